Background: an optimization exercise with open tools, aiming at small area, a short achievable clock period and few clock cycles. Do not read the settings as production practice.
Function was checked by simulation only, so behaviour that the tests miss may differ from the original.
Order is by start time. A run may have started before the one above it ended, and the first run may already hold edits.
Some runs may be left out. An edit can pass the tests and still lose a function that they never use.
Power and IR drop assume default switching activity.

===== design.v =====
`default_nettype none
package bias_pkg;
	typedef logic [(4 * 16)-1:0] ddr_word_t;
	typedef logic signed [16-1:0] bias_t;
	typedef logic signed [20-1:0] bias_out_t;
	typedef logic [4*20-1:0] bias_vec_t;  
	typedef logic [7-1:0] bb_addr_t;
	typedef logic [5-1:0] shift_t;
	typedef logic [8-1:0] word_cnt_t;
	typedef enum logic [1:0] {
		FETCH_IDLE,
		FETCH_PULL,    
		FETCH_WRITE,   
		FETCH_DONE     
	} fetch_state_t;
	typedef enum logic [1:0] {
		READ_IDLE,
		READ_READ,     
		READ_HOLD,     
		READ_DONE      
	} reader_state_t;
endpackage
`default_nettype wire
`timescale 1ns/100ps
`default_nettype none
module bias_fetch (
	input  logic                 clk,
	input  logic                 rst,
	input  logic                 cfg_req,
	input  bias_pkg::word_cnt_t  cfg_count,
	input  bias_pkg::bb_addr_t   cfg_addr,
	output logic                 cfg_ack,
	output logic                 fetch_busy,
	input  logic                 fifo_empty,
	output logic                 fifo_req,
	input  bias_pkg::ddr_word_t  fifo_data,
	output logic                 wr_en,
	output bias_pkg::bb_addr_t   wr_addr,
	output bias_pkg::ddr_word_t  wr_data
);
	bias_pkg::fetch_state_t state, state_next;
	bias_pkg::word_cnt_t cnt_q;  
	bias_pkg::bb_addr_t addr_q;
	always_ff @(posedge clk) begin
		if (rst) begin
			state <= bias_pkg::FETCH_IDLE;
		end else begin
			state <= state_next;
		end
	end
	always_comb begin
		state_next = state;
		case (state)
			bias_pkg::FETCH_IDLE: begin
				if (cfg_req) begin
					if (cfg_count == '0) begin
						state_next = bias_pkg::FETCH_DONE;
					end else begin
						state_next = bias_pkg::FETCH_PULL;
					end
				end
			end
			bias_pkg::FETCH_PULL: begin
				if (!fifo_empty) begin
					state_next = bias_pkg::FETCH_WRITE;
				end
			end
			bias_pkg::FETCH_WRITE: begin
				if (cnt_q == bias_pkg::word_cnt_t'(1)) begin
					state_next = bias_pkg::FETCH_DONE;  
				end else begin
					state_next = bias_pkg::FETCH_PULL;
				end
			end
			bias_pkg::FETCH_DONE: begin
				if (!cfg_req) begin
					state_next = bias_pkg::FETCH_IDLE;
				end
			end
			default: state_next = bias_pkg::FETCH_IDLE;
		endcase
	end
	always_ff @(posedge clk) begin
		if (state == bias_pkg::FETCH_IDLE && cfg_req) begin
			cnt_q  <= cfg_count;
			addr_q <= cfg_addr;
		end else if (state == bias_pkg::FETCH_WRITE) begin
			cnt_q  <= cnt_q - bias_pkg::word_cnt_t'(1);
			addr_q <= addr_q + bias_pkg::bb_addr_t'(1);  
		end
	end
	assign fifo_req = (state == bias_pkg::FETCH_PULL) && !fifo_empty;
	assign wr_en   = (state == bias_pkg::FETCH_WRITE);
	assign wr_addr = addr_q;
	assign wr_data = fifo_data;
	assign cfg_ack    = (state == bias_pkg::FETCH_DONE);
	assign fetch_busy = (state != bias_pkg::FETCH_IDLE);
endmodule
`default_nettype wire
`timescale 1ns/100ps
`default_nettype none
module bias_buffer (
	input  logic                 clk,
	input  logic                 wr_en,
	input  bias_pkg::bb_addr_t   wr_addr,
	input  bias_pkg::ddr_word_t  wr_data,
	input  bias_pkg::bb_addr_t   rd_addr,
	output bias_pkg::ddr_word_t  rd_data
);
	bias_pkg::ddr_word_t mem [(1 << 7)];
	always_ff @(posedge clk) begin
		if (wr_en) begin
			mem[wr_addr] <= wr_data;
		end
	end
	always_ff @(posedge clk) begin
		rd_data <= mem[rd_addr];
	end
endmodule
`default_nettype wire
`timescale 1ns/100ps
`default_nettype none
module bias_reader (
	input  logic                 clk,
	input  logic                 rst,
	input  logic                 rd_req,
	input  bias_pkg::bb_addr_t   rd_addr_in,
	input  bias_pkg::shift_t     rd_shift,
	input  logic                 fetch_busy,  
	output logic                 rd_ack,
	output bias_pkg::bias_vec_t  bias_out,
	output bias_pkg::bb_addr_t   buf_addr,
	input  bias_pkg::ddr_word_t  buf_data
);
	bias_pkg::reader_state_t state, state_next;
	bias_pkg::bb_addr_t addr_q;
	bias_pkg::shift_t shift_q;
	bias_pkg::bias_vec_t scaled;
	bias_pkg::bias_vec_t bias_q;
	logic accept;
	assign accept = (state == bias_pkg::READ_IDLE) && rd_req && !fetch_busy;
	always_ff @(posedge clk) begin
		if (rst) begin
			state <= bias_pkg::READ_IDLE;
		end else begin
			state <= state_next;
		end
	end
	always_comb begin
		state_next = state;
		case (state)
			bias_pkg::READ_IDLE: if (accept) state_next = bias_pkg::READ_READ;
			bias_pkg::READ_READ: state_next = bias_pkg::READ_HOLD;
			bias_pkg::READ_HOLD: state_next = bias_pkg::READ_DONE;
			bias_pkg::READ_DONE: if (!rd_req) state_next = bias_pkg::READ_IDLE;
			default:             state_next = bias_pkg::READ_IDLE;
		endcase
	end
	always_comb begin
		bias_pkg::bias_t lane;
		bias_pkg::bias_out_t ext;
		scaled = '0;
		for (int k = 0; k < 4; k++) begin
			lane = buf_data[k*16 +: 16];
			ext  = bias_pkg::bias_out_t'(lane);
			scaled[k*20 +: 20] = ext << shift_q;
		end
	end
	always_ff @(posedge clk) begin
		if (accept) begin
			addr_q  <= rd_addr_in;
			shift_q <= rd_shift;
		end
		if (state == bias_pkg::READ_HOLD) begin
			bias_q <= scaled;  
		end
	end
	assign buf_addr = addr_q;
	assign rd_ack   = (state == bias_pkg::READ_DONE);
	assign bias_out = bias_q;
endmodule
`default_nettype wire
`timescale 1ns/100ps
`default_nettype none
module bias_path_top (
	input  logic                 clk,
	input  logic                 rst,
	input  logic                 cfg_req,
	input  bias_pkg::word_cnt_t  cfg_count,
	input  bias_pkg::bb_addr_t   cfg_addr,
	output logic                 cfg_ack,
	input  logic                 fifo_empty,
	output logic                 fifo_req,
	input  bias_pkg::ddr_word_t  fifo_data,
	input  logic                 rd_req,
	input  bias_pkg::bb_addr_t   rd_addr,
	input  bias_pkg::shift_t     rd_shift,
	output logic                 rd_ack,
	output bias_pkg::bias_vec_t  bias_out
);
	logic fetch_busy;
	logic wr_en;
	bias_pkg::bb_addr_t wr_addr;
	bias_pkg::ddr_word_t wr_data;
	bias_pkg::bb_addr_t buf_addr;
	bias_pkg::ddr_word_t buf_data;
	bias_fetch fetch0 (
		.clk        (clk),
		.rst        (rst),
		.cfg_req    (cfg_req),
		.cfg_count  (cfg_count),
		.cfg_addr   (cfg_addr),
		.cfg_ack    (cfg_ack),
		.fetch_busy (fetch_busy),
		.fifo_empty (fifo_empty),
		.fifo_req   (fifo_req),
		.fifo_data  (fifo_data),
		.wr_en      (wr_en),
		.wr_addr    (wr_addr),
		.wr_data    (wr_data)
	);
	bias_buffer buffer0 (
		.clk     (clk),
		.wr_en   (wr_en),
		.wr_addr (wr_addr),
		.wr_data (wr_data),
		.rd_addr (buf_addr),
		.rd_data (buf_data)
	);
	bias_reader reader0 (
		.clk        (clk),
		.rst        (rst),
		.rd_req     (rd_req),
		.rd_addr_in (rd_addr),
		.rd_shift   (rd_shift),
		.fetch_busy (fetch_busy),
		.rd_ack     (rd_ack),
		.bias_out   (bias_out),
		.buf_addr   (buf_addr),
		.buf_data   (buf_data)
	);
endmodule
`default_nettype wire

===== run.sh =====
#!/bin/bash
# synth_recipe.tcl (not shown) runs the flow's synth.tcl, then flattens the netlist and writes it again
# the make line also repeats each setting of config.mk as NAME=value (left out here)
make -C /OpenROAD-flow-scripts/flow DESIGN_CONFIG=/design/flow/config.mk WORK_HOME=/design/flow/orfs CLKGATE_MAP_FILE= SYNTH_SCRIPT=/design/flow/synth_recipe.tcl finish

===== config.mk =====
export PLATFORM = sky130hd
export DESIGN_NAME = bias_path_top
export DESIGN_NICKNAME = bias_path_top
export VERILOG_FILES = /design/flow/design.v
export SDC_FILE = /design/flow/constraint.sdc
export NUM_CORES = 4
export LEC_CHECK = 0
export CAP_MARGIN = 20
export CORE_MARGIN = 2
export CORE_UTILIZATION = 40
export SLEW_MARGIN = 20
export SYNTH_MEMORY_MAX_BITS = 16384

===== constraint.sdc =====
create_clock -name core_clock -period 5.5 [get_ports {clk}]
set_input_delay 1.1000 -clock core_clock [delete_from_list [all_inputs] [get_ports {clk}]]
set_output_delay 1.1000 -clock core_clock [all_outputs]
set_load 0.01 [all_outputs]

==> impl_results.md, run 1 <==
* Status: complete, no violations
* Starting density of the core at 40.2%
* Maxcap violations at 0
* Area growth syn-to-layout at 14.1%
* Die area at 804,000 um^2
* Die extent in x at 897 um
* Fmax achieved at 233 MHz
* Reg area at 251,000 um^2
* Critical Path AT at 5.32 ns
* Setup TNS at 0 ns
* Yosys warnings at 3
* Clk_skew at 0.0790 ns
* IO Pins at 179
* H-tree Lvls at 6
* Switching pwr at 35.2 mW
* 1st-pass router iterations at 5
* Gpl congestion at 0.781
* # Post-CTS Setup Buffers at 0
* WL/cell at 36.3 um
* Area of the multi-input gates at 66,400 um^2
* Rel. slew slack at 19.8%
* Prevailing post-synth register cell: edfxtp_1
* CTS Root Cell: clkbuf_16
* Post-synthesis mux area share at 19.7%
* Row cnt at 327
* Fillers at 64,300
* WHS at 0.195 ns
* Element type at the critical path start: flop
* Post-synthesis simple-gate area fraction at 0.452%
* Post-layout minimum cycle time at 4.29 ns
* Clock power share at 37.2%
* Most frequent cells in the layout: edfxtp_1 (8,299), mux4_2 (2,739), clkbuf_16 (805)
* Leak at 110 nW
* Total GRT Usage at 21.7%
* Reg power frac at 49.8%
* Sequential area share after synthesis at 78.6%
* Post-synthesis cell area at 319,000 um^2
* Crit. End Element: flop
* # DRC at 0
* Worst vdd ir at 0.316 mV
* Gate Count Post-Synth at 12,400
* DRT Wirelength at 887,000 um
* Largest family of logic cells by synthesized area: multiplexers
* Dpl cell area at 338,000 um^2
* Post-route cell area at 364,000 um^2
* PwrDens at 397 nW/um^2
* Adder-cell area share of the yosys netlist at 0.0275%
* Core ar. at 793,000 um^2
* Post-synth ARST share at 0%
* Final Hold Violating Endpoints at 0
* Num CTS Buffers at 795
* Post-synthesis area per instance at 25.8 um^2
* Number of clock sinks at 8,367
* Vias in the first global route at 146,000
* Final setup fails at 0
* Initial antenna violation count at 51
* Gate power share at 13.0%
* Routed Antenna Nets at 0
* Dpl hpwl at 476,000 um
* Compound-Gate Fraction of Synth Area at 0.275%
* Port buffer count at 178
* Unrepaired setup endpoints after global routing: false
* Resized cells post-CTS at 0
* Clock Path Buffers at 4
* Cell Int Power at 109 mW
* Crit-path max FO at 60
* XOR/XNOR Fraction of Synth Area at 0.0302%
* Most common cell after layout, fill and taps aside: edfxtp_1
* Vias at 146,000
* Switching Fraction at 24.4%
* Clk pin slew, worst setup/hold paths at 0.07 ns
* Fin. max-slew vios at 0
* Worst EP required at 6.53 ns
* Fraction of layout cells with a size suffix above 1 at 33.5%
* GR Overflow Total at 0
* Distinct cells, synth at 40
* CTS tree: built
* Part of the cycle the worst path needs at 78.0%
* Die height at 897 um
* First-pass GRT wire length at 1,220,000 um
* Clock latency at the later pin of the worst-skew pair at 1.18 ns
* Hold buffer count at CTS at 0
* Vias per inst at 5.96
* Min-Delay Path Class: input port to flop
* Critical path type: flop to flop
* Synth Register Bits at 8,367
* Slew @ Worst Pin at 1.20 ns
* Final nets at 13,300
* DR iter-0 viols at 20,600
* Post-synth EDFFs at 8,299
* Pin count of the biggest net entering global routing at 120
==> logic make-up (layout without fill, tap and decap cells) <==
group | count (synthesis) | in the layout
other | 0 | 76
xor gates and xnor gates | 11 | 11
DFF | 8367 | 8367
AOI/OAI and AO/OA | 128 | 128
adders and majority gates | 7 | 7
and+or+nand+nor | 331 | 331
buffers and inverters | 680 | 2162
muxes | 2846 | 2846
==> power groups by stage <==
stage / logic, mW / registers (mW) / clock network, mW
final: 18.8 / 71.9 / 53.7
after detailed placement: 19.1 / 73.1 / 0
after global routing: 19.7 / 71.9 / 56.7
after global placement: 19.0 / 73.1 / 0
after CTS: 19.1 / 71.8 / 54.4
after floorplan: 11.9 / 72.4 / 0
==> cells in the mapped netlist, drive strengths merged (9+ instances only) <==
cell type,instances,share of area [%]
inv,9,0.011
mux4,2739,19
o21ai,17,0.027
a21oi,23,0.036
o32ai,9,0.025
nand2,71,0.084
and3,34,0.067
a211oi,52,0.12
buf,273,0.40
nor2b,15,0.029
mux2i,35,0.11
dfxtp,68,0.43
nand3,14,0.022
mux2,72,0.25
edfxtp,8299,78
clkbuf,398,0.47
nor2,175,0.21
==> critical path: stages, from the launching register on <==
cell      delay [ns]
edfxtp_1        0.67
buf_12          0.32
buf_12          0.21
buf_12          0.37
mux4_2          0.61
mux4_2          0.56
mux4_2          0.67
mux2_2          0.45
==> worst paths after layout <==
check	cells after the start	to	start	slack [ns]
max	7	buffer0.rd_data[43]	reader0.addr_q[0]	1.21
min	1	buffer0.mem[39][62]	fifo_data[62]	0.19
max reg2reg	7	buffer0.rd_data[43]	reader0.addr_q[0]	1.21
min reg2reg	2	reader0.state[0]	reader0.state[0]	0.53
==> metrics by stage <==
stage          power (mW)  instances  setup WS, ns  util, %
6_report              144      24500          1.21     45.8
5_1_grt               148      24400          1.10     45.8
4_1_cts               145      24400          1.16     45.8
3_5_place_dp         92.2      22900          1.17     42.6
3_3_place_gp         92.1      22900          1.19     42.6
2_1_floorplan        84.2      12400          1.06        -
==> flip-flops by register name (all words and copies together), names as in the netlist <==
register / cells
fetch0.state: 2
reader0.state: 2
reader0.bias_q: 80
fetch0.addr_q: 7
buffer0.rd_data: 64
reader0.shift_q: 5
fetch0.cnt_q: 8
reader0.addr_q: 7
buffer0.mem: 8192
==> area by class of cell <==
type	instances	share of cell area, %
antenna	76	0.0523
clock buffer	1004	5.80
clock inverter	455	1.14
inverter	9	0.00929
multi-input combinational	3323	18.3
sequential	8367	68.9
tap	10500	3.62
timing repair buffer	694	2.22
==> metal layers <==
metal | global-route usage, % | wire [um] | vias up
met5 | 0 | 137 | -
met1 | 30.3 | 353000 | 81600
met3 | 4.05 | 76500 | 1201
met2 | 35.1 | 430000 | 6854
li1 | - | - | 56200
met4 | 6.47 | 27900 | 24
Testbench counts, summed over its fixed seeds: cycles 21,952.
==> run 2, diff against run 1 <==
==> design.v (replaced) <==
`default_nettype none
package bias_pkg;
	typedef logic [(4 * 16)-1:0] ddr_word_t;
	typedef logic signed [16-1:0] bias_t;
	typedef logic signed [20-1:0] bias_out_t;
	typedef logic [4*20-1:0] bias_vec_t;  
	typedef logic [7-1:0] bb_addr_t;
	typedef logic [5-1:0] shift_t;
	typedef logic [8-1:0] word_cnt_t;
	typedef enum logic [1:0] {
		FETCH_IDLE,
		FETCH_PULL,    
		FETCH_WRITE,   
		FETCH_DONE     
	} fetch_state_t;
	typedef enum logic [1:0] {
		READ_IDLE,
		READ_READ,     
		READ_HOLD,     
		READ_DONE      
	} reader_state_t;
endpackage
`default_nettype wire
`timescale 1ns/100ps
`default_nettype none
module bias_fetch (
	input  logic                 clk,
	input  logic                 rst,
	input  logic                 cfg_req,
	input  bias_pkg::word_cnt_t  cfg_count,
	input  bias_pkg::bb_addr_t   cfg_addr,
	output logic                 cfg_ack,
	output logic                 fetch_busy,
	input  logic                 fifo_empty,
	output logic                 fifo_req,
	output logic                 wr_en,
	output bias_pkg::bb_addr_t   wr_addr
);
	logic                active_q;   
	logic                pull_q;     
	logic                ack_q;
	logic                pend_q;     
	bias_pkg::word_cnt_t cnt_q;      
	bias_pkg::bb_addr_t  addr_q;     
	logic start, pop, last;
	assign start = cfg_req && !active_q;
	assign pop   = pull_q && !fifo_empty;
	assign last  = (cnt_q == bias_pkg::word_cnt_t'(1));
	always_ff @(posedge clk) begin
		if (rst) begin
			active_q <= 1'b0;
			pull_q   <= 1'b0;
			ack_q    <= 1'b0;
			pend_q   <= 1'b0;
		end else begin
			active_q <= cfg_req;
			pend_q   <= pop;
			if (start) begin
				pull_q <= (cfg_count != '0);
				ack_q  <= (cfg_count == '0);
			end else begin
				if (pop && last) pull_q <= 1'b0;
				if (!cfg_req) ack_q <= 1'b0;
				else if (pop && last) ack_q <= 1'b1;
			end
		end
	end
	always_ff @(posedge clk) begin
		if (start) begin
			cnt_q <= cfg_count;
		end else if (pop) begin
			cnt_q <= cnt_q - bias_pkg::word_cnt_t'(1);
		end
		if (start) begin
			addr_q <= cfg_addr;
		end else if (pend_q) begin
			addr_q <= addr_q + bias_pkg::bb_addr_t'(1);  
		end
	end
	assign fifo_req   = pop;
	assign wr_en      = pend_q;
	assign wr_addr    = addr_q;
	assign cfg_ack    = ack_q;
	assign fetch_busy = pull_q || pend_q;
endmodule
`default_nettype wire
`timescale 1ns/100ps
`default_nettype none
module bias_buffer (
	input  logic                 clk,
	input  logic                 wr_en,
	input  bias_pkg::bb_addr_t   wr_addr,
	input  bias_pkg::ddr_word_t  wr_data,
	input  logic [7-2:0] rd_addr,
	output bias_pkg::ddr_word_t  rd_lo,
	output bias_pkg::ddr_word_t  rd_hi
);
	bias_pkg::ddr_word_t mem [(1 << 7)];
	always_ff @(posedge clk) begin
		for (int i = 0; i < (1 << 7); i++) begin
			if (wr_en && wr_addr == bias_pkg::bb_addr_t'(i)) begin
				mem[i] <= wr_data;
			end
		end
	end
	assign rd_lo = mem[{1'b0, rd_addr}];
	assign rd_hi = mem[{1'b1, rd_addr}];
endmodule
`default_nettype wire
`timescale 1ns/100ps
`default_nettype none
module bias_reader (
	input  logic                 clk,
	input  logic                 rst,
	input  logic                 rd_req,
	input  bias_pkg::bb_addr_t   rd_addr_in,
	input  bias_pkg::shift_t     rd_shift,
	input  logic                 fetch_busy,  
	output logic                 rd_ack,
	output bias_pkg::bias_vec_t  bias_out,
	input  bias_pkg::ddr_word_t  buf_lo,
	input  bias_pkg::ddr_word_t  buf_hi
);
	logic                ack_q;
	logic                hi_q;
	bias_pkg::shift_t    shift_q;
	bias_pkg::ddr_word_t lo_q, hi_data_q;
	bias_pkg::ddr_word_t word;
	always_ff @(posedge clk) begin
		if (rst) begin
			ack_q <= 1'b0;
		end else begin
			ack_q <= rd_req && (ack_q || !fetch_busy);
		end
	end
	always_ff @(posedge clk) begin
		if (!ack_q) begin
			hi_q      <= rd_addr_in[7-1];
			shift_q   <= rd_shift;
			lo_q      <= buf_lo;
			hi_data_q <= buf_hi;
		end
	end
	assign word = hi_q ? hi_data_q : lo_q;
	always_comb begin
		bias_pkg::bias_t lane;
		bias_pkg::bias_out_t ext;
		bias_out = '0;
		for (int k = 0; k < 4; k++) begin
			lane = word[k*16 +: 16];
			ext  = bias_pkg::bias_out_t'(lane);
			bias_out[k*20 +: 20] = ext << shift_q;
		end
	end
	assign rd_ack = rd_req && ack_q;
endmodule
`default_nettype wire
`timescale 1ns/100ps
`default_nettype none
module bias_path_top (
	input  logic                 clk,
	input  logic                 rst,
	input  logic                 cfg_req,
	input  bias_pkg::word_cnt_t  cfg_count,
	input  bias_pkg::bb_addr_t   cfg_addr,
	output logic                 cfg_ack,
	input  logic                 fifo_empty,
	output logic                 fifo_req,
	input  bias_pkg::ddr_word_t  fifo_data,
	input  logic                 rd_req,
	input  bias_pkg::bb_addr_t   rd_addr,
	input  bias_pkg::shift_t     rd_shift,
	output logic                 rd_ack,
	output bias_pkg::bias_vec_t  bias_out
);
	logic fetch_busy;
	logic wr_en;
	bias_pkg::bb_addr_t wr_addr;
	bias_pkg::ddr_word_t buf_lo, buf_hi;
	bias_fetch fetch0 (
		.clk        (clk),
		.rst        (rst),
		.cfg_req    (cfg_req),
		.cfg_count  (cfg_count),
		.cfg_addr   (cfg_addr),
		.cfg_ack    (cfg_ack),
		.fetch_busy (fetch_busy),
		.fifo_empty (fifo_empty),
		.fifo_req   (fifo_req),
		.wr_en      (wr_en),
		.wr_addr    (wr_addr)
	);
	bias_buffer buffer0 (
		.clk     (clk),
		.wr_en   (wr_en),
		.wr_addr (wr_addr),
		.wr_data (fifo_data),
		.rd_addr (rd_addr[7-2:0]),
		.rd_lo   (buf_lo),
		.rd_hi   (buf_hi)
	);
	bias_reader reader0 (
		.clk        (clk),
		.rst        (rst),
		.rd_req     (rd_req),
		.rd_addr_in (rd_addr),
		.rd_shift   (rd_shift),
		.fetch_busy (fetch_busy),
		.rd_ack     (rd_ack),
		.bias_out   (bias_out),
		.buf_lo     (buf_lo),
		.buf_hi     (buf_hi)
	);
endmodule
`default_nettype wire
==> run 2 against run 1 <==
  * Now fails the layout checks on setup timing
  * Count of clock-buffer cells in the layout decreased by 19
  * Core utilization rose by 1.0 points
  * Die area is 4.2% lower
  * Power is 9.5% lower
  * First-iteration DRC count up 110%
  * Wire length is 46% higher
  * Hold slack improved by 0.042 ns
  * Non-clock buffer count rose by 660
  * Cell area shrank 2.0%
==> impl_results.md, run 2 <==
* Synth Register Bits at 8,346 (-0.25%)
* Yosys top cell area share at 82.0% (+3.9 points)
* Routed Antenna Nets at 0 (unchanged)
* Final Hold Violating Endpoints at 0 (unchanged)
* Maxcap violations at 0 (unchanged)
* Die area at 770,000 um^2 (-4.2%)
* Switching pwr at 29.2 mW (-17%)
* Gate Count Post-Synth at 16,200 (+31%)
* Vias per inst at 6.96 (+17%)
* Commonest cells in the netlist: edfxtp_1 (8,341), a22oi_1 (3,041), clkbuf_1 (545), nand4_1 (500), nand2_1 (450)
* Cell Int Power at 102 mW (-7.0%)
* Switching Fraction at 22.3% (-2.0 points)
* Gate power share at 4.3% (-8.7 points)
* DR iter-0 viols at 43,400 (+110%)
* Total GRT Usage at 32.5% (+11 points)
* Dpl hpwl at 753,000 um (+58%)
* Most common cell after layout, fill and taps aside: edfxtp_1
* Dominant cells by area after synthesis: edfxtp_1 (82%), a22oi_1 (7.5%), nand4_1 (1.0%)
* Largest registers: buffer0.mem x8192, reader0.hi_data_q x64, reader0.lo_q x64
* Cell with the most instances after synthesis: edfxtp_1
* SO Faults: setup timing
* Final Util at 46.9% (+1.0 points)
* GR Overflow Total at 0 (unchanged)
* Part of the cycle the worst path needs at 103% (+25 points)
* Initial antenna violation count at 132 (+160%)
* Sequential area share after synthesis at 82.1% (+3.5 points)
* Post-layout minimum cycle time at 5.65 ns (+1.36 ns)
* Final nets at 17,500 (+31%)
* Worst vdd ir at 0.304 mV (-3.8%)
* Clk_skew at 0.0655 ns (-0.0135 ns)
* Number of clock sinks at 8,346 (-0.25%)
* Clock Path Buffers at 4 (unchanged)
* Critical Path AT at 4.55 ns (-0.77 ns)
* Critical path type: flop to output port
* Min-Delay Path Class: input port to flop
* Synth area leader: edfxtp_1
* Slew @ Worst Pin at 1.36 ns (+0.160 ns)
* Element type at the critical path start: flop
* Final setup margin at -0.151 ns (-1.36 ns)
* Pin count of the biggest net entering global routing at 129 (+7.5%)
* Status: complete, but fails checks
* Post-synthesis area per instance at 18.8 um^2 (-27%)
* Yosys warnings at 4 (+1)
* CTS Root Cell: clkbuf_16
* Unrepaired setup endpoints after global routing: true
* Leak at 111 nW (+0.34%)
* Post-synth EDFFs at 8,341 (+0.51%)
* Area growth syn-to-layout at 16.7%
* Port buffer count at 178 (unchanged)
* Post-synthesis cell area at 305,000 um^2 (-4.2%)
* Rel. slew slack at 9.28% (-10 points)
* Clk pin slew, worst setup/hold paths at 0.06 ns (about the same)
* Starting density of the core at 40.2% (about the same)
* Min-delay src: fifo_data[46]
* Fin. max-slew vios at 0 (unchanged)
* Crit-path max FO at 6 (-90%)
* Final setup fails at 6 (+6)
* # DRC at 0 (unchanged)
* Vias at 197,000 (+35%)
* First-pass GRT wire length at 1,680,000 um (+38%)
* PwrDens at 367 nW/um^2 (-7.6%)
* H-tree Lvls at 6 (unchanged)
* Gpl congestion at 0.926 (+19%)
* Max reg flops at 8,192 (unchanged)
* Reg power frac at 54.4% (+4.6 points)
* Dpl ws at 0.437 ns (-0.734 ns)
* DRT Wirelength at 1,300,000 um (+46%)
* Fraction of layout cells with a size suffix above 1 at 15.6% (-18 points)
* IO Pins at 179 (unchanged)
* Clock latency at the later pin of the worst-skew pair at 1.21 ns (+0.03 ns)
* Setup TNS at -0.412 ns (-0.412 ns)
* Core ar. at 760,000 um^2 (-4.2%)
* Crit path from: reader0.lo_q[20]
* Distinct cells, synth at 79 (+98%)
* Worst EP required at 4.40 ns (-2.13 ns)
* Crit. End Element: output port
* Clock power share at 41.3% (+4.1 points)
* Die height at 878 um (-2.1%)
* 1st-pass router iterations at 8 (+3)
* Vias in the first global route at 177,000 (+21%)
* WHS at 0.236 ns (+0.0416 ns)
* WL/cell at 45.9 um (+26%)
* Prevailing post-synth register cell: edfxtp_1
* Largest register by flop count: buffer0.mem
* Num CTS Buffers at 799 (+0.50%)
* Die extent in x at 878 um (-2.1%)
* Row cnt at 320 (-2.1%)
* CTS tree: built
* Most frequent cells in the layout: edfxtp_1 (8,341), a22oi_1 (3,041), buf_4 (825)
* Fmax achieved at 177 MHz (-24%)
* Worst r2r src: fetch0.addr_q[2]
* Post-synth ARST share at 0% (unchanged)
-- run 2: cell count changes after synthesis, sizes merged, moves of 139 or more --
cell | before | now
a221oi | 0 | 267
a22o | 0 | 341
a22oi | 5 | 3041
and4 | 0 | 221
buf | 273 | 479
clkbuf | 398 | 545
mux2i | 35 | 174
mux4 | 2739 | 82
nand2 | 71 | 452
nand4 | 1 | 500
nor2 | 175 | 332
or4 | 1 | 155
-- run 2: metal layers --
| metal | global-route usage (%) | vias to the layer above | routed length (um) |
|---|---|---|---|
| met5 | 0 | - | 712 |
| met4 | 20.9 | 80 | 108000 |
| met3 | 11.1 | 4597 | 208000 |
| met2 | 47.4 | 20800 | 553000 |
| met1 | 41.5 | 100000 | 428000 |
| li1 | - | 71300 | - |
-- run 2: worst paths after layout --
| kind | slack (ns) | endpoint | cells after the start |
|---|---|---|---|
| max | -0.15 | bias_out[37] | 7 |
| min | 0.24 | buffer0.mem[122][46] | 1 |
| max reg2reg | 1.41 | buffer0.mem[29][47] | 4 |
| min reg2reg | 0.52 | reader0.lo_q[30] | 1 |
-- run 2: worst max-delay path, cell delays in order, from the launching register on --
cell             delay, ns
edfxtp_1              0.88
mux4_2                0.72
mux2i_1               0.28
nand2_1               0.08
o21ai_1               0.24
a2bb2oi_1             0.32
o21ai_0               0.23
clkdlybuf4s50_1       0.54
-- run 2: power groups by stage --
stage,clock [mW],combinational (mW),sequential (mW)
detailed placement,0,5.16,72.5
finish,54.0,5.56,71.2
floorplan,0,1.87,71.7
global placement,0,5.01,72.6
global route,56.2,5.53,71.0
CTS,53.8,5.26,71.1
-- run 2: layout make-up --
cell class,instances,area [um^2]
Antenna cell,134,335
Multi-Input combinational cell,6855,51900
Clock inverter,467,3980
Fill cell,63200,404000
Clock buffer,985,21000
Sequential cell,8346,251000
Timing Repair Buffer,1354,15700
Inverter,15,66.3
Tap cell,10100,12700
-- run 2: repair_timing --
item / in CTS / in global routing
hold endpoints to repair: 0 / 0
gates resized for setup: 8 / 4
setup endpoints to repair: 12 / 4
setup buffers: 7 / 2
hold buffers: 0 / 0
cloned: 0 / 0
-- run 2: stage by stage --
step           instances  instance area [um^2]  power [mW]
4_1_cts            28200                356000         130
3_3_place_gp       26700                330000        77.6
3_5_place_dp       26700                331000        77.7
6_report           28300                356000         131
2_1_floorplan      16200                305000        73.6
5_1_grt            28200                356000         133
-- run 2: cell families after synthesis --
kind of cell	count (synthesis)	share of synthesized area [%]
and+or+nand+nor	2266	4.24
adders and majority gates	6	0.0246
xor gates and xnor gates	11	0.0316
buffers and inverters	1039	1.49
DFF	8346	82.1
AOI/OAI and AO/OA	4196	10.5
muxes	376	1.62
Testbench counts for the RTL of run 2, summed over its fixed seeds: cycles 11,008.
==> run 3, diff against run 2 <==
==> design.v (replaced) <==
`default_nettype none
package bias_pkg;
	typedef logic [(4 * 16)-1:0] ddr_word_t;
	typedef logic signed [16-1:0] bias_t;
	typedef logic signed [20-1:0] bias_out_t;
	typedef logic [4*20-1:0] bias_vec_t;  
	typedef logic [7-1:0] bb_addr_t;
	typedef logic [5-1:0] shift_t;
	typedef logic [8-1:0] word_cnt_t;
	typedef enum logic [1:0] {
		FETCH_IDLE,
		FETCH_PULL,    
		FETCH_WRITE,   
		FETCH_DONE     
	} fetch_state_t;
	typedef enum logic [1:0] {
		READ_IDLE,
		READ_READ,     
		READ_HOLD,     
		READ_DONE      
	} reader_state_t;
endpackage
`default_nettype wire
`timescale 1ns/100ps
`default_nettype none
module bias_fetch (
	input  logic                 clk,
	input  logic                 rst,
	input  logic                 cfg_req,
	input  bias_pkg::word_cnt_t  cfg_count,
	input  bias_pkg::bb_addr_t   cfg_addr,
	output logic                 cfg_ack,
	output logic                 fetch_busy,
	input  logic                 fifo_empty,
	output logic                 fifo_req,
	input  bias_pkg::bb_addr_t   phase,
	output logic [(1 << 3)-1:0] wr_port
);
	localparam int SLOT_W = 7 - 3;  
	logic                active_q;   
	logic                pull_q;     
	logic                ack_q;
	logic                pend_q;     
	logic                go_q;       
	bias_pkg::word_cnt_t cnt_q;      
	bias_pkg::bb_addr_t  addr_q;     
	logic [(1 << 3)-1:0] port_q;
	logic start, pop, last, pull_next;
	bias_pkg::bb_addr_t land, land_next;
	assign start = cfg_req && !active_q;
	assign pop   = go_q && !fifo_empty;
	assign last  = (cnt_q == bias_pkg::word_cnt_t'(1));
	assign land      = phase + bias_pkg::bb_addr_t'(2) - addr_q;
	assign land_next = start ? phase + bias_pkg::bb_addr_t'(3) - cfg_addr
	                         : land + bias_pkg::bb_addr_t'(1);
	always_comb begin
		pull_next = pull_q;
		if (start) pull_next = (cfg_count != '0);
		else if (pop && last) pull_next = 1'b0;
	end
	always_ff @(posedge clk) begin
		if (rst) begin
			active_q <= 1'b0;
			pull_q   <= 1'b0;
			go_q     <= 1'b0;
			ack_q    <= 1'b0;
			pend_q   <= 1'b0;
			port_q   <= '0;
		end else begin
			active_q <= cfg_req;
			pend_q   <= pop;
			pull_q   <= pull_next;
			go_q     <= pull_next && ((pop && !start) || (land_next[SLOT_W-1:0] == '0));
			for (int k = 0; k < (1 << 3); k++) begin
				port_q[k] <= pop && (land[7-1:SLOT_W] == 3'(k));
			end
			if (start) begin
				ack_q <= (cfg_count == '0);
			end else if (!cfg_req) begin
				ack_q <= 1'b0;
			end else if (pop && last) begin
				ack_q <= 1'b1;
			end
		end
	end
	always_ff @(posedge clk) begin
		if (start) begin
			cnt_q  <= cfg_count;
			addr_q <= cfg_addr;
		end else if (pop) begin
			cnt_q  <= cnt_q - bias_pkg::word_cnt_t'(1);
			addr_q <= addr_q + bias_pkg::bb_addr_t'(1);  
		end
	end
	assign fifo_req   = pop;
	assign wr_port    = port_q;
	assign cfg_ack    = ack_q;
	assign fetch_busy = pull_q || pend_q;
endmodule
`default_nettype wire
`timescale 1ns/100ps
`default_nettype none
module bias_buffer (
	input  logic                 clk,
	input  logic                 rst,
	output bias_pkg::bb_addr_t   phase,
	input  logic [(1 << 3)-1:0] wr_port,
	input  bias_pkg::ddr_word_t  wr_data,
	input  bias_pkg::bb_addr_t   rd_addr,
	output bias_pkg::ddr_word_t  rd_data
);
	localparam int SLOT_W = 7 - 3;
	bias_pkg::ddr_word_t slot [(1 << 7)];
	bias_pkg::bb_addr_t  phase_q;
	bias_pkg::bb_addr_t  pos;
	always_ff @(posedge clk) begin
		if (rst) begin
			phase_q <= '0;
		end else begin
			phase_q <= phase_q + bias_pkg::bb_addr_t'(1);
		end
	end
	always_ff @(posedge clk) begin
		for (int i = 0; i < (1 << 7); i++) begin
			if (i % (1 << SLOT_W) == 0 && wr_port[i >> SLOT_W]) begin
				slot[i] <= wr_data;
			end else begin
				slot[i] <= slot[(i + (1 << 7) - 1) % (1 << 7)];
			end
		end
	end
	assign phase   = phase_q;
	assign pos     = phase_q - rd_addr;
	logic [(1 << 7)-1:0] sel;
	logic [(1 << 7)-1:0] col [(4 * 16)];
	always_comb begin
		for (int j = 0; j < (1 << 7); j++) begin
			sel[j] = (pos == bias_pkg::bb_addr_t'(j));
		end
	end
	for (genvar b = 0; b < (4 * 16); b++) begin : g_rd
		for (genvar j = 0; j < (1 << 7); j++) begin : g_col
			assign col[b][j] = slot[j][b];
		end
		bias_rdbit u_bit (.sel(sel), .d(col[b]), .y(rd_data[b]));
	end
endmodule
`default_nettype wire
module bias_ao222n (
	input  logic [2:0] a,
	input  logic [2:0] b,
	output logic       y_n
);
	assign y_n = ~|(a & b);
endmodule
module bias_ao22n (
	input  logic [1:0] a,
	input  logic [1:0] b,
	output logic       y_n
);
	assign y_n = ~|(a & b);
endmodule
module bias_nand4 (
	input  logic [3:0] a,
	output logic       y
);
	assign y = ~&a;
endmodule
module bias_nand3 (
	input  logic [2:0] a,
	output logic       y
);
	assign y = ~&a;
endmodule
module bias_nor4 (
	input  logic [3:0] a,
	output logic       y_n
);
	assign y_n = ~|a;
endmodule
module bias_nor3 (
	input  logic [2:0] a,
	output logic       y_n
);
	assign y_n = ~|a;
endmodule
module bias_rdbit (
	input  logic [127:0] sel,
	input  logic [127:0] d,
	output logic         y
);
	logic [42:0] l1_n;  
	logic [10:0] l2;    
	logic [2:0]  l3_n;  
	for (genvar g = 0; g < 42; g++) begin : g_l1
		bias_ao222n u (.a(sel[3*g +: 3]), .b(d[3*g +: 3]), .y_n(l1_n[g]));
	end
	bias_ao22n u_l1_last (.a(sel[127:126]), .b(d[127:126]), .y_n(l1_n[42]));
	for (genvar g = 0; g < 10; g++) begin : g_l2
		bias_nand4 u (.a(l1_n[4*g +: 4]), .y(l2[g]));
	end
	bias_nand3 u_l2_last (.a(l1_n[42:40]), .y(l2[10]));
	bias_nor4 u_l3_0 (.a(l2[3:0]), .y_n(l3_n[0]));
	bias_nor4 u_l3_1 (.a(l2[7:4]), .y_n(l3_n[1]));
	bias_nor3 u_l3_2 (.a(l2[10:8]), .y_n(l3_n[2]));
	bias_nand3 u_l4 (.a(l3_n), .y(y));
endmodule
`default_nettype wire
`timescale 1ns/100ps
`default_nettype none
module bias_reader (
	input  logic                 clk,
	input  logic                 rst,
	input  logic                 rd_req,
	input  bias_pkg::shift_t     rd_shift,
	input  logic                 fetch_busy,  
	output logic                 rd_ack,
	output bias_pkg::bias_vec_t  bias_out,
	input  bias_pkg::ddr_word_t  buf_data
);
	logic                ack_q;
	bias_pkg::bias_vec_t scaled;
	bias_pkg::bias_vec_t bias_q;
	always_ff @(posedge clk) begin
		if (rst) begin
			ack_q <= 1'b0;
		end else begin
			ack_q <= rd_req && (ack_q || !fetch_busy);
		end
	end
	always_comb begin
		bias_pkg::bias_t lane;
		bias_pkg::bias_out_t ext;
		scaled = '0;
		for (int k = 0; k < 4; k++) begin
			lane = buf_data[k*16 +: 16];
			ext  = bias_pkg::bias_out_t'(lane);
			scaled[k*20 +: 20] = ext << rd_shift;
		end
	end
	always_ff @(posedge clk) begin
		if (!ack_q) begin
			bias_q <= scaled;
		end
	end
	assign bias_out = bias_q;
	assign rd_ack   = rd_req && ack_q;
endmodule
`default_nettype wire
`timescale 1ns/100ps
`default_nettype none
module bias_path_top (
	input  logic                 clk,
	input  logic                 rst,
	input  logic                 cfg_req,
	input  bias_pkg::word_cnt_t  cfg_count,
	input  bias_pkg::bb_addr_t   cfg_addr,
	output logic                 cfg_ack,
	input  logic                 fifo_empty,
	output logic                 fifo_req,
	input  bias_pkg::ddr_word_t  fifo_data,
	input  logic                 rd_req,
	input  bias_pkg::bb_addr_t   rd_addr,
	input  bias_pkg::shift_t     rd_shift,
	output logic                 rd_ack,
	output bias_pkg::bias_vec_t  bias_out
);
	logic fetch_busy;
	logic [(1 << 3)-1:0] wr_port;
	bias_pkg::bb_addr_t phase;
	bias_pkg::ddr_word_t buf_data;
	bias_fetch fetch0 (
		.clk        (clk),
		.rst        (rst),
		.cfg_req    (cfg_req),
		.cfg_count  (cfg_count),
		.cfg_addr   (cfg_addr),
		.cfg_ack    (cfg_ack),
		.fetch_busy (fetch_busy),
		.fifo_empty (fifo_empty),
		.fifo_req   (fifo_req),
		.phase      (phase),
		.wr_port    (wr_port)
	);
	bias_buffer buffer0 (
		.clk     (clk),
		.rst     (rst),
		.phase   (phase),
		.wr_port (wr_port),
		.wr_data (fifo_data),
		.rd_addr (rd_addr),
		.rd_data (buf_data)
	);
	bias_reader reader0 (
		.clk        (clk),
		.rst        (rst),
		.rd_req     (rd_req),
		.rd_shift   (rd_shift),
		.fetch_busy (fetch_busy),
		.rd_ack     (rd_ack),
		.bias_out   (bias_out),
		.buf_data   (buf_data)
	);
endmodule
`default_nettype wire
--- a/config.mk
+++ b/config.mk
@@ -9,4 +9,5 @@
 export CORE_MARGIN = 2
 export CORE_UTILIZATION = 40
 export SLEW_MARGIN = 20
+export SYNTH_HIERARCHICAL = 1
 export SYNTH_MEMORY_MAX_BITS = 16384
==> run 3 against run 2 <==
  * Still fails the layout checks on setup timing
  * Register-to-register slack worse by 2.0 ns
  * Fmax is 7.2% lower
  * Wire length is 42% lower
  * Global-route usage is 5.9 points lower
  * Clock power is 0.7% higher
  * Non-clock buffer count is 1034 higher
  * Largest cell class unchanged
  * Highest routed layer unchanged
==> impl_results.md, run 3 <==
* Worst EP required at 6.37 ns (+1.97 ns)
* Row cnt at 268 (-16%)
* Vias at 145,000 (-27%)
* Post-synth EDFFs at 95 (-99%)
* Crit. End Element: flop
* Fraction of layout cells with a size suffix above 1 at 27.0% (+11 points)
* Rel. slew slack at 15.7% (+6.5 points)
* Sequential area share after synthesis at 78.3% (-3.8 points)
* DRT Wirelength at 757,000 um (-42%)
* H-tree Lvls at 6 (unchanged)
* Dominant cells by area after synthesis: dfxtp_1 (77%), a222oi_1 (13%), mux2_2 (2.8%)
* CTS tree: built
* Area growth syn-to-layout at 29.3%
* Cell with the most instances after synthesis: dfxtp_1
* Clock latency at the later pin of the worst-skew pair at 1.17 ns (-0.04 ns)
* XOR/XNOR Fraction of Synth Area at 0.155% (+0.12 points)
* Most common cell after layout, fill and taps aside: dfxtp_1
* Routed Antenna Nets at 0 (unchanged)
* Post-synthesis simple-gate area fraction at 4.07% (-0.17 points)
* Slowest-stage cell, CP: nor4_4
* Yosys warnings at 13 (+9)
* Reg area at 167,000 um^2 (-33%)
* Gate Count Post-Synth at 13,400 (-17%)
* Maxcap violations at 0 (unchanged)
* Largest family of logic cells by synthesized area: compound AO/OA/AOI/OAI gates
* Pin count of the biggest net entering global routing at 75 (-42%)
* Setup TNS at -27.15 ns (-26.74 ns)
* Dpl hpwl at 529,000 um (-30%)
* Compound-Gate Fraction of Synth Area at 13.5% (+3.0 points)
* Prevailing post-synth register cell: dfxtp_1
* Fillers at 43,400 (-31%)
* Die area at 540,000 um^2 (-30%)
* Synth Register Bits at 8,308 (-0.46%)
* First-pass GRT wire length at 1,040,000 um (-38%)
* Critical path type: flop to flop
* IO Pins at 179 (unchanged)
* Most frequent cells in the layout: dfxtp_1 (8,204), a222oi_1 (2,688), buf_4 (1,616)
* Post-layout minimum cycle time at 6.09 ns (+0.436 ns)
* Die extent in x at 735 um (-16%)
* Post-synthesis area per instance at 15.9 um^2 (-15%)
* Post-synth ARST share at 0% (unchanged)
* Area of the multi-input gates at 48,800 um^2 (-6.0%)
* DR iter-0 viols at 28,000 (-36%)
* Num CTS Buffers at 763 (-4.5%)
* Largest registers: buffer0.slot x8192, reader0.bias_q x80
* Fin. max-slew vios at 0 (unchanged)
* Post-synthesis mux area share at 3.45% (+1.8 points)
* # DRC at 0 (unchanged)
* Die height at 735 um (-16%)
* Final Hold Violating Endpoints at 0 (unchanged)
* Post-synthesis cell area at 214,000 um^2 (-30%)
* Worst vdd ir at 0.381 mV (+25%)
* Crit path buffers/inverters at 8 (+7)
* Clk pin slew, worst setup/hold paths at 0.07 ns (about the same)
* WL/cell at 31.4 um (-32%)
* SO Faults: setup timing
* Starting density of the core at 40.1% (-0.054 points)
* Vias per inst at 6.00 (-14%)
* Synth area leader: dfxtp_1
* Hold buffer count at CTS at 0 (unchanged)
* Element type at the critical path start: flop
* Initial antenna violation count at 110 (-17%)
* Fmax achieved at 164 MHz (-7.2%)
* Slowest stage delay, CP at 0.64 ns (-0.24 ns)
* Yosys top cell area share at 77.0% (-5.1 points)
* Critical Path AT at 6.96 ns (+2.41 ns)
* Final nets at 16,500 (-5.3%)
* Final setup margin at -0.587 ns (-0.436 ns)
* Gpl congestion at 0.915 (-1.2%)
* Adder-cell area share of the yosys netlist at 0.180% (+0.16 points)
* Distinct cells, synth at 76 (-3.8%)
* GR Overflow Total at 0 (unchanged)
* Unrepaired setup endpoints after global routing: true
* Worst path top cell family by delay: compound AO/OA/AOI/OAI gates
* 1st-pass router iterations at 12 (+4)
* Vias in the first global route at 140,000 (-21%)
* Leak at 107 nW (-3.8%)
* Total GRT Usage at 26.6% (-5.9 points)
* Clk_skew at 0.120 ns (+0.0546 ns)
* Tot Pwr at 119 mW (-9.2%)
* Core ar. at 532,000 um^2 (-30%)
* Final setup fails at 76 (+70)
* Slew @ Worst Pin at 1.26 ns (-0.101 ns)
* Max reg flops at 8,192 (unchanged)
* Number of clock sinks at 8,308 (-0.46%)
* Part of the cycle the worst path needs at 111% (+7.9 points)
* Commonest cells in the netlist: dfxtp_1 (8,213), a222oi_1 (2,688), nand4_1 (644), mux2_2 (530), nand3_1 (145)
* Min-Delay Path Class: flop to flop
* Crit-path max FO at 9 (+3)
* Clock Path Buffers at 4 (unchanged)
* CTS Root Cell: clkbuf_16
* CP Cell Sequence: inv_4 > ha_4 > inv_2 > fa_2 > a211o_1 > a31o_1 > a21oi_4 > buf_6 > xnor2_4 > buf_6 > buf_16 > nor3_4 > buf_12 > a222oi_1 > nand4_1 > nor4_4 > buf_4 > nand3_4 > buf_12 > mux2_4 > mux4_2 > a2bb2oi_2 > o21ai_1
* Port buffer count at 178 (unchanged)
* Largest register by flop count: buffer0.slot
* PwrDens at 430 nW/um^2 (+17%)
* Status: complete, but fails checks
==> run 3: cell families (layout without fill, tap and decap cells) <==
family,after synthesis,after routing
flops,8308,8308
compound gates,2909,2909
simple gates,1328,1328
mux,621,621
buf+inv,175,3813
xor+xnor,37,37
fa+ha+maj,29,29
other cells,0,43
==> run 3: area by class of cell <==
type,instances,share of cell area [%]
inverters,32,0.0507
multi-input cells,4924,17.7
clock inverters,261,1.37
diodes,43,0.0390
clock buffers,1132,8.17
flip-flops and latches,8308,60.6
well taps,7020,3.18
repair buffers,2388,8.94
==> run 3: per-layer routing <==
layer	track usage [%]	wire length, um
met5	0	173
met2	40.0	324000
met4	9.73	32100
met3	6.01	87500
met1	37.4	313000
==> run 3: what timing repair did <==
item,4_1_cts,5_1_grt
gates resized for setup,317,173
pin swaps,243,189
setup buffers,185,86
endpoints found under the setup margin,80,78
cloned,14,12
==> run 3: worst register-to-register path, delay by kind of cell, from the launching register on <==
kind / cells / cell delay (ns)
fa+ha+maj: 2 / 0.47
mux: 2 / 0.80
flops: 1 / 0.34
xor+xnor: 1 / 0.20
buf+inv: 8 / 1.24
compound gates: 6 / 1.60
simple gates: 4 / 1.18
==> run 3: stage by stage <==
stage          setup WS, ns  area [um^2]  util (%)  std cells  hold slack [ns]
4_1_cts              -0.489       274000      51.5      24000            0.244
3_5_place_dp          -2.77       244000      45.9      22400            0.335
2_1_floorplan        -0.816       215000         -      13400            0.330
5_1_grt              -0.632       276000      51.8      24100            0.265
3_3_place_gp          -3.11       244000      45.9      22400            0.331
6_report             -0.587       276000      51.9      24100            0.235
==> run 3: worst paths after layout <==
path | startpoint | end | slack, ns | cells past startpoint
max reg2reg | buffer0.phase_q[0] | reader0.bias_q[76] | -0.59 | 23
min | buffer0.slot[78][54] | buffer0.slot[79][54] | 0.24 | 0
min reg2reg | buffer0.slot[78][54] | buffer0.slot[79][54] | 0.24 | 0
max | buffer0.phase_q[0] | reader0.bias_q[76] | -0.59 | 23
==> run 3: report_power, final <==
group          internal, mW  total, mW  switching [mW]
clock network          30.9       54.4            23.6
logic                  1.05       2.84            1.78
registers              61.0       61.4           0.408
total                  92.9        119            25.8
==> run 3: Yosys stat by module, one instance, submodules excluded, excerpt <==
module	cells	area, um^2	flops+latches
bias_buffer	9027	172000	8199
bias_nand3	1	5.00	0
bias_reader	491	5760	81
bias_ao22n	1	12.5	0
bias_nor3	1	10.0	0
bias_nor4	1	12.5	0
bias_ao222n	1	10.0	0
bias_nand4	1	6.26	0
bias_fetch	177	1730	28
Testbench counts for the RTL of run 3, summed over its fixed seeds: cycles 11,523.
==> run 4, diff against run 3 <==
--- a/design.v
+++ b/design.v
@@ -110,14 +110,24 @@
 	output bias_pkg::ddr_word_t  rd_data
 );
 	localparam int SLOT_W = 7 - 3;
+	localparam int LO_W = 4;                        
+	localparam int HI_W = 7 - LO_W;      
+	localparam int LO_N = 1 << LO_W;
+	localparam int HI_N = 1 << HI_W;
 	bias_pkg::ddr_word_t slot [(1 << 7)];
-	bias_pkg::bb_addr_t  phase_q;
-	bias_pkg::bb_addr_t  pos;
+	bias_pkg::bb_addr_t  phase_q, phase_n;
+	logic [LO_W-1:0]     lo_exp_q [LO_N];   
+	logic [HI_W-1:0]     hi_exp_q [HI_N];   
+	logic [LO_N-1:0]     gt_q;              
+	assign phase_n = rst ? '0 : phase_q + bias_pkg::bb_addr_t'(1);
 	always_ff @(posedge clk) begin
-		if (rst) begin
-			phase_q <= '0;
-		end else begin
-			phase_q <= phase_q + bias_pkg::bb_addr_t'(1);
+		phase_q <= phase_n;
+		for (int k = 0; k < LO_N; k++) begin
+			lo_exp_q[k] <= phase_n[LO_W-1:0] - LO_W'(k);
+			gt_q[k]     <= (LO_W'(k) > phase_n[LO_W-1:0]);
+		end
+		for (int k = 0; k < HI_N; k++) begin
+			hi_exp_q[k] <= phase_n[7-1:LO_W] - HI_W'(k);
 		end
 	end
 	always_ff @(posedge clk) begin
@@ -129,15 +139,28 @@
 			end
 		end
 	end
-	assign phase   = phase_q;
-	assign pos     = phase_q - rd_addr;
+	assign phase = phase_q;
+	logic [LO_N-1:0] lo_hit;
+	logic [HI_N-1:0] hi_hit;
 	logic [(1 << 7)-1:0] sel;
-	logic [(1 << 7)-1:0] col [(4 * 16)];
-	always_comb begin
-		for (int j = 0; j < (1 << 7); j++) begin
-			sel[j] = (pos == bias_pkg::bb_addr_t'(j));
+	for (genvar k = 0; k < LO_N; k++) begin : g_lo
+		bias_eq4 u_eq (.a(rd_addr[LO_W-1:0]), .b(lo_exp_q[k]), .y(lo_hit[k]));
+	end
+	for (genvar k = 0; k < HI_N; k++) begin : g_hi
+		bias_eq3 u_eq (.a(rd_addr[7-1:LO_W]), .b(hi_exp_q[k]), .y(hi_hit[k]));
+	end
+	for (genvar k = 0; k < HI_N; k++) begin : g_sel_hi
+		for (genvar j = 0; j < LO_N; j++) begin : g_sel_lo
+			bias_sel u_sel (
+				.lo  (lo_hit[j]),
+				.b   (gt_q[j]),
+				.hi0 (hi_hit[k]),
+				.hi1 (hi_hit[(k + 1) % HI_N]),
+				.y   (sel[k*LO_N + j])
+			);
 		end
 	end
+	logic [(1 << 7)-1:0] col [(4 * 16)];
 	for (genvar b = 0; b < (4 * 16); b++) begin : g_rd
 		for (genvar j = 0; j < (1 << 7); j++) begin : g_col
 			assign col[b][j] = slot[j][b];
@@ -146,6 +169,29 @@
 	end
 endmodule
 `default_nettype wire
+module bias_eq4 (
+	input  logic [3:0] a,
+	input  logic [3:0] b,
+	output logic       y
+);
+	assign y = ~|(a ^ b);
+endmodule
+module bias_eq3 (
+	input  logic [2:0] a,
+	input  logic [2:0] b,
+	output logic       y
+);
+	assign y = ~|(a ^ b);
+endmodule
+module bias_sel (
+	input  logic lo,
+	input  logic b,
+	input  logic hi0,
+	input  logic hi1,
+	output logic y
+);
+	assign y = lo & (b ? hi1 : hi0);
+endmodule
 module bias_ao222n (
 	input  logic [2:0] a,
 	input  logic [2:0] b,
@@ -220,7 +266,6 @@
 );
 	logic                ack_q;
 	bias_pkg::bias_vec_t scaled;
-	bias_pkg::bias_vec_t bias_q;
 	always_ff @(posedge clk) begin
 		if (rst) begin
 			ack_q <= 1'b0;
@@ -228,24 +273,44 @@
 			ack_q <= rd_req && (ack_q || !fetch_busy);
 		end
 	end
-	always_comb begin
-		bias_pkg::bias_t lane;
-		bias_pkg::bias_out_t ext;
-		scaled = '0;
-		for (int k = 0; k < 4; k++) begin
-			lane = buf_data[k*16 +: 16];
-			ext  = bias_pkg::bias_out_t'(lane);
-			scaled[k*20 +: 20] = ext << rd_shift;
-		end
-	end
+	localparam int OW = 20;
+	localparam int SW = 16 - 1;    
+	logic [OW-1:0]    sh_eq_q;   
+	logic [OW-SW-1:0] sh_le_q;   
+	bias_pkg::ddr_word_t word_q;
 	always_ff @(posedge clk) begin
-		if (!ack_q) begin
-			bias_q <= scaled;
+		word_q <= buf_data;
+		for (int v = 0; v < OW; v++) sh_eq_q[v] <= (rd_shift == 5'(v));
+		for (int m = 0; m < OW - SW; m++) sh_le_q[m] <= (rd_shift <= 5'(m));
+	end
+	for (genvar k = 0; k < 4; k++) begin : g_lane
+		for (genvar i = 0; i < OW; i++) begin : g_bit
+			localparam int LO = (i >= SW) ? i - SW + 1 : 0;
+			localparam int NT = i - LO + 1 + ((i >= SW) ? 1 : 0);
+			logic [NT-1:0] t_s, t_d;
+			for (genvar s = LO; s <= i; s++) begin : g_t
+				assign t_s[s - LO] = sh_eq_q[s];
+				assign t_d[s - LO] = word_q[k*16 + i - s];
+			end
+			if (i >= SW) begin : g_sign
+				assign t_s[NT-1] = sh_le_q[i - SW];
+				assign t_d[NT-1] = word_q[k*16 + SW];
+			end
+			bias_andor #(.N(NT)) u_ao (.s(t_s), .d(t_d), .y(scaled[k*OW + i]));
 		end
 	end
-	assign bias_out = bias_q;
+	assign bias_out = scaled;
 	assign rd_ack   = rd_req && ack_q;
 endmodule
+module bias_andor #(
+	parameter int N = 2
+) (
+	input  logic [N-1:0] s,
+	input  logic [N-1:0] d,
+	output logic         y
+);
+	assign y = |(s & d);
+endmodule
 `default_nettype wire
 `timescale 1ns/100ps
 `default_nettype none
--- a/config.mk
+++ b/config.mk
@@ -7,7 +7,8 @@
 export LEC_CHECK = 0
 export CAP_MARGIN = 20
 export CORE_MARGIN = 2
-export CORE_UTILIZATION = 40
+export CORE_UTILIZATION = 60
+export SETUP_SLACK_MARGIN = 2.0
 export SLEW_MARGIN = 20
 export SYNTH_HIERARCHICAL = 1
 export SYNTH_MEMORY_MAX_BITS = 16384
==> run 4 against run 3 <==
  * Now clean on timing, DRC and antenna
  * Critical path depth shrank 18
  * Register-to-register slack better by 2.5 ns
  * Sequential power rose by 0.7%
  * Power shrank 2.0%
  * Non-clock buffer count decreased by 1365
  * Clock power fell by 3%
  * Wire length grew 9.8%
  * Global-route usage increased by 16 points
  * Sequential share of layout area grew 3.0 points
  * First-iteration DRC count increased by 18%
  * Combinational power is about 30% lower
  * Critical endpoint is now bias_out[76]
  * Highest routed layer unchanged
==> impl_results.md, run 4 <==
* Routed Antenna Nets at 0 (unchanged)
* Initial antenna violation count at 86 (-22%)
* Num CTS Buffers at 740 (-3.0%)
* Die area at 368,000 um^2 (-32%)
* Final nets at 15,600 (-5.5%)
* Prevailing post-synth register cell: dfxtp_1
* Row cnt at 221 (-18%)
* Element type at the critical path start: flop
* DR iter-0 viols at 32,900 (+18%)
* Clk pin slew, worst setup/hold paths at 0.06 ns (about the same)
* Met1 usage in global routing at 54.5% (+17 points)
* Min-Delay Path Class: flop to flop
* Vias per inst at 7.20 (+20%)
* Vias in the first global route at 148,000 (+5.4%)
* Pin count of the biggest net entering global routing at 65 (-13%)
* Clock Path Buffers at 4 (unchanged)
* Crit. End Element: output port
* Rel. slew slack at 15.0% (-0.71 points)
* Post-synthesis cell area at 218,000 um^2 (+2.0%)
* Leak at 99.6 nW (-6.6%)
* Layer with the highest usage: met2
* Slew @ Worst Pin at 1.27 ns (+0.0146 ns)
* Post-synthesis area per instance at 15.8 um^2 (-0.84%)
* Starting density of the core at 60.2% (+20 points)
* Worst vdd ir at 0.425 mV (+12%)
* 1st-pass router iterations at 22 (+10)
* Grt met3 use at 14.8% (+8.8 points)
* Largest register by flop count: buffer0.slot
* Dpl hpwl at 493,000 um (-6.8%)
* Dominant cells by area after synthesis: dfxtp_1 (77%), a222oi_1 (12%), mux2_2 (2.6%)
* Clock power share at 45.2% (-0.7 points)
* # DRC at 0 (unchanged)
* CTS Root Cell: clkbuf_16
* First-pass GRT wire length at 1,120,000 um (+7.1%)
* Synth area leader: dfxtp_1
* Maxcap violations at 0 (unchanged)
* Worst EP required at 4.40 ns (-1.97 ns)
* Finished Layout Cells at 20,900 (-13%)
* GR Overflow Total at 0 (unchanged)
* Status: complete, no violations
* Part of the cycle the worst path needs at 69.1% (-42 points)
* Vias at 151,000 (+4.2%)
* Yosys top cell area share at 76.8% (-0.21 points)
* Cell with the most instances after synthesis: dfxtp_1
* Fmax achieved at 263 MHz (+60%)
* Critical path type: flop to output port
* Sequential area share after synthesis at 77.0% (-1.3 points)
* Post-layout minimum cycle time at 3.80 ns (-2.29 ns)
* Fin. max-slew vios at 0 (unchanged)
* Crit-path max FO at 9 (unchanged)
* Worst Hold Depth at 0 (unchanged)
* Area growth syn-to-layout at 21.2%
* Placed insts at 19,200 (-14%)
* Post-synth ARST share at 0% (unchanged)
* Core ar. at 362,000 um^2 (-32%)
* Met2 Track Usage GR at 62.2% (+22 points)
* Die extent in x at 607 um (-17%)
* DRT Wirelength at 831,000 um (+9.8%)
* Reg power frac at 53.1% (+1.4 points)
* Hold buffer count at CTS at 0 (unchanged)
* Critical Path AT at 2.70 ns (-4.26 ns)
* Clk_skew at 0.0473 ns (-0.0728 ns)
* Gpl congestion at 0.922 (+0.71%)
* WHS at 0.329 ns (+0.0936 ns)
* Switching Fraction at 21.3% (-0.42 points)
* Post-synth EDFFs at 15 (-84%)
* Commonest cells in the netlist: dfxtp_1 (8,352), a222oi_1 (2,716), nand4_1 (677), mux2_2 (512), nand3_1 (152)
* Clock latency at the later pin of the worst-skew pair at 1.10 ns (-0.07 ns)
* PwrDens at 440 nW/um^2 (+2.5%)
* Largest registers: buffer0.slot x8192, reader0.word_q x64, buffer0.lo_exp_q x28
* IO Pins at 179 (unchanged)
* Total GRT Usage at 42.8% (+16 points)
* Number of clock sinks at 8,367 (+0.71%)
* Max reg flops at 8,192 (unchanged)
* Gate Count Post-Synth at 13,800 (+2.8%)
* Distinct cells, synth at 54 (-29%)
* Final Hold Violating Endpoints at 0 (unchanged)
* Cell Int Power at 91.6 mW (-1.4%)
* Fraction of layout cells with a size suffix above 1 at 20.8% (-6.1 points)
* CTS tree: built
* H-tree Lvls at 6 (unchanged)
* FF-to-FF path depth at 12 (-48%)
* Die height at 607 um (-17%)
* Switching pwr at 24.8 mW (-3.8%)
* Unrepaired setup endpoints after global routing: true
* Yosys warnings at 17 (+4)
* Most frequent cells in the layout: dfxtp_1 (8,243), a222oi_1 (2,716), clkbuf_16 (770)
* Final setup fails at 0 (-100%)
* Gate power share at 1.7% (-0.7 points)
* Synth Register Bits at 8,367 (+0.71%)
* WL/cell at 39.7 um (+26%)
* Port buffer count at 178 (unchanged)
* Most common cell after layout, fill and taps aside: dfxtp_1
## run 4: cell count changes after synthesis, sizes merged, moves of 34 or more
| cell | before | now |
|---|---|---|
| edfxtp | 95 | 15 |
| a221oi | 1 | 116 |
| nor2b | 14 | 135 |
| a22o | 4 | 120 |
| nor3 | 206 | 85 |
| clkbuf | 104 | 13 |
| mux4 | 34 | 0 |
| dfxtp | 8213 | 8352 |
| a22oi | 69 | 184 |
| xor2 | 13 | 105 |
| mux2i | 43 | 128 |
| nor2 | 86 | 25 |
## run 4: final cells by class
cell class | instances | area [um^2]
fill | 23000 | 97800
multi-input combinational | 5320 | 52000
antenna | 58 | 145
inverter | 43 | 161
timing repair buffer | 1023 | 13000
clock inverter | 249 | 3090
sequential | 8367 | 168000
tap | 4794 | 6000
clock buffer | 1091 | 21700
## run 4: modules after synthesis (local to each module, per instance), a selection
| module | cell area [um^2] | cells inside | times used | flops+latches |
|---|---|---|---|---|
| bias_buffer | 172000 | 8923 | 1 | 8250 |
| bias_eq3 | 36.3 | 4 | 8 | 0 |
| bias_ao222n | 10.0 | 1 | 2688 | 0 |
| bias_nor3 | 10.0 | 1 | 64 | 0 |
| bias_nand3 | 5.00 | 1 | 128 | 0 |
| bias_reader | 2020 | 132 | 1 | 89 |
| bias_fetch | 1730 | 177 | 1 | 28 |
| bias_nand4 | 6.26 | 1 | 640 | 0 |
| bias_sel | 16.3 | 2 | 128 | 0 |
| bias_ao22n | 12.5 | 1 | 64 | 0 |
## run 4: power by group through the flow
stage	registers [mW]	logic (mW)	clock network, mW
3_3_place_gp	63.1	1.58	0
2_1_floorplan	62.9	0.622	0
4_1_cts	61.8	1.76	52.5
6_report	61.8	1.98	52.5
3_5_place_dp	63.2	1.60	0
5_1_grt	61.8	1.95	55.0
## run 4: kinds of logic (layout without fill, tap and decap cells)
logic type      after synthesis  after routing  share of synthesized area (%)
buf+inv                     114           2406                          0.242
flops                      8367           8367                           77.0
simple gates               1311           1317                           4.15
other cells                   1             66                        0.00172
mux                         640            640                           3.23
fa+ha+maj                    37             37                          0.219
compound gates             3188           3188                           14.7
xor+xnor                    130            130                          0.523
## run 4: what timing repair did
| item | 4_1_cts | 5_1_grt |
|---|---|---|
| cloned | 29 | 33 |
| resized for setup | 733 | 256 |
| pin swaps | 110 | 181 |
| endpoints found under the setup margin | 145 | 132 |
| setup buffers | 176 | 94 |
## run 4: worst paths after layout
kind	from	slack [ns]	end
worst max-delay path	reader0.word_q[49]	1.70	bias_out[76]
worst min register to register	buffer0.slot[98][29]	0.33	buffer0.slot[99][29]
worst min-delay path	buffer0.slot[98][29]	0.33	buffer0.slot[99][29]
worst max register to register	buffer0.hi_exp_q[7][0]	1.89	reader0.word_q[11]
## run 4: through the flow
stage          worst slack, ns  total power [mW]  setup TNS [ns]  utilization, %  cell area (um^2)
2_1_floorplan             1.56              63.6               0               -            219000
3_3_place_gp            -0.349              64.7           -1.02            64.4            233000
3_5_place_dp            -0.275              64.8          -0.425            64.4            233000
4_1_cts                   1.75               116               0            72.3            262000
5_1_grt                   1.73               119               0            72.9            264000
6_report                  1.70               116               0            73.0            264000
## run 4: per-layer routing
layer	vias up	share of wire [%]
met2	11700	42
met4	40	7.4
met1	75800	36
met5	-	0.11
li1	60500	-
met3	2669	15
## run 4: critical path, stage by stage, from the launching register on
cell	delay (ns)
dfxtp_4	0.44
buf_8	0.22
a22o_1	0.19
a221oi_2	0.18
nand4_1	0.27
buf_6	0.25
Testbench counts for the RTL of run 4, summed over its fixed seeds: cycles 11,523.
==> run 5, diff against run 4 <==
==> flow/run.sh (new file) <==
#!/bin/bash
# The standard layout (standard.sh), with clock tree synthesis told not to
# add dummy loads and to cluster up to 28 flip-flops per leaf buffer.
set -euo pipefail
export CTS_ARGS="-sink_clustering_enable -repair_clock_nets -dont_use_dummy_load -sink_clustering_size 28 -sink_clustering_max_diameter 70"
bash standard.sh finish > standard_flow.log 2>&1
==> standard.sh (new file) <==
#!/bin/bash
# synth_recipe.tcl (not shown) runs the flow's synth.tcl, then flattens the netlist and writes it again
# the make line also repeats each setting of config.mk as NAME=value (left out here)
make -C /OpenROAD-flow-scripts/flow DESIGN_CONFIG=/design/flow/config.mk WORK_HOME=/design/flow/orfs CLKGATE_MAP_FILE= SYNTH_SCRIPT=/design/flow/synth_recipe.tcl "${@:-finish}"
removed: run.sh
==> run 5 against run 4 <==
  * Synthesized cell count did not move
  * Critical endpoint is now bias_out[75]
  * Sequential cell count did not move
  * Sequential share of layout area rose by 4.4 points
  * Power fell by 20%
  * Clock power fell by 44%
  * Clock skew rose by 0.044 ns
  * Worst setup slack improved by 0.035 ns
  * Wire length fell by 3.8%
  * Register-to-register slack got worse by 0.07 ns
  * Highest routed layer unchanged
  * First-iteration DRC count fell by 5.5%
==> impl_results.md, run 5 <==
* Status: complete, no violations
* Final nets at 15,200 (-2.8%)
* Critical path type: flop to output port
* Unrepaired setup endpoints after global routing: true
* Pin count of the biggest net entering global routing at 65 (unchanged)
* Final setup fails at 0 (unchanged)
* Die area at 368,000 um^2 (unchanged)
* Worst Hold Depth at 0 (unchanged)
* Clock power share at 31.6% (-14 points)
* Vias in the first global route at 142,000 (-3.9%)
* Post-synth ARST share at 0% (unchanged)
* H-tree Lvls at 5 (-1)
* Clock latency at the later pin of the worst-skew pair at 1.01 ns (-0.09 ns)
* Fraction of layout cells with a size suffix above 1 at 16.3% (-4.5 points)
* Worst reg2reg path endpoint: reader0.word_q[53]
* Gate Count Post-Synth at 13,800 (unchanged)
* # DRC at 0 (unchanged)
* Crit-path max FO at 7 (-2)
* Most frequent cells in the layout: dfxtp_1 (8,248), a222oi_1 (2,716), nand4_1 (677)
* Reg power frac at 66.4% (+13 points)
* Worst EP required at 4.40 ns (about the same)
* FF-to-FF path depth at 12 (unchanged)
* Synth area leader: dfxtp_1
* Clk_skew at 0.0910 ns (+0.0436 ns)
* Final setup margin at 1.74 ns (+0.0347 ns)
* Max reg flops at 8,192 (unchanged)
* Fin. max-slew vios at 0 (unchanged)
* Part of the cycle the worst path needs at 68.4% (-0.63 points)
* Worst r2r src: buffer0.hi_exp_q[6][0]
* Port buffer count at 178 (unchanged)
* Switching Fraction at 21.0% (-0.24 points)
* R2r setup slk at 1.82 ns (-0.07 ns)
* Row cnt at 221 (unchanged)
* Vias per inst at 7.31 (+1.6%)
* Core ar. at 362,000 um^2 (unchanged)
* Prevailing post-synth register cell: dfxtp_1
* DRT Wirelength at 799,000 um (-3.8%)
* Post-layout minimum cycle time at 3.76 ns (-0.0347 ns)
* Synth Register Bits at 8,367 (unchanged)
* Gpl congestion at 0.922 (unchanged)
* Hold buffer count at CTS at 0 (unchanged)
* Final Util at 68.3% (-4.7 points)
* Critical Path AT at 2.66 ns (-0.04 ns)
* Distinct cells, synth at 54 (unchanged)
* WHS Endpoint: buffer0.slot[1][34]
* Die extent in x at 607 um (unchanged)
* Number of clock sinks at 8,367 (unchanged)
* Fillers at 24,800 (+7.8%)
* Largest registers: buffer0.slot x8192, reader0.word_q x64, buffer0.lo_exp_q x28
* Clock Path Buffers at 4 (unchanged)
* Leak at 91.3 nW (-8.3%)
* Most common cell after layout, fill and taps aside: dfxtp_1
* Fmax achieved at 266 MHz (+0.92%)
* DR iter-0 viols at 31,100 (-5.5%)
* Dpl cell area at 233,000 um^2 (unchanged)
* Dominant cells by area after synthesis: dfxtp_1 (77%), a222oi_1 (12%), mux2_2 (2.6%)
* Slew @ Worst Pin at 1.26 ns (-0.0171 ns)
* Switching pwr at 19.6 mW (-21%)
* Reg area at 168,000 um^2 (about the same)
* First-pass GRT wire length at 1,080,000 um (-3.3%)
* Routed Antenna Nets at 0 (unchanged)
* Dpl hpwl at 493,000 um (unchanged)
* Commonest cells in the netlist: dfxtp_1 (8,352), a222oi_1 (2,716), nand4_1 (677), mux2_2 (512), nand3_1 (152)
* Post-synth EDFFs at 15 (unchanged)
* Element type at the critical path start: flop
* Rel. slew slack at 16.2% (+1.1 points)
* Final Hold Violating Endpoints at 0 (unchanged)
* Post-synthesis area per instance at 15.8 um^2 (unchanged)
* Vias at 145,000 (-3.6%)
* Maxcap violations at 0 (unchanged)
* Clk pin slew, worst setup/hold paths at 0.10 ns (+0.04 ns)
* Die height at 607 um (unchanged)
* Yosys top cell area share at 76.8% (unchanged)
* Total GRT Usage at 41.4% (-1.4 points)
* Num CTS Buffers at 355 (-52%)
* Min-delay src: buffer0.slot[0][34]
* Post-synthesis cell area at 218,000 um^2 (unchanged)
* Starting density of the core at 60.2% (unchanged)
* GR Overflow Total at 0 (unchanged)
* WL/cell at 40.2 um (+1.3%)
* Area of the multi-input gates at 51,900 um^2 (-0.22%)
* CTS Root Cell: clkbuf_16
* CTS tree: built
* Initial antenna violation count at 74 (-14%)
* Crit. End Element: output port
* Largest register by flop count: buffer0.slot
* Min-Delay Path Class: flop to flop
* IO Pins at 179 (unchanged)
* Yosys warnings at 17 (unchanged)
* PwrDens at 377 nW/um^2 (-15%)
* Dpl ws at -0.275 ns (unchanged)
* Post-route cell area at 247,000 um^2 (-6.5%)
* Sequential area share after synthesis at 77.0% (unchanged)
* 1st-pass router iterations at 14 (-36%)
* Area growth syn-to-layout at 13.4%
* Worst vdd ir at 0.313 mV (-26%)
* Cell Int Power at 73.4 mW (-20%)
* Gate power share at 2.1% (+0.4 points)
* Cell with the most instances after synthesis: dfxtp_1
-- run 5: cell counts after synthesis --
No cell type changed its count.
-- run 5: routing by layer --
| layer | vias to the layer above | share of wire (%) | GRT usage [%] |
|---|---|---|---|
| met3 | 2400 | 14 | 13.0 |
| met4 | 47 | 7.6 | 25.4 |
| met1 | 73400 | 37 | 53.4 |
| met2 | 10500 | 42 | 60.6 |
| li1 | 59000 | - | - |
| met5 | - | 0.16 | 1.96 |
-- run 5: cells by family (layout without fill, tap and decap cells) --
group | after synthesis | in the layout | share of synthesized area (%)
flops | 8367 | 8367 | 77.0
compound gates | 3188 | 3188 | 14.7
simple gates | 1311 | 1318 | 4.15
mux | 640 | 640 | 3.23
xor+xnor | 130 | 130 | 0.523
buf+inv | 114 | 1364 | 0.242
fa+ha+maj | 37 | 37 | 0.219
other cells | 1 | 45 | 0.00172
-- run 5: through the flow --
stage	power [mW]	std cells	hold WS, ns	TNS (ns)
2_1_floorplan	63.6	13800	0.330	0
4_1_cts	92.8	19700	0.284	0
3_5_place_dp	64.8	19200	0.335	-0.425
3_3_place_gp	64.7	19200	0.332	-1.02
6_report	93.0	19900	0.282	0
5_1_grt	95.1	19900	0.283	0
-- run 5: how the worst max path moves through the flow --
stage	slack, ns	end	depth (start not counted)	startpoint
6_report	1.74	bias_out[75]	5	reader0.word_q[49]
5_1_grt	1.79	bias_out[12]	6	reader0.sh_eq_q[5]
4_1_cts	1.81	bias_out[75]	5	reader0.word_q[49]
3_5_place_dp	-0.28	reader0.word_q[11]	11	rd_addr[6]
3_3_place_gp	-0.35	reader0.word_q[11]	11	rd_addr[6]
2_1_floorplan	1.56	reader0.word_q[10]	8	rd_addr[6]
-- run 5: modules after synthesis (local to each module, per instance), excerpt --
module,cells,flip-flops and latches,area (um^2)
bias_fetch,177,28,1730
bias_eq4,5,0,47.5
bias_eq3,4,0,36.3
bias_sel,2,0,16.3
bias_nor4,1,0,12.5
bias_ao222n,1,0,10.0
bias_nor3,1,0,10.0
bias_nand3,1,0,5.00
-- run 5: final cells by class --
cell class              count  area share, %
repair buffers            966           4.88
flip-flops and latches   8367           68.0
inverters                  43         0.0653
multi-input cells        5321           21.0
diodes                     37         0.0375
well taps                4794           2.43
clock buffers             355           3.60
-- run 5: power by group through the flow --
stage / sequential (mW) / clock [mW] / combinational (mW)
2_1_floorplan: 62.9 / 0 / 0.622
3_3_place_gp: 63.1 / 0 / 1.58
3_5_place_dp: 63.2 / 0 / 1.60
4_1_cts: 61.7 / 29.4 / 1.71
5_1_grt: 61.8 / 31.4 / 1.90
6_report: 61.8 / 29.4 / 1.92
-- run 5: critical path, cell delays in order (launching register included) --
cell	delay (ns)
dfxtp_4	0.49
buf_12	0.23
a22o_1	0.22
a221oi_2	0.17
nand4_1	0.26
buf_6	0.24
-- run 5: repair_timing --
action                                  CTS  global route
gates cloned                             14            28
setup buffers                           121           113
endpoints found under the setup margin  145           104
pin swaps                                73           151
resized for setup                       630           252
==> run 6, diff against run 5 <==
--- a/design.v
+++ b/design.v
@@ -72,7 +72,7 @@
 			pull_q   <= pull_next;
 			go_q     <= pull_next && ((pop && !start) || (land_next[SLOT_W-1:0] == '0));
 			for (int k = 0; k < (1 << 3); k++) begin
-				port_q[k] <= pop && (land[7-1:SLOT_W] == 3'(k));
+				port_q[k] <= pop && (addr_q[7-1:SLOT_W] == 3'(k));
 			end
 			if (start) begin
 				ack_q <= (cfg_count == '0);
@@ -109,55 +109,44 @@
 	input  bias_pkg::bb_addr_t   rd_addr,
 	output bias_pkg::ddr_word_t  rd_data
 );
-	localparam int SLOT_W = 7 - 3;
-	localparam int LO_W = 4;                        
-	localparam int HI_W = 7 - LO_W;      
-	localparam int LO_N = 1 << LO_W;
-	localparam int HI_N = 1 << HI_W;
-	bias_pkg::ddr_word_t slot [(1 << 7)];
-	bias_pkg::bb_addr_t  phase_q, phase_n;
-	logic [LO_W-1:0]     lo_exp_q [LO_N];   
-	logic [HI_W-1:0]     hi_exp_q [HI_N];   
-	logic [LO_N-1:0]     gt_q;              
-	assign phase_n = rst ? '0 : phase_q + bias_pkg::bb_addr_t'(1);
+	localparam int SLOT_W = 7 - 3;  
+	localparam int SLOTS  = 1 << SLOT_W;
+	bias_pkg::ddr_word_t slot [(1 << 7)];   
+	logic [SLOT_W-1:0]   phase_q, phase_n;
+	logic [SLOT_W-1:0]   lo_exp_q [SLOTS];
+	assign phase_n = rst ? '0 : phase_q + SLOT_W'(1);
 	always_ff @(posedge clk) begin
 		phase_q <= phase_n;
-		for (int k = 0; k < LO_N; k++) begin
-			lo_exp_q[k] <= phase_n[LO_W-1:0] - LO_W'(k);
-			gt_q[k]     <= (LO_W'(k) > phase_n[LO_W-1:0]);
-		end
-		for (int k = 0; k < HI_N; k++) begin
-			hi_exp_q[k] <= phase_n[7-1:LO_W] - HI_W'(k);
+		for (int p = 0; p < SLOTS; p++) begin
+			lo_exp_q[p] <= phase_n - SLOT_W'(p);
 		end
 	end
 	always_ff @(posedge clk) begin
-		for (int i = 0; i < (1 << 7); i++) begin
-			if (i % (1 << SLOT_W) == 0 && wr_port[i >> SLOT_W]) begin
-				slot[i] <= wr_data;
-			end else begin
-				slot[i] <= slot[(i + (1 << 7) - 1) % (1 << 7)];
+		for (int r = 0; r < (1 << 3); r++) begin
+			for (int p = 0; p < SLOTS; p++) begin
+				if (p == 0 && wr_port[r]) begin
+					slot[r*SLOTS + p] <= wr_data;
+				end else begin
+					slot[r*SLOTS + p] <= slot[r*SLOTS + (p + SLOTS - 1) % SLOTS];
+				end
 			end
 		end
 	end
-	assign phase = phase_q;
-	logic [LO_N-1:0] lo_hit;
-	logic [HI_N-1:0] hi_hit;
+	assign phase = bias_pkg::bb_addr_t'(phase_q);
+	logic [SLOTS-1:0]       lo_hit;
+	logic [(1 << 3)-1:0] ring_hit;
 	logic [(1 << 7)-1:0] sel;
-	for (genvar k = 0; k < LO_N; k++) begin : g_lo
-		bias_eq4 u_eq (.a(rd_addr[LO_W-1:0]), .b(lo_exp_q[k]), .y(lo_hit[k]));
+	for (genvar p = 0; p < SLOTS; p++) begin : g_lo
+		bias_eq4 u_eq (.a(rd_addr[SLOT_W-1:0]), .b(lo_exp_q[p]), .y(lo_hit[p]));
 	end
-	for (genvar k = 0; k < HI_N; k++) begin : g_hi
-		bias_eq3 u_eq (.a(rd_addr[7-1:LO_W]), .b(hi_exp_q[k]), .y(hi_hit[k]));
+	always_comb begin
+		for (int r = 0; r < (1 << 3); r++) begin
+			ring_hit[r] = (rd_addr[7-1:SLOT_W] == 3'(r));
+		end
 	end
-	for (genvar k = 0; k < HI_N; k++) begin : g_sel_hi
-		for (genvar j = 0; j < LO_N; j++) begin : g_sel_lo
-			bias_sel u_sel (
-				.lo  (lo_hit[j]),
-				.b   (gt_q[j]),
-				.hi0 (hi_hit[k]),
-				.hi1 (hi_hit[(k + 1) % HI_N]),
-				.y   (sel[k*LO_N + j])
-			);
+	for (genvar r = 0; r < (1 << 3); r++) begin : g_sel_r
+		for (genvar p = 0; p < SLOTS; p++) begin : g_sel_p
+			bias_and2 u_sel (.a(lo_hit[p]), .b(ring_hit[r]), .y(sel[r*SLOTS + p]));
 		end
 	end
 	logic [(1 << 7)-1:0] col [(4 * 16)];
@@ -176,21 +165,12 @@
 );
 	assign y = ~|(a ^ b);
 endmodule
-module bias_eq3 (
-	input  logic [2:0] a,
-	input  logic [2:0] b,
-	output logic       y
-);
-	assign y = ~|(a ^ b);
-endmodule
-module bias_sel (
-	input  logic lo,
+module bias_and2 (
+	input  logic a,
 	input  logic b,
-	input  logic hi0,
-	input  logic hi1,
 	output logic y
 );
-	assign y = lo & (b ? hi1 : hi0);
+	assign y = a & b;
 endmodule
 module bias_ao222n (
 	input  logic [2:0] a,
@@ -236,20 +216,47 @@
 	output logic         y
 );
 	logic [42:0] l1_n;  
-	logic [10:0] l2;    
-	logic [2:0]  l3_n;  
+	logic [21:0] l2;    
+	logic [10:0] l3_n;  
+	logic [5:0]  l4;    
+	logic [2:0]  l5_n;  
 	for (genvar g = 0; g < 42; g++) begin : g_l1
 		bias_ao222n u (.a(sel[3*g +: 3]), .b(d[3*g +: 3]), .y_n(l1_n[g]));
 	end
 	bias_ao22n u_l1_last (.a(sel[127:126]), .b(d[127:126]), .y_n(l1_n[42]));
-	for (genvar g = 0; g < 10; g++) begin : g_l2
-		bias_nand4 u (.a(l1_n[4*g +: 4]), .y(l2[g]));
+	for (genvar g = 0; g < 21; g++) begin : g_l2
+		bias_nand2 u (.a(l1_n[2*g +: 2]), .y(l2[g]));
 	end
-	bias_nand3 u_l2_last (.a(l1_n[42:40]), .y(l2[10]));
-	bias_nor4 u_l3_0 (.a(l2[3:0]), .y_n(l3_n[0]));
-	bias_nor4 u_l3_1 (.a(l2[7:4]), .y_n(l3_n[1]));
-	bias_nor3 u_l3_2 (.a(l2[10:8]), .y_n(l3_n[2]));
-	bias_nand3 u_l4 (.a(l3_n), .y(y));
+	bias_inv u_l2_last (.a(l1_n[42]), .y(l2[21]));
+	for (genvar g = 0; g < 11; g++) begin : g_l3
+		bias_nor2 u (.a(l2[2*g +: 2]), .y_n(l3_n[g]));
+	end
+	for (genvar g = 0; g < 5; g++) begin : g_l4
+		bias_nand2 u (.a(l3_n[2*g +: 2]), .y(l4[g]));
+	end
+	bias_inv u_l4_last (.a(l3_n[10]), .y(l4[5]));
+	for (genvar g = 0; g < 3; g++) begin : g_l5
+		bias_nor2 u (.a(l4[2*g +: 2]), .y_n(l5_n[g]));
+	end
+	bias_nand3 u_l6 (.a(l5_n), .y(y));
+endmodule
+module bias_nand2 (
+	input  logic [1:0] a,
+	output logic       y
+);
+	assign y = ~&a;
+endmodule
+module bias_nor2 (
+	input  logic [1:0] a,
+	output logic       y_n
+);
+	assign y_n = ~|a;
+endmodule
+module bias_inv (
+	input  logic a,
+	output logic y
+);
+	assign y = ~a;
 endmodule
 `default_nettype wire
 `timescale 1ns/100ps
@@ -275,28 +282,53 @@
 	end
 	localparam int OW = 20;
 	localparam int SW = 16 - 1;    
+	localparam int HALF = 4 / 2;
+	localparam int HW   = HALF * 16;
 	logic [OW-1:0]    sh_eq_q;   
 	logic [OW-SW-1:0] sh_le_q;   
-	bias_pkg::ddr_word_t word_q;
+	logic [OW-1:0]    sh_ne_q;   
+	logic [OW-SW-1:0] sh_gt_q;   
+	logic [HW-1:0]    word_lo_q;
+	logic [HW-1:0]    word_hi_n_q;   
 	always_ff @(posedge clk) begin
-		word_q <= buf_data;
-		for (int v = 0; v < OW; v++) sh_eq_q[v] <= (rd_shift == 5'(v));
-		for (int m = 0; m < OW - SW; m++) sh_le_q[m] <= (rd_shift <= 5'(m));
+		word_lo_q   <= buf_data[HW-1:0];
+		word_hi_n_q <= ~buf_data[(4 * 16)-1:HW];
+		for (int v = 0; v < OW; v++) begin
+			sh_eq_q[v] <= (rd_shift == 5'(v));
+			sh_ne_q[v] <= (rd_shift != 5'(v));
+		end
+		for (int m = 0; m < OW - SW; m++) begin
+			sh_le_q[m] <= (rd_shift <= 5'(m));
+			sh_gt_q[m] <= (rd_shift > 5'(m));
+		end
 	end
 	for (genvar k = 0; k < 4; k++) begin : g_lane
 		for (genvar i = 0; i < OW; i++) begin : g_bit
 			localparam int LO = (i >= SW) ? i - SW + 1 : 0;
 			localparam int NT = i - LO + 1 + ((i >= SW) ? 1 : 0);
+			localparam int KB = (k % HALF) * 16;   
 			logic [NT-1:0] t_s, t_d;
-			for (genvar s = LO; s <= i; s++) begin : g_t
-				assign t_s[s - LO] = sh_eq_q[s];
-				assign t_d[s - LO] = word_q[k*16 + i - s];
+			if (k < HALF) begin : g_lo
+				for (genvar s = LO; s <= i; s++) begin : g_t
+					assign t_s[s - LO] = sh_eq_q[s];
+					assign t_d[s - LO] = word_lo_q[KB + i - s];
+				end
+				if (i >= SW) begin : g_sign
+					assign t_s[NT-1] = sh_le_q[i - SW];
+					assign t_d[NT-1] = word_lo_q[KB + SW];
+				end
+				bias_andor #(.N(NT)) u_ao (.s(t_s), .d(t_d), .y(scaled[k*OW + i]));
+			end else begin : g_hi
+				for (genvar s = LO; s <= i; s++) begin : g_t
+					assign t_s[s - LO] = sh_ne_q[s];
+					assign t_d[s - LO] = word_hi_n_q[KB + i - s];
+				end
+				if (i >= SW) begin : g_sign
+					assign t_s[NT-1] = sh_gt_q[i - SW];
+					assign t_d[NT-1] = word_hi_n_q[KB + SW];
+				end
+				bias_orand_n #(.N(NT)) u_oa (.s_n(t_s), .d_n(t_d), .y(scaled[k*OW + i]));
 			end
-			if (i >= SW) begin : g_sign
-				assign t_s[NT-1] = sh_le_q[i - SW];
-				assign t_d[NT-1] = word_q[k*16 + SW];
-			end
-			bias_andor #(.N(NT)) u_ao (.s(t_s), .d(t_d), .y(scaled[k*OW + i]));
 		end
 	end
 	assign bias_out = scaled;
@@ -311,6 +343,15 @@
 );
 	assign y = |(s & d);
 endmodule
+module bias_orand_n #(
+	parameter int N = 2
+) (
+	input  logic [N-1:0] s_n,
+	input  logic [N-1:0] d_n,
+	output logic         y
+);
+	assign y = ~&(s_n | d_n);
+endmodule
 `default_nettype wire
 `timescale 1ns/100ps
 `default_nettype none
==> flow/run.sh (replaced) <==
#!/bin/bash
# The standard layout (standard.sh), with clock tree synthesis told not to
# add dummy loads and to cluster up to 28 flip-flops per leaf buffer, and the
# port buffers made buf_4 cells.
set -euo pipefail
export CTS_ARGS="-sink_clustering_enable -repair_clock_nets -dont_use_dummy_load -sink_clustering_size 28 -sink_clustering_max_diameter 70"
export BUFFER_PORTS_ARGS="-buffer_cell sky130_fd_sc_hd__buf_4"
bash standard.sh finish > standard_flow.log 2>&1
--- a/config.mk
+++ b/config.mk
@@ -7,7 +7,7 @@
 export LEC_CHECK = 0
 export CAP_MARGIN = 20
 export CORE_MARGIN = 2
-export CORE_UTILIZATION = 60
+export CORE_UTILIZATION = 50
 export SETUP_SLACK_MARGIN = 2.0
 export SLEW_MARGIN = 20
 export SYNTH_HIERARCHICAL = 1
==> run 6 against run 5 <==
  * Still clean on timing, DRC and antenna
  * Synthesized cell count is 12% higher
  * Count of clock-buffer cells in the layout is 25 higher
  * Worst setup slack worse by 0.010 ns
  * Critical path depth shrank 1
  * Clock power grew 3%
  * Fmax fell by 0.26%
  * Global-route usage down 11 points
  * Via count is 2.7% lower
  * First-iteration DRC count is 15% lower
  * Largest power group unchanged
==> impl_results.md, run 6 <==
* Min-Delay Path Class: flop to flop
* Fraction of layout cells with a size suffix above 1 at 13.2% (-3.1 points)
* Row cnt at 243 (+10%)
* Vias at 141,000 (-2.7%)
* Gpl congestion at 0.870 (-5.6%)
* IO Pins at 179 (unchanged)
* Starting density of the core at 50.1% (-10 points)
* Slew @ Worst Pin at 1.39 ns (+0.135 ns)
* Setup TNS at 0 ns (unchanged)
* Total GRT Usage at 30.5% (-11 points)
* Unrepaired setup endpoints after global routing: true
* Post-layout minimum cycle time at 3.77 ns (+0.0100 ns)
* Port buffer count at 178 (unchanged)
* Worst r2r src: buffer0.lo_exp_q[14][0]
* Critical path type: flop to output port
* Fmax achieved at 265 MHz (-0.26%)
* Largest registers: buffer0.slot x8192, reader0.word_hi_n_q x32, reader0.word_lo_q x32
* PwrDens at 380 nW/um^2 (+0.91%)
* Fin. max-slew vios at 0 (unchanged)
* WL/cell at 31.6 um (-21%)
* Die extent in x at 666 um (+9.8%)
* CTS Root Cell: clkbuf_16
* Critical Path AT at 2.67 ns (about the same)
* Routed Antenna Nets at 0 (unchanged)
* Rel. slew slack at 6.81% (-9.4 points)
* Post-synthesis cell area at 219,000 um^2 (+0.59%)
* WHS Endpoint: buffer0.slot[47][7]
* Die height at 666 um (+9.8%)
* Final setup fails at 0 (unchanged)
* Initial antenna violation count at 81 (+9.5%)
* Clock Path Buffers at 4 (unchanged)
* Max reg flops at 8,192 (unchanged)
* FF-to-FF path depth at 15 (+3)
* Post-synthesis area per instance at 14.2 um^2 (-10%)
* 1st-pass router iterations at 14 (unchanged)
* Crit-path max FO at 11 (+4)
* Number of clock sinks at 8,363 (-0.048%)
* Leak at 98.3 nW (+7.6%)
* Final setup margin at 1.73 ns (-0.0100 ns)
* Crit. End Element: output port
* Worst reg2reg path endpoint: reader0.word_hi_n_q[19]
* Final nets at 16,700 (+10%)
* Hold buffer count at CTS at 0 (unchanged)
* First-pass GRT wire length at 989,000 um (-8.4%)
* Area growth syn-to-layout at 11.6%
* DR iter-0 viols at 26,400 (-15%)
* Yosys warnings at 15 (-2)
* H-tree Lvls at 5 (unchanged)
* Status: complete, no violations
* Core ar. at 437,000 um^2 (+21%)
* Largest register by flop count: buffer0.slot
* Min-delay src: buffer0.slot[46][7]
* # DRC at 0 (unchanged)
* Clock latency at the later pin of the worst-skew pair at 1.02 ns (about the same)
* Clk pin slew, worst setup/hold paths at 0.11 ns (about the same)
* CTS tree: built
* Most frequent cells in the layout: dfxtp_1 (8,257), a222oi_1 (2,702), nand2_1 (1,706)
* Vias in the first global route at 135,000 (-4.9%)
* DRT Wirelength at 707,000 um (-11%)
* Part of the cycle the worst path needs at 68.6% (+0.18 points)
* Clk_skew at 0.0884 ns (-0.00251 ns)
* R2r setup slk at 2.01 ns (+0.19 ns)
* Vias per inst at 6.32 (-14%)
* Gate Count Post-Synth at 15,500 (+12%)
* GR Overflow Total at 0 (unchanged)
* Tot Pwr at 92.9 mW (about the same)
* WHS at 0.266 ns (-0.0163 ns)
* Final Hold Violating Endpoints at 0 (unchanged)
* Element type at the critical path start: flop
* Fillers at 35,800 (+45%)
* Worst vdd ir at 0.274 mV (-13%)
* Worst EP required at 4.40 ns (about the same)
* Dpl hpwl at 447,000 um (-9.5%)
* Final Util at 55.9% (-12 points)
* Pin count of the biggest net entering global routing at 53 (-18%)
* Num CTS Buffers at 380 (+7.0%)
* Maxcap violations at 0 (unchanged)
* Most common cell after layout, fill and taps aside: dfxtp_1
* Die area at 444,000 um^2 (+21%)
* Worst Hold Depth at 0 (unchanged)
* Dpl ws at 0.693 ns (+0.968 ns)
run 6: where the power goes:
part | switching (mW) | total (mW) | internal (mW)
clock network | 18.0 | 30.3 | 12.4
registers | 0.287 | 61.2 | 60.9
logic | 1.09 | 1.42 | 0.335
run 6: routing by layer:
metal | global-route usage, % | vias to the layer above | share of wire (%)
li1 | - | 61700 | -
met1 | 43.5 | 71100 | 42
met2 | 46.1 | 7520 | 43
met3 | 6.91 | 1093 | 11
met4 | 9.50 | 22 | 3.5
met5 | 0.228 | - | 0.048
run 6: critical path: stages, from the launching register on:
cell and delay [ns]:
dfxtp_4 0.51, o22ai_1 0.13, nor2_1 0.12, nand4_1 0.49, buf_6 0.35
run 6: repair_timing:
action                                 4_1_cts  5_1_grt
pin swaps                                   51       50
setup endpoints to repair                  137      101
endpoints found under the hold margin        0        0
gates resized for setup                    268       98
setup buffers                               65       41
cloned                                       9        8
run 6: how the worst max path moves through the flow:
| stage | from | end | depth (start not counted) |
|---|---|---|---|
| floorplan | rd_addr[1] | reader0.word_hi_n_q[0] | 10 |
| global placement | rd_addr[1] | reader0.word_hi_n_q[3] | 12 |
| detailed placement | rd_addr[1] | reader0.word_hi_n_q[29] | 14 |
| CTS | reader0.word_hi_n_q[6] | bias_out[55] | 5 |
| global route | reader0.sh_ne_q[6] | bias_out[55] | 5 |
| finish | reader0.word_hi_n_q[9] | bias_out[55] | 4 |
run 6: metrics by stage:
step | instance area, um^2 | cells
floorplan | 219000 | 15500
global placement | 233000 | 21800
detailed placement | 233000 | 21800
CTS | 244000 | 22300
global route | 245000 | 22300
finish | 245000 | 22400
run 6: layout make-up:
cell class / instances / area (um^2) / share of cell area [%]
Multi-Input combinational cell: 6873 / 51600 / 21.1
Timing Repair Buffer: 785 / 7680 / 3.14
Sequential cell: 8363 / 168000 / 68.6
Clock buffer: 380 / 9510 / 3.89
Tap cell: 5757 / 7200 / 2.94
Antenna cell: 28 / 70.1 / 0.0286
Inverter: 179 / 672 / 0.275
Testbench counts for the RTL of run 6, summed over its fixed seeds: cycles 11,523.
==> run 7, diff against run 6 <==
==> flow/run.sh (replaced) <==
#!/bin/bash
# The standard layout (standard.sh), with clock tree synthesis told not to
# add dummy loads and to cluster up to 28 flip-flops per leaf buffer, the
# port buffers made buf_4 cells, and the read-side ports (rd_*, bias_out)
# placed together as one pin group.
set -euo pipefail
export CTS_ARGS="-sink_clustering_enable -repair_clock_nets -dont_use_dummy_load -sink_clustering_size 28 -sink_clustering_max_diameter 70"
export BUFFER_PORTS_ARGS="-buffer_cell sky130_fd_sc_hd__buf_4"
group="rd_req rd_ack"
for i in 0 1 2 3 4 5 6; do group="$group rd_addr[$i]"; done
for i in 0 1 2 3 4; do group="$group rd_shift[$i]"; done
for i in $(seq 0 79); do group="$group bias_out[$i]"; done
export PLACE_PINS_ARGS="-group_pins {$group}"
bash standard.sh finish > standard_flow.log 2>&1
==> run 7 against run 6 <==
  * Still clean
  * Cell area grew 0.10%
  * Count of clock-buffer cells in the layout grew 8
  * Sequential share of layout area shrank 0.080 points
  * Worst setup slack gained 0.11 ns
  * Sequential power is essentially flat
  * Synthesized cell count is the same
  * Fmax grew 3.0%
  * Clock power grew 1%
  * Wire length grew 5.5%
  * Core utilization grew 0.057 points
  * Critical endpoint is now reader0.word_lo_q[7]
==> impl_results.md, run 7 <==
* Status: complete, no violations
* Largest registers: buffer0.slot x8192, reader0.word_hi_n_q x32, reader0.word_lo_q x32
* Routed Antenna Nets at 0 (unchanged)
* Post-synthesis area per instance at 14.2 um^2 (unchanged)
* # DRC at 0 (unchanged)
* Crit-path max FO at 20 (+9)
* R2r setup slk at 1.84 ns (-0.17 ns)
* Yosys warnings at 15 (unchanged)
* Worst r2r src: buffer0.lo_exp_q[9][0]
* Pin count of the biggest net entering global routing at 44 (-17%)
* CP Cell Sequence: xor2_1 > nor4_4 > buf_12 > buf_4 > and2_4 > buf_4 > a222oi_1 > nand2_1 > nor2_1 > nand2_1 > nor2_4 > nand3_1
* Most common cell after layout, fill and taps aside: dfxtp_1
* Worst EP required at 6.30 ns (+1.90 ns)
* 1st-pass router iterations at 11 (-3)
* Final Hold Violating Endpoints at 0 (unchanged)
* Unrepaired setup endpoints after global routing: true
* Placed insts at 21,800 (-0.18%)
* Worst reg2reg path endpoint: reader0.word_lo_q[7]
* H-tree Lvls at 5 (unchanged)
* CTS Root Cell: clkbuf_16
* Post-layout minimum cycle time at 3.66 ns (-0.110 ns)
* Row cnt at 243 (unchanged)
* Setup TNS at 0 ns (unchanged)
* Critical Path AT at 4.46 ns (+1.79 ns)
* Slowest-stage cell, CP: dfxtp_2
* Clock Path Buffers at 4 (unchanged)
* Leak at 98.5 nW (+0.26%)
* Initial antenna violation count at 100 (+23%)
* Post-synthesis cell area at 219,000 um^2 (unchanged)
* Largest register by flop count: buffer0.slot
* Hold buffer count at CTS at 0 (unchanged)
* Dpl hpwl at 461,000 um (+3.3%)
* First-pass GRT wire length at 1,030,000 um (+4.1%)
* Crit. End Element: flop
* Worst Hold Depth at 0 (unchanged)
* Clk_skew at 0.0992 ns (+0.0107 ns)
* PwrDens at 382 nW/um^2 (+0.41%)
* Die area at 444,000 um^2 (unchanged)
* Fin. max-slew vios at 0 (unchanged)
* Die height at 666 um (unchanged)
* Slew @ Worst Pin at 1.30 ns (-0.0959 ns)
* Worst vdd ir at 0.311 mV (+14%)
* Total GRT Usage at 32.2% (+1.7 points)
* IO Pins at 179 (unchanged)
* Slowest stage delay, CP at 0.51 ns (about the same)
* Element type at the critical path start: flop
* Num CTS Buffers at 388 (+2.1%)
* Part of the cycle the worst path needs at 66.6% (-2.0 points)
* Core ar. at 437,000 um^2 (unchanged)
* WHS Endpoint: buffer0.slot[46][20]
* Critical path type: flop to flop
* Final setup fails at 0 (unchanged)
* Maxcap violations at 0 (unchanged)
* M1 WL at 306,000 um (+2.1%)
* Fillers at 35,800 (-0.087%)
* Final Util at 56.0% (+0.057 points)
* Fraction of layout cells with a size suffix above 1 at 13.3% (+0.066 points)
* Metal3 WL at 83,400 um (+6.2%)
* DRT Wirelength at 746,000 um (+5.5%)
* Vias at 144,000 (+1.6%)
* DR iter-0 viols at 28,800 (+9.1%)
* Metal2 WL at 318,000 um (+4.8%)
* WL/cell at 33.3 um (+5.2%)
* CTS tree: built
* Gpl congestion at 0.867 (-0.31%)
* Final nets at 16,700 (+0.23%)
* Clk pin slew, worst setup/hold paths at 0.08 ns (-0.03 ns)
* Min-Delay Path Class: flop to flop
* Rel. slew slack at 13.2% (+6.4 points)
* Number of clock sinks at 8,363 (unchanged)
* Max reg flops at 8,192 (unchanged)
* Clock latency at the later pin of the worst-skew pair at 1.05 ns (+0.03 ns)
* FF-to-FF path depth at 12 (-3)
* Fmax achieved at 273 MHz (+3.0%)
* Die extent in x at 666 um (unchanged)
* Vias per inst at 6.41 (+1.3%)
* GR Overflow Total at 0 (unchanged)
* Most frequent cells in the layout: dfxtp_1 (8,262), a222oi_1 (2,702), nand2_1 (1,708)
* Min-delay src: buffer0.slot[45][20]
* Starting density of the core at 50.1% (unchanged)
* Area growth syn-to-layout at 11.7%
* Vias in the first global route at 136,000 (+0.88%)
* Finished Layout Cells at 22,400 (+0.28%)
* Port buffer count at 178 (unchanged)
* Gate Count Post-Synth at 15,500 (unchanged)
* DR top layer: met5
[run 7: metal layers]
layer / track usage [%] / up-vias
li1: - / 61900
met1: 45.1 / 72300
met2: 48.5 / 8227
met3: 6.62 / 1294
met4: 13.7 / 22
met5: 0 / -
[run 7: what timing repair did]
item | CTS | global route
pin swaps | 87 | 76
cloned | 35 | 8
setup buffers | 109 | 41
resized for setup | 251 | 104
endpoints found under the setup margin | 137 | 95
[run 7: how the worst max path moves through the flow]
stage,startpoint,end,slack [ns],cells after the start
after floorplan,rd_addr[1],reader0.word_hi_n_q[0],2.00,10
after global placement,rd_addr[3],reader0.word_lo_q[29],0.18,13
after detailed placement,rd_addr[0],reader0.word_lo_q[24],0.20,13
after CTS,reader0.word_hi_n_q[6],bias_out[46],1.86,4
after global routing,buffer0.lo_exp_q[9][0],reader0.word_lo_q[7],1.80,12
final,buffer0.lo_exp_q[9][0],reader0.word_lo_q[7],1.84,12
[run 7: area by class of cell]
cell class	instances	area (um^2)	share of cell area [%]
antenna	53	133	0.0542
clock buffer	388	9710	3.97
inverter	179	672	0.274
multi-input combinational	6893	51800	21.1
sequential	8363	168000	68.5
tap	5757	7200	2.94
timing repair buffer	795	7540	3.08
[run 7: power breakdown]
group / leakage [nW] / internal [mW] / switching [mW]
clock: 4.78 / 12.6 / 18.1
sequential: 67.4 / 60.9 / 0.285
combinational: 26.3 / 0.336 / 1.16
[run 7: critical path: cells and delay by family, from the launching register on]
kind | cells | cell delay [ns]
DFF | 1 | 0.51
and+or+nand+nor | 7 | 1.58
xor gates and xnor gates | 1 | 0.28
buffers and inverters | 3 | 0.61
AOI/OAI and AO/OA | 1 | 0.42
[run 7: metrics by stage]
step / instance area (um^2) / power (mW) / hold WS (ns) / setup WS (ns)
floorplan: 219000 / 62.9 / 0.330 / 2.00
global placement: 232000 / 63.9 / 0.330 / 0.178
detailed placement: 232000 / 63.9 / 0.335 / 0.196
CTS: 244000 / 93.6 / 0.274 / 1.86
global route: 245000 / 95.8 / 0.278 / 1.80
finish: 245000 / 93.4 / 0.280 / 1.84
==> run 8, diff against run 7 <==
--- a/config.mk
+++ b/config.mk
@@ -7,7 +7,7 @@
 export LEC_CHECK = 0
 export CAP_MARGIN = 20
 export CORE_MARGIN = 2
-export CORE_UTILIZATION = 50
+export CORE_UTILIZATION = 60
 export SETUP_SLACK_MARGIN = 2.0
 export SLEW_MARGIN = 20
 export SYNTH_HIERARCHICAL = 1
==> run 8 against run 7 <==
  * Global-route usage increased by 7.2 points
  * Hold slack better by 0.0075 ns
  * Power shrank 1.4%
  * Die area decreased by 17%
  * Synthesized cell count is the same
  * Fmax increased by 1.5%
  * Cell count decreased by 4.1%
  * Sequential share of layout area up 0.51 points
  * Cell area fell by 0.75%
  * Sequential power is essentially flat
  * Still clean on timing, DRC and antenna
==> impl_results.md, run 8 <==
* Status: complete, no violations
* Reg area at 168,000 um^2 (about the same)
* PwrDens at 379 nW/um^2 (-0.65%)
* H-tree Lvls at 5 (unchanged)
* Total GRT Usage at 39.4% (+7.2 points)
* Crit. End Element: flop
* Leak at 98.3 nW (-0.19%)
* Row cnt at 221 (-9.1%)
* Finished Layout Cells at 21,500 (-4.1%)
* CP Cell Sequence: buf_4 > nand2_1 > nor2_4 > buf_4 > and2_4 > buf_4 > a222oi_1 > nand2_1 > nor2_1 > nand2_1 > nor2_2 > buf_4 > nand3_1 > inv_1
* Area of the multi-input gates at 51,800 um^2 (about the same)
* Initial antenna violation count at 99 (-1.0%)
* Fraction of layout cells with a size suffix above 1 at 13.5% (+0.21 points)
* Switching Fraction at 20.9% (about the same)
* Gate power share at 1.6% (about the same)
* Num CTS Buffers at 353 (-9.0%)
* Clock power share at 31.9% (-1.0 points)
* Gpl congestion at 0.930 (+7.3%)
* Critical Path AT at 4.50 ns (+0.04 ns)
* Final nets at 16,700 (+0.066%)
* Core ar. at 363,000 um^2 (-17%)
* Area growth syn-to-layout at 10.9%
* Min-Delay Path Class: flop to flop
* Part of the cycle the worst path needs at 65.6% (-1.0 points)
* Dpl hpwl at 483,000 um (+4.7%)
* Reg power frac at 66.5% (+1.0 points)
* 1st-pass router iterations at 17 (+6)
* Die extent in x at 608 um (-8.7%)
* Vias in the first global route at 143,000 (+5.2%)
* Clock Path Buffers at 4 (unchanged)
* Fmax achieved at 277 MHz (+1.5%)
* Crit path buffers/inverters at 5 (+2)
* Routed Antenna Nets at 0 (unchanged)
* Maxcap violations at 0 (unchanged)
* Max reg flops at 8,192 (unchanged)
* Post-route cell area at 243,000 um^2 (-0.75%)
* WL/cell at 35.5 um (+6.8%)
* # DRC at 0 (unchanged)
* Pin count of the biggest net entering global routing at 65 (+48%)
* CTS tree: built
* Post-synthesis area per instance at 14.2 um^2 (unchanged)
* Fin. max-slew vios at 0 (unchanged)
* Tot Pwr at 92.1 mW (-1.4%)
* Cell mode on critical path: buf_4
* First-pass GRT wire length at 1,060,000 um (+2.5%)
* Critical path type: input port to flop
* Final setup margin at 1.89 ns (+0.0555 ns)
* Post-synthesis cell area at 219,000 um^2 (unchanged)
* Final setup fails at 0 (unchanged)
* Clock latency at the later pin of the worst-skew pair at 1.00 ns (-0.05 ns)
* Slowest-stage cell, CP: and2_4
* Unrepaired setup endpoints after global routing: true
* Yosys warnings at 15 (unchanged)
* Number of clock sinks at 8,363 (unchanged)
* Hold buffer count at CTS at 0 (unchanged)
* Starting density of the core at 60.4% (+10 points)
* Most common cell after layout, fill and taps aside: dfxtp_1
* Vias at 148,000 (+2.7%)
* Most frequent cells in the layout: dfxtp_1 (8,255), a222oi_1 (2,702), nand2_1 (1,708)
* Placed insts at 20,900 (-4.0%)
* Worst path top cell family by delay: simple AND/OR/NAND/NOR gates
* Setup TNS at 0 ns (unchanged)
* WHS at 0.287 ns (+0.00746 ns)
* Slowest stage delay, CP at 0.81 ns (+0.30 ns)
* Largest registers: buffer0.slot x8192, reader0.word_hi_n_q x32, reader0.word_lo_q x32
* Slew @ Worst Pin at 1.21 ns (-0.0827 ns)
* Worst EP required at 6.39 ns (+0.09 ns)
* CTS Root Cell: clkbuf_16
* Dpl ws at 0.380 ns (+0.184 ns)
* IO Pins at 179 (unchanged)
* Crit-path max FO at 36 (+80%)
* Die area at 370,000 um^2 (-17%)
* DRT Wirelength at 764,000 um (+2.4%)
* Post-layout minimum cycle time at 3.61 ns (-0.0555 ns)
* DR iter-0 viols at 30,800 (+6.8%)
* Largest register by flop count: buffer0.slot
* Die height at 608 um (-8.7%)
* Fillers at 26,200 (-27%)
* Clk_skew at 0.102 ns (+0.00256 ns)
* Final Hold Violating Endpoints at 0 (unchanged)
* Final Util at 66.9% (+11 points)
* Element type at the critical path start: input port
* Vias per inst at 6.86 (+7.1%)
* GR Overflow Total at 0 (unchanged)
* Clk pin slew, worst setup/hold paths at 0.10 ns (+0.02 ns)
* Worst vdd ir at 0.322 mV (+3.7%)
* Gate Count Post-Synth at 15,500 (unchanged)
* Switching pwr at 19.3 mW (-1.4%)
* Rel. slew slack at 18.4% (+5.3 points)
* Cell Int Power at 72.8 mW (-1.4%)
* Port buffer count at 178 (unchanged)
* Dpl cell area at 232,000 um^2 (-0.11%)
-- run 8: power by group through the flow --
stage | logic, mW | clock network (mW) | registers (mW)
after floorplan | 0.401 | 0 | 62.5
after global placement | 1.27 | 0 | 62.6
after detailed placement | 1.28 | 0 | 62.6
after CTS | 1.38 | 29.4 | 61.2
after global routing | 1.50 | 31.4 | 61.3
final | 1.51 | 29.4 | 61.2
-- run 8: final cells by class --
type                            instances  area share, %
Antenna cell                           86         0.0886
Timing Repair Buffer                  846           3.17
Sequential cell                      8363           69.1
Inverter                              179          0.276
Clock buffer                          353           3.63
Multi-Input combinational cell       6888           21.3
Tap cell                             4794           2.47
-- run 8: routing by layer --
| metal | vias up | part of all wire [%] | track usage, % |
|---|---|---|---|
| met3 | 1776 | 13 | 10.7 |
| met1 | 73900 | 38 | 53.0 |
| met4 | 36 | 6.6 | 22.8 |
| met2 | 10000 | 42 | 57.3 |
| met5 | - | 0.030 | 0 |
| li1 | 61800 | - | - |
-- run 8: repair_timing --
item / CTS / global route
cloned: 20 / 13
setup buffers: 68 / 41
hold endpoints to repair: 0 / 0
setup endpoints to repair: 138 / 79
pin swaps: 49 / 30
gates resized for setup: 263 / 74
-- run 8: final timing paths --
check / slack (ns) / start / depth (start not counted) / to
max reg2reg: 1.98 / buffer0.lo_exp_q[12][1] / 12 / reader0.word_lo_q[26]
max: 1.89 / rd_addr[6] / 14 / reader0.word_hi_n_q[30]
min: 0.29 / buffer0.slot[97][42] / 0 / buffer0.slot[98][42]
min reg2reg: 0.29 / buffer0.slot[97][42] / 0 / buffer0.slot[98][42]
-- run 8: worst register-to-register path, stage by stage, from the launching register on --
cell and delay [ns]:
dfxtp_2 0.38, buf_12 0.18, xor2_1 0.25, nor4_4 0.07
buf_4 0.22, and2_4 0.31, buf_4 0.35, a222oi_1 0.27
nand2_1 0.09, nor2_1 0.28, nand2_1 0.18, nor2_2 0.68
nand3_1 0.15
==> run 9, diff against run 8 <==
--- a/config.mk
+++ b/config.mk
@@ -7,7 +7,8 @@
 export LEC_CHECK = 0
 export CAP_MARGIN = 20
 export CORE_MARGIN = 2
-export CORE_UTILIZATION = 60
+export CORE_UTILIZATION = 65
+export PLACE_DENSITY = 0.7
 export SETUP_SLACK_MARGIN = 2.0
 export SLEW_MARGIN = 20
 export SYNTH_HIERARCHICAL = 1
==> run 9 against run 8 <==
  * Core utilization increased by 4.7 points
  * Count of clock-buffer cells in the layout fell by 9
  * Wire length is 8.8% lower
  * Sequential cell count stayed put
  * Still clean
  * Area after synthesis did not move
  * Non-clock buffer count decreased by 197
  * Sequential share of layout area is 0.63 points higher
  * Fmax decreased by 1.6%
  * Clock skew up 0.017 ns
  * Worst setup slack got worse by 0.059 ns
  * Clock power is 2% lower
  * Critical endpoint is now reader0.word_hi_n_q[2]
  * Cell area decreased by 0.88%
==> impl_results.md, run 9 <==
* Placed insts at 20,500 (-2.0%)
* Total GRT Usage at 39.1% (-0.25 points)
* Leak at 97.1 nW (-1.3%)
* CTS Root Cell: clkbuf_16
* Core ar. at 336,000 um^2 (-7.4%)
* Crit path buffers/inverters at 4 (-1)
* Final Hold Violating Endpoints at 0 (unchanged)
* Num CTS Buffers at 344 (-2.5%)
* # DRC at 0 (unchanged)
* Crit-path max FO at 35 (-2.8%)
* WHS at 0.232 ns (-0.0549 ns)
* PwrDens at 380 nW/um^2 (+0.13%)
* Pin count of the biggest net entering global routing at 64 (-1.5%)
* 1st-pass router iterations at 14 (-3)
* Status: complete, no violations
* Hold buffer count at CTS at 0 (unchanged)
* Initial antenna violation count at 104 (+5.1%)
* Row cnt at 213 (-3.6%)
* Area growth syn-to-layout at 9.92%
* Post-synthesis area per instance at 14.2 um^2 (unchanged)
* Fraction of layout cells with a size suffix above 1 at 12.3% (-1.2 points)
* Grt met3 use at 12.6% (+1.8 points)
* Vias per inst at 6.89 (+0.38%)
* Worst path top cell family by delay: simple AND/OR/NAND/NOR gates
* Slowest stage delay, CP at 0.62 ns (-0.19 ns)
* DR iter-0 viols at 28,500 (-7.4%)
* Routed Antenna Nets at 0 (unchanged)
* Crit. End Element: flop
* Fin. max-slew vios at 0 (unchanged)
* First-pass GRT wire length at 980,000 um (-7.2%)
* Gpl congestion at 0.922 (-0.89%)
* Unrepaired setup endpoints after global routing: true
* IO Pins at 179 (unchanged)
* Die extent in x at 585 um (-3.9%)
* Critical path type: input port to flop
* Met1 usage in global routing at 53.6% (+0.61 points)
* Worst vdd ir at 0.335 mV (+4.0%)
* Post-synthesis cell area at 219,000 um^2 (unchanged)
* Rel. slew slack at 15.6% (-2.8 points)
* CTS tree: built
* Clk pin slew, worst setup/hold paths at 0.10 ns (about the same)
* Worst EP required at 6.36 ns (-0.03 ns)
* Final setup fails at 0 (unchanged)
* Port buffer count at 178 (unchanged)
* Layer with the highest usage: met2
* Maxcap violations at 0 (unchanged)
* Met2 Track Usage GR at 57.4% (+0.18 points)
* Post-layout minimum cycle time at 3.67 ns (+0.0586 ns)
* Dpl cell area at 230,000 um^2 (-0.59%)
* Element type at the critical path start: input port
* Final nets at 16,500 (-1.3%)
* Gate Count Post-Synth at 15,500 (unchanged)
* Die area at 342,000 um^2 (-7.6%)
* Critical Path AT at 4.52 ns (+0.02 ns)
* Clk_skew at 0.119 ns (+0.0169 ns)
* Most frequent cells in the layout: dfxtp_1 (8,257), a222oi_1 (2,702), nand2_1 (1,708)
* Post-route cell area at 241,000 um^2 (-0.88%)
* Fillers at 22,500 (-14%)
* Number of clock sinks at 8,363 (unchanged)
* Largest register by flop count: buffer0.slot
* Die height at 585 um (-3.9%)
* Starting density of the core at 65.2% (+4.8 points)
* WL/cell at 33.2 um (-6.6%)
* Largest registers: buffer0.slot x8192, reader0.word_hi_n_q x32, reader0.word_lo_q x32
* Finished Layout Cells at 21,000 (-2.4%)
* Fmax achieved at 273 MHz (-1.6%)
* Part of the cycle the worst path needs at 66.7% (+1.1 points)
* Min-Delay Path Class: flop to flop
* Vias at 145,000 (-2.0%)
* Vias in the first global route at 141,000 (-1.7%)
* Cell mode on critical path: buf_4
* GR Overflow Total at 0 (unchanged)
* Most common cell after layout, fill and taps aside: dfxtp_1
* Clock latency at the later pin of the worst-skew pair at 1.01 ns (about the same)
* Yosys warnings at 15 (unchanged)
* H-tree Lvls at 5 (unchanged)
* Slew @ Worst Pin at 1.27 ns (+0.0518 ns)
* Dpl hpwl at 450,000 um (-6.9%)
* DRT Wirelength at 696,000 um (-8.8%)
* Slowest-stage cell, CP: buf_4
* CP Cell Sequence: buf_4 > nor3_2 > buf_4 > and2_4 > buf_4 > a222oi_1 > nand2_1 > nor2_1 > nand2_1 > nor2_2 > nand3_1 > inv_1
* Max reg flops at 8,192 (unchanged)
* Setup TNS at 0 ns (unchanged)
* Clock Path Buffers at 4 (unchanged)
* Final Util at 71.7% (+4.7 points)
-- run 9: final timing paths --
check	from	endpoint	slack [ns]	depth (start not counted)
hold / removal	buffer0.slot[100][30]	buffer0.slot[101][30]	0.23	0
hold reg to reg	buffer0.slot[100][30]	buffer0.slot[101][30]	0.23	0
setup / recovery	rd_addr[6]	reader0.word_hi_n_q[2]	1.83	12
setup reg to reg	buffer0.lo_exp_q[14][0]	reader0.word_hi_n_q[31]	1.84	13
-- run 9: where the power goes --
part	internal, mW	switching [mW]	total [mW]
logic	0.298	1.05	1.35
registers	60.9	0.311	61.2
clock network	11.3	17.6	28.8
total	72.5	18.9	91.4
-- run 9: routing by layer --
metal	vias up	share of wire (%)	wire, um
met5	-	0.056	389
met3	1530	14	97100
li1	61400	-	-
met1	72200	39	271000
met4	56	4.5	31400
met2	9438	43	297000
-- run 9: final cells by class --
class	count	area [um^2]	area share, %
clock buffer	344	8610	3.57
tap	4515	5650	2.35
timing repair buffer	649	6380	2.65
inverter	179	672	0.279
sequential	8363	168000	69.7
multi-input combinational	6871	51500	21.4
antenna	70	175	0.0727
-- run 9: through the flow --
| step | power, mW | setup WS [ns] |
|---|---|---|
| after floorplan | 62.9 | 2.00 |
| after global placement | 63.8 | 0.399 |
| after detailed placement | 63.9 | 0.502 |
| after CTS | 91.3 | 1.89 |
| after global routing | 93.5 | 1.83 |
| final | 91.4 | 1.83 |
-- run 9: worst reg2reg max path: cells and delay by family, from the launching register on --
family / cells / cell delay (ns)
and+or+nand+nor: 7 / 1.96
buffers and inverters: 4 / 0.97
DFF: 1 / 0.34
xor gates and xnor gates: 1 / 0.20
AOI/OAI and AO/OA: 1 / 0.08
-- run 9: what timing repair did --
item	4_1_cts	5_1_grt
setup endpoints to repair	137	98
setup buffers	28	26
pin swaps	23	64
resized for setup	246	119
cloned	7	10

==> afterwards: timing with drivers on the ports <==
How much do the figures lean on ideal ports? The routed layouts below were timed once more, with nothing changed but the port constraints. Step 1, drivers: a clkbuf_16 drives clk and a buf_2 each remaining input, both assumed. Step 2, shift: input delay + t, output delay - t, t = (earliest + latest rising clock arrival at the registers) / 2. This alone moves slack from input paths to output paths. a / b / c = ideal / step 1 / step 2; a / b = the first two.
| run | t, ns | setup WS [ns] | slew at the worst register clock pin (ns) | pins driven straight from the clock port |
|---|---|---|---|---|
| run 1 | 1.276 | 1.211 / 1.203 / 1.211 | 0.07 / 0.07 | 1 |
| run 2 | 1.321 | -0.151 / -0.287 / -0.168 | 0.07 / 0.07 | 1 |
| run 3 | 1.235 | -0.587 / -0.587 / -1.628 | 0.07 / 0.07 | 1 |
| run 4 | 1.176 | 1.702 / 1.593 / 0.759 | 0.07 / 0.07 | 1 |
| run 5 | 1.077 | 1.736 / 1.621 / 0.908 | 0.11 / 0.11 | 1 |
| run 6 | 1.101 | 1.726 / 1.609 / 0.911 | 0.11 / 0.11 | 1 |
| run 7 | 1.126 | 1.837 / 1.702 / 0.576 | 0.11 / 0.11 | 1 |
| run 8 | 1.091 | 1.892 / 1.667 / 0.577 | 0.11 / 0.11 | 1 |
| run 9 | 1.057 | 1.834 / 1.740 / 0.767 | 0.11 / 0.11 | 1 |
For run 8, which loses most, drivers alone change the setup slack by -0.225 ns; drivers and shift together by -1.315 ns.
